This design comes from an exercise in tuning for small area, a short achievable clock period and few clock cycles per item on the open sky130 flow, not from production work.
RTL that was checked went through simulation tests only; none was proved equivalent to the original.
Runs are listed by start time; runs that overlapped did not see each other's results, and the first one shown may already differ from the original design.
Not every run is shown, and edits may drop behaviour that the tests do not exercise.
Only the layout flow was run in runs 2 to 5; the RTL was not checked for function there.
Power figures rest on the tool's default switching activity, not on a simulated workload.

<file path="config.mk">
export PLATFORM = sky130hd
export DESIGN_NAME = alu_pipe
export DESIGN_NICKNAME = alu_pipe
export VERILOG_FILES = /design/flow/design.v
export SDC_FILE = /design/flow/constraint.sdc
export NUM_CORES = 4
export LEC_CHECK = 0
export CAP_MARGIN = 20
export CORE_MARGIN = 2
export CORE_UTILIZATION = 40
export SLEW_MARGIN = 20
</file>
<file path="constraint.sdc">
create_clock -name core_clock -period 7.5 [get_ports {clk}]
set_input_delay 1.5000 -clock core_clock [delete_from_list [all_inputs] [get_ports {clk}]]
set_output_delay 1.5000 -clock core_clock [all_outputs]
set_load 0.01 [all_outputs]
</file>
<file path="design.v">
module alu_pipe #(
    parameter int OPERANDSIZE = 64
) (
    input  logic                   clk,
    input  logic                   rst,
    input  logic                   inValid,
    output logic                   inReady,
    input  logic [OPERANDSIZE-1:0] a,
    input  logic [OPERANDSIZE-1:0] b,
    input  logic [11:0]            operationSelect,
    output logic                   outValid,
    input  logic                   outReady,
    output logic [OPERANDSIZE-1:0] q,
    output logic                   zero,
    output logic                   carry,
    output logic                   overflow,
    output logic                   illegal
);
    localparam int SHAMTW = $clog2(OPERANDSIZE);
    localparam int MSB    = OPERANDSIZE - 1;
    localparam logic [11:0] OP_ADD  = 12'd0;
    localparam logic [11:0] OP_XOR  = 12'd1;
    localparam logic [11:0] OP_AND  = 12'd2;
    localparam logic [11:0] OP_OR   = 12'd3;
    localparam logic [11:0] OP_SUB  = 12'd4;
    localparam logic [11:0] OP_SLL  = 12'd5;
    localparam logic [11:0] OP_SRL  = 12'd6;
    localparam logic [11:0] OP_SRA  = 12'd7;
    localparam logic [11:0] OP_SLT  = 12'd8;
    localparam logic [11:0] OP_SLTU = 12'd9;
    localparam logic [11:0] OP_MUL  = 12'd10;
    typedef enum logic [1:0] {
        ST_IDLE  = 2'd0,
        ST_MUL   = 2'd1,
        ST_DRAIN = 2'd2
    } state_t;
    state_t                 state_r;
    state_t                 state_next_s;
    logic                   slot_free_s;
    logic                   in_ready_s;
    logic                   accept_s;
    logic                   is_mul_s;
    logic                   is_sub_s;
    logic [OPERANDSIZE-1:0] b_eff_s;
    logic [OPERANDSIZE:0]   sum_s;
    logic [SHAMTW-1:0]      shamt_s;
    logic [OPERANDSIZE-1:0] alu_q_s;
    logic                   alu_carry_s;
    logic                   alu_ovf_s;
    logic                   alu_ill_s;
    logic [OPERANDSIZE-1:0] mcand_r;
    logic [OPERANDSIZE-1:0] mplier_r;
    logic [OPERANDSIZE-1:0] acc_r;
    logic [SHAMTW-1:0]      count_r;
    logic [OPERANDSIZE-1:0] mul_add_s;
    logic [OPERANDSIZE-1:0] mul_result_s;
    logic                   last_iter_s;
    logic                   load_alu_s;
    logic                   load_mul_s;
    logic [OPERANDSIZE-1:0] q_r;
    logic                   out_valid_r;
    logic                   zero_r;
    logic                   carry_r;
    logic                   overflow_r;
    logic                   illegal_r;
    assign slot_free_s = !out_valid_r || outReady;
    assign accept_s    = inValid && in_ready_s;
    assign is_mul_s    = (operationSelect == OP_MUL);
    assign shamt_s     = b[SHAMTW-1:0];
    always_comb begin
        is_sub_s    = (operationSelect == OP_SUB);
        b_eff_s     = is_sub_s ? ~b : b;
        sum_s       = {1'b0, a} + {1'b0, b_eff_s} + {{OPERANDSIZE{1'b0}}, is_sub_s};
        alu_q_s     = {OPERANDSIZE{1'b0}};
        alu_carry_s = 1'b0;
        alu_ovf_s   = 1'b0;
        alu_ill_s   = 1'b0;
        case (operationSelect)
            OP_ADD, OP_SUB: begin
                alu_q_s     = sum_s[OPERANDSIZE-1:0];
                alu_carry_s = sum_s[OPERANDSIZE];
                alu_ovf_s   = (a[MSB] == b_eff_s[MSB]) && (sum_s[MSB] != a[MSB]);
            end
            OP_XOR:  alu_q_s = a ^ b;
            OP_AND:  alu_q_s = a & b;
            OP_OR:   alu_q_s = a | b;
            OP_SLL:  alu_q_s = a << shamt_s;
            OP_SRL:  alu_q_s = a >> shamt_s;
            OP_SRA:  alu_q_s = $unsigned($signed(a) >>> shamt_s);
            OP_SLT:  alu_q_s = {{(OPERANDSIZE-1){1'b0}}, ($signed(a) < $signed(b))};
            OP_SLTU: alu_q_s = {{(OPERANDSIZE-1){1'b0}}, (a < b)};
            OP_MUL:  alu_q_s = {OPERANDSIZE{1'b0}};
            default: alu_ill_s = 1'b1;
        endcase
    end
    always_comb begin
        mul_add_s    = acc_r + (mcand_r[0] ? mplier_r : {OPERANDSIZE{1'b0}});
        last_iter_s  = (count_r == SHAMTW'(OPERANDSIZE - 1));
        mul_result_s = (state_r == ST_MUL) ? mul_add_s : acc_r;
        load_alu_s   = (state_r == ST_IDLE) && accept_s && !is_mul_s;
        load_mul_s   = (((state_r == ST_MUL) && last_iter_s) || (state_r == ST_DRAIN)) && slot_free_s;
    end
    always_ff @(posedge clk) begin
        if (rst) begin
            state_r <= ST_IDLE;
        end else begin
            state_r <= state_next_s;
        end
    end
    always_comb begin
        state_next_s = state_r;
        case (state_r)
            ST_IDLE: begin
                if (accept_s && is_mul_s) begin
                    state_next_s = ST_MUL;
                end else begin
                    state_next_s = ST_IDLE;
                end
            end
            ST_MUL: begin
                if (last_iter_s) begin
                    state_next_s = slot_free_s ? ST_IDLE : ST_DRAIN;
                end else begin
                    state_next_s = ST_MUL;
                end
            end
            ST_DRAIN: begin
                state_next_s = slot_free_s ? ST_IDLE : ST_DRAIN;
            end
            default: state_next_s = ST_IDLE;
        endcase
    end
    always_comb begin
        in_ready_s = 1'b0;
        if (rst) begin
            in_ready_s = 1'b1;
        end else begin
            case (state_r)
                ST_IDLE:  in_ready_s = slot_free_s;
                ST_MUL:   in_ready_s = 1'b0;
                ST_DRAIN: in_ready_s = 1'b0;
                default:  in_ready_s = 1'b0;
            endcase
        end
    end
    always_ff @(posedge clk) begin
        if (rst) begin
            mcand_r  <= {OPERANDSIZE{1'b0}};
            mplier_r <= {OPERANDSIZE{1'b0}};
            acc_r    <= {OPERANDSIZE{1'b0}};
            count_r  <= {SHAMTW{1'b0}};
        end else if ((state_r == ST_IDLE) && accept_s && is_mul_s) begin
            mcand_r  <= a;
            mplier_r <= b;
            acc_r    <= {OPERANDSIZE{1'b0}};
            count_r  <= {SHAMTW{1'b0}};
        end else if (state_r == ST_MUL) begin
            acc_r    <= mul_add_s;
            mplier_r <= mplier_r << 1;
            mcand_r  <= mcand_r >> 1;
            count_r  <= count_r + SHAMTW'(1);
        end
    end
    always_ff @(posedge clk) begin
        if (rst) begin
            out_valid_r <= 1'b0;
            q_r         <= {OPERANDSIZE{1'b0}};
            zero_r      <= 1'b0;
            carry_r     <= 1'b0;
            overflow_r  <= 1'b0;
            illegal_r   <= 1'b0;
        end else if (load_alu_s) begin
            out_valid_r <= 1'b1;
            q_r         <= alu_q_s;
            zero_r      <= (alu_q_s == {OPERANDSIZE{1'b0}});
            carry_r     <= alu_carry_s;
            overflow_r  <= alu_ovf_s;
            illegal_r   <= alu_ill_s;
        end else if (load_mul_s) begin
            out_valid_r <= 1'b1;
            q_r         <= mul_result_s;
            zero_r      <= (mul_result_s == {OPERANDSIZE{1'b0}});
            carry_r     <= 1'b0;
            overflow_r  <= 1'b0;
            illegal_r   <= 1'b0;
        end else if (outReady) begin
            out_valid_r <= 1'b0;
        end
    end
    assign inReady  = in_ready_s;
    assign outValid = out_valid_r;
    assign q        = q_r;
    assign zero     = zero_r;
    assign carry    = carry_r;
    assign overflow = overflow_r;
    assign illegal  = illegal_r;
endmodule
</file>
<file path="run.sh">
#!/bin/bash
# synth_recipe.tcl (not shown) runs the flow's synth.tcl, then flattens the netlist and writes it again
# the make line also repeats each setting of config.mk as NAME=value (left out here)
make -C /OpenROAD-flow-scripts/flow DESIGN_CONFIG=/design/flow/config.mk WORK_HOME=/design/flow/orfs CLKGATE_MAP_FILE= SYNTH_SCRIPT=/design/flow/synth_recipe.tcl finish
</file>
==> results of run 1 <==
## state kept, by name, summed over array words and instances (netlist names)
register,flops
mplier_r,64
overflow_r,1
q_r,64
acc_r,64
out_valid_r,1
illegal_r,1
carry_r,1
zero_r,1
mcand_r,64
count_r,6
state_r,2
## layout by cell type, fill, tap and decap left out, types with 21 or more instances in the layout
master	count
a221o_1	21
a211oi_1	47
o21a_1	21
a21oi_1	368
and3_1	36
or2_2	21
nor3_1	88
o21bai_1	43
o211ai_1	42
mux2_2	65
and2_1	94
a31oi_1	48
o22ai_1	35
ha_1	335
inv_1	191
nor2_1	463
nand2b_1	27
nand4_1	79
nand2_1	560
xnor2_1	104
xor2_1	42
clkdlybuf4s50_1	206
o21ai_0	293
or3_1	23
mux2i_1	133
nand3_1	145
a21o_1	57
nor2b_1	41
nor4_1	44
buf_4	213
dfxtp_1	268
a22oi_1	104
mux4_2	121
a221oi_1	76
o221ai_1	26
clkbuf_16	38
## Yosys cell counts (all sizes together) (104+ instances only)
master  instances
inv           194
mux4          124
a21oi         369
nor2          466
mux2i         133
ha            335
dfxtp         269
a22oi         104
nand2         561
clkbuf        270
nand3         146
xnor2         104
o21ai         310
## metal layers
layer | GRT usage [%] | vias up | share of wire [%]
met3 | 6.407 | 422 | 9.2
met4 | 19.93 | 2 | 5.9
met1 | 54.19 | 19028 | 43
met5 | 0 | - | 0.0061
met2 | 58.38 | 2102 | 42
li1 | - | 17608 | -
## cell families (layout without fill, tap and decap cells)
logic type / after synthesis / after routing
flip-flops: 269 / 269
buffers and inverters: 544 / 699
AND/OR/NAND/NOR: 1701 / 1701
XOR/XNOR: 146 / 146
AO/OA/AOI/OAI: 1380 / 1380
adder cells (fa/ha/maj): 337 / 337
multiplexers: 322 / 322
## worst min-delay path: stages (launching register included)
cell     delay [ns]
dfxtp_1        0.30
nand2_1        0.05
a21oi_1        0.05
## stage by stage
| stage | hold slack (ns) | worst slack [ns] | instance area, um^2 |
|---|---|---|---|
| CTS | 0.4538 | 0.5419 | 40260 |
| global route | 0.4721 | 0.2110 | 40260 |
| global placement | 0.4414 | -0.02997 | 38960 |
| detailed placement | 0.4462 | -0.04854 | 38960 |
| finish | 0.4530 | 0.4729 | 40260 |
| floorplan | 0.4360 | 0.6691 | 34850 |
## where the power goes
part,switching [uW],internal [uW],total (uW)
logic,1130,612,1740
clock network,792,1140,1940
registers,7.24,1430,1440
## cell type report
cell class,instances,area (um^2)
clock buffer,50,1066
clock inverter,17,230.2
fill,8839,46220
inverter,196,740.7
multi-input combinational,3886,27450
sequential,269,5386
tap,1155,1445
timing repair buffer,436,3941
## final timing paths
check | depth (start not counted) | from | slack (ns) | to
max reg2reg | 16 | mcand_r[0] | 1.55 | zero_r
max | 24 | operationSelect[5] | 0.47 | zero_r
min reg2reg | 2 | mcand_r[19] | 0.45 | mcand_r[19]
min | 2 | mcand_r[19] | 0.45 | mcand_r[19]
==> flow_summary.toml, run 1 <==
[setup_path]
critPathMaxStageDelay_ns = 0.57
critPathArrivalTime_ns = 7.56
cp.buffers_inverters = 6
startpoint_type = "input port"
end_kind = "flip-flop"
critPathKind = "in2reg"
critical_path.max_fanout = 6
critical_path_required_ns = 8.04
worst_path_max_delay_cell = "or4_1"
worstPathCellList = "clkdlybuf4s50_1 > or4_1 > nor4b_1 > buf_4 > nand2_4 > xnor2_1 > inv_1 > fa_1 > nand3b_1 > a211oi_1 > buf_4 > nor3b_1 > buf_4 > xor2_1 > nor2_1 > or4_1 > or4_1 > nor4_1 > buf_4 > nand4_1 > and4bb_1 > nand4_1 > o22ai_1 > a31o_1"
worst_path_most_repeated_cell = "buf_4"
worst_path_top_cell_family_by_delay = "simple AND/OR/NAND/NOR gates"

[logic_synthesis]
seq_area_frac_synth_pct = 15.45
synth_area_leader_cell = "dfxtp_1"
synth_compound_area_share_pct = 25.86
synth_flop_cell = "dfxtp_1"
top_cells_by_area_in_the_synthesized_netlist = "dfxtp_1 15%, ha_1 12%, mux4_2 7.8%"
post_synth_and_or_nand_nor_area_fraction_pct = 22.78
synth_edf_count = 0
async_flop_share_pct = 0
yosys.area_share.adder_pct = 12.14
largest_family_of_logic_cells_by_synthesized_area = "compound AO/OA/AOI/OAI gates"
post-synth-top-area-fraction_pct = 15.45
synthesis.area_per_instance_um2 = 7.416
synth.ff_latch_count = 269
synth_fp_nets = 5180
synth.yosys.warnings = 1
synthesized_instance_count = 4699
post_synth_xor_area_fraction_pct = 3.670
syn_area_mm2 = 0.03485
synth.lib_cells_used.distinct = 92
synth_mux_area_share_pct = 13.97

[pwr]
irDropWorstVdd_v = 0.0002593
power_density_mw_per_mm2 = 127.1
p_total_uw = 5119
leakage_uw = 0.01628

[cells_and_area]
nNetsFinal = 5307
layout-area-overhead-vs-synth_pct = 15.53
post_layout_nonfiller_instances = 6009
layout-drive-gt1-share_pct = 11.12
fin_util_pct = 46.55
antenna_cells = 0

[drt]
route.detailed.vias_per_inst = 6.517
wire_length_per_cell_after_detailed_routing_um = 30.20
drt_pre_antenna_iters = 6
total_wire_length_um = 181500
drc = 0
vias = 39162
detailedRoute.firstIterationViolations = 4814
drtAntennaViolNets = 0

[timing]
worstMarginPinSlew_ns = 1.330
slew_headroom_pct = 10.76
finalHoldViolations = 0
fin_skew_ns = 0.05397
setup_viol_count_final = 0
min_period_ns = 7.027
fin_crit_sh_pct = 93.69
final.setup.tns_ns = 0
max_freq_mhz = 142.3
finalMaxSlewViolations = 0
rsz0062_at_grt = "false"

[clocking]
cts_sinks = 269
cts_root_buf = "clkbuf_16"
clock_path_buffers = 3
clkLatencyLatePin_ns = 0.64
post_cts_setup_inserts = 0
cts_repair_resize_count = 0
cts_hold_buffers = 0
htree_levels = 2
cts.reportedPaths.clkPinSlew_ns = 0.06
cts-buffers-inserted = 37
cts_tree = "done"

[die]
num_io_pins = 214
die-area_mm2 = 0.08949
fp.coreArea_mm2 = 0.08648
chipWidth_um = 299.2
rows = 108
die_h_um = 299.2
initial_core_utilization_pct = 40.29

[grt]
grt_first_pass_wirelength_um = 259200
grt-ovfl-total = 0
first_global_vias = 36537
grt_antenna_before_repair = 8
grt_start_max_net_pins = 100
grt.total_usage_pct = 39.10

[place]
io_buffer_count = 213
dpl.cell_count = 5942
gp_routability_congestion = 1.041
dp_hpwl_um = 144400

[worst_hold_path]
worstHoldPathType = "reg2reg"

[job]
maxCapViolations = 0

[run_status]
status = "timing/DRC/antenna clean"
Testbench counts, summed over its fixed seeds: cycles 107,144, items 16,000.
==> run 2, diff against run 1 <==
==> design.v (replaced) <==
module alu_pipe #(
    parameter int OPERANDSIZE = 64
) (
    input  logic                   clk,
    input  logic                   rst,
    input  logic                   inValid,
    output logic                   inReady,
    input  logic [OPERANDSIZE-1:0] a,
    input  logic [OPERANDSIZE-1:0] b,
    input  logic [11:0]            operationSelect,
    output logic                   outValid,
    input  logic                   outReady,
    output logic [OPERANDSIZE-1:0] q,
    output logic                   zero,
    output logic                   carry,
    output logic                   overflow,
    output logic                   illegal
);
    logic [63:0] a_r;
    logic [63:0] b_r;
    logic        v1_r;
    logic        op_addsub_r;    
    logic        op_sub_r;       
    logic        op_xor_r, op_and_r, op_or_r;
    logic        op_sll_r, op_srl_r, op_sra_r;
    logic        op_slt_r, op_sltu_r;
    logic        op_mul_r, op_ill_r;
    logic [5:0]  rot_r;          
    logic [3:0]  cnt_r;          
    logic [3:0]  one_r, two_r, neg_r;
    logic [55:0] acc_s_r;
    logic [55:0] acc_c_r;
    logic [7:0]  lx_r, ly_r;
    logic        ln_r;
    logic [1:0]  ci_r;
    logic [63:0] q0_r, q1_r;
    logic        z0_r, c0_r, o0_r, i0_r, v0_r;
    logic        z1_r, c1_r, o1_r, i1_r, v1s_r;
    logic        load_s, ex_done_s, enq_s, deq_s, mul_step_s;
    assign mul_step_s = v1_r && op_mul_r && !cnt_r[3];
    assign ex_done_s  = v1_r && (!op_mul_r || cnt_r[3]);
    assign enq_s      = ex_done_s && !v1s_r;
    assign load_s     = !v1_r || enq_s;
    assign deq_s      = v0_r && outReady;
    assign inReady    = load_s;
    function automatic logic [11:0] booth_enc(input logic [7:0] bb, input logic bm);
        logic [3:0] one, two, neg;
        logic [8:0] x;
        x = {bb, bm};
        for (int t = 0; t < 4; t++) begin
            one[t] = x[2*t+1] ^ x[2*t];
            two[t] = (x[2*t+2] & !x[2*t+1] & !x[2*t]) | (!x[2*t+2] & x[2*t+1] & x[2*t]);
            neg[t] = x[2*t+2];
        end
        booth_enc = {neg, two, one};
    endfunction
    logic [63:0] pp [4];
    logic [63:0] r0, r1, r2, r3, sv, cv;
    logic [63:0] s1, c1, s2, c2, s3, c3, xs, ys;
    logic [9:0]  low_s;
    always_comb begin
        for (int t = 0; t < 4; t++) begin
            pp[t] = ((({64{one_r[t]}} & a_r) | ({64{two_r[t]}} & {a_r[62:0], 1'b0}))
                     ^ {64{neg_r[t]}}) << (2 * t);
        end
        sv = {8'b0, acc_s_r};
        cv = {8'b0, acc_c_r};
        r0 = pp[0];
        r1 = pp[1] | {63'b0, neg_r[0]};
        r2 = pp[2] | {61'b0, neg_r[1], 2'b0};
        r3 = pp[3] | {59'b0, neg_r[2], 4'b0};
        s1 = sv ^ cv ^ r0;
        c1 = ((sv & cv) | (sv & r0) | (cv & r0)) << 1;
        s2 = r1 ^ r2 ^ r3;
        c2 = ((r1 & r2) | (r1 & r3) | (r2 & r3)) << 1;
        s3 = s1 ^ c1 ^ s2;
        c3 = ((s1 & c1) | (s1 & s2) | (c1 & s2)) << 1;
        xs = s3 ^ c3 ^ c2;
        ys = ((s3 & c3) | (s3 & c2) | (c3 & c2)) << 1;
        low_s = {2'b0, lx_r} + {2'b0, ly_r} + {3'b0, ln_r, 6'b0} + {8'b0, ci_r};
    end
    logic [63:0] bx_s;
    logic [64:0] sum_s;
    logic        ovf_s;
    logic        zadd_s;
    logic [63:0] rot1, rot2, rot3, rot4, rot5, rot6;
    logic [63:0] therm_s;
    logic [63:0] shl_s, shr_s;
    logic [63:0] oth_s;
    logic [63:0] res_s;
    logic        rz_s, rc_s, ro_s, ri_s;
    always_comb begin
        bx_s  = op_sub_r ? ~b_r : b_r;
        sum_s = {1'b0, a_r} + {1'b0, bx_s} + {64'b0, op_sub_r};
        ovf_s = (a_r[63] == bx_s[63]) && (sum_s[63] != a_r[63]);
        zadd_s = ((a_r[0] ^ bx_s[0]) == op_sub_r);
        for (int i = 1; i < 64; i++) begin
            zadd_s = zadd_s & ((a_r[i] ^ bx_s[i]) == (a_r[i-1] | bx_s[i-1]));
        end
        rot1  = rot_r[0] ? {a_r[0],     a_r[63:1]}  : a_r;
        rot2  = rot_r[1] ? {rot1[1:0],  rot1[63:2]} : rot1;
        rot3  = rot_r[2] ? {rot2[3:0],  rot2[63:4]} : rot2;
        rot4  = rot_r[3] ? {rot3[7:0],  rot3[63:8]} : rot3;
        rot5  = rot_r[4] ? {rot4[15:0], rot4[63:16]} : rot4;
        rot6  = rot_r[5] ? {rot5[31:0], rot5[63:32]} : rot5;
        for (int i = 0; i < 64; i++) begin
            therm_s[i] = (6'(i) >= b_r[5:0]);
        end
        for (int i = 0; i < 64; i++) begin
            shl_s[i] = rot6[i] & therm_s[i];
            shr_s[i] = therm_s[63-i] ? rot6[i] : (op_sra_r & a_r[63]);
        end
        oth_s = ({64{op_xor_r}}    & (a_r ^ b_r))
              | ({64{op_and_r}}    & (a_r & b_r))
              | ({64{op_or_r}}     & (a_r | b_r))
              | ({64{op_sll_r}}    & shl_s)
              | ({64{op_srl_r | op_sra_r}} & shr_s)
              | ({64{op_mul_r}}    & {low_s[7:0], b_r[63:8]});
        oth_s[0] = oth_s[0] | (op_slt_r & (sum_s[63] ^ ovf_s)) | (op_sltu_r & !sum_s[64]);
        res_s = op_addsub_r ? sum_s[63:0] : oth_s;
        rz_s  = op_addsub_r ? zadd_s : (oth_s == 64'd0);
        rc_s  = op_addsub_r & sum_s[64];
        ro_s  = op_addsub_r & ovf_s;
        ri_s  = op_ill_r;
    end
    always_ff @(posedge clk) begin
        if (load_s) begin
            a_r         <= a;
            b_r         <= b;
            op_addsub_r <= (operationSelect == 12'd0) || (operationSelect == 12'd4);
            op_sub_r    <= (operationSelect == 12'd4) || (operationSelect == 12'd8) || (operationSelect == 12'd9);
            op_xor_r    <= (operationSelect == 12'd1);
            op_and_r    <= (operationSelect == 12'd2);
            op_or_r     <= (operationSelect == 12'd3);
            op_sll_r    <= (operationSelect == 12'd5);
            op_srl_r    <= (operationSelect == 12'd6);
            op_sra_r    <= (operationSelect == 12'd7);
            op_slt_r    <= (operationSelect == 12'd8);
            op_sltu_r   <= (operationSelect == 12'd9);
            op_mul_r    <= (operationSelect == 12'd10);
            op_ill_r    <= (operationSelect > 12'd10);
            rot_r       <= (operationSelect == 12'd5) ? (6'd0 - b[5:0]) : b[5:0];
            {neg_r, two_r, one_r} <= booth_enc(b[7:0], 1'b0);
        end else if (mul_step_s) begin
            b_r         <= {low_s[7:0], b_r[63:8]};
            {neg_r, two_r, one_r} <= booth_enc(b_r[15:8], b_r[7]);
        end
    end
    always_ff @(posedge clk) begin
        if (mul_step_s) begin
            acc_s_r <= xs[63:8];
            acc_c_r <= ys[63:8];
            lx_r    <= xs[7:0];
            ly_r    <= ys[7:0];
            ln_r    <= neg_r[3];
        end else if (!(v1_r && op_mul_r && !enq_s)) begin
            acc_s_r <= 56'b0;
            acc_c_r <= 56'b0;
            lx_r    <= 8'b0;
            ly_r    <= 8'b0;
            ln_r    <= 1'b0;
        end
        if (mul_step_s && cnt_r != 4'd0) begin
            ci_r <= low_s[9:8];
        end else if (!(v1_r && op_mul_r && !enq_s)) begin
            ci_r <= 2'b0;
        end
    end
    always_ff @(posedge clk) begin
        if (rst) begin
            v1_r  <= 1'b0;
            cnt_r <= 4'd0;
        end else if (load_s) begin
            v1_r  <= inValid;
            cnt_r <= 4'd0;
        end else if (mul_step_s) begin
            cnt_r <= cnt_r + 4'd1;
        end
    end
    always_ff @(posedge clk) begin
        if (rst) begin
            v0_r  <= 1'b0;
            v1s_r <= 1'b0;
        end else begin
            if (!v0_r || deq_s) begin
                v0_r <= v1s_r || enq_s;
            end
            if (v1s_r) begin
                v1s_r <= !deq_s;
            end else if (enq_s && v0_r && !deq_s) begin
                v1s_r <= 1'b1;
            end
        end
    end
    always_ff @(posedge clk) begin
        if (!v0_r || deq_s) begin
            if (v1s_r) begin
                q0_r <= q1_r;
                z0_r <= z1_r;
                c0_r <= c1_r;
                o0_r <= o1_r;
                i0_r <= i1_r;
            end else if (enq_s) begin
                q0_r <= res_s;
                z0_r <= rz_s;
                c0_r <= rc_s;
                o0_r <= ro_s;
                i0_r <= ri_s;
            end
        end
        if (!v1s_r && enq_s && v0_r && !deq_s) begin
            q1_r <= res_s;
            z1_r <= rz_s;
            c1_r <= rc_s;
            o1_r <= ro_s;
            i1_r <= ri_s;
        end
    end
    assign outValid = v0_r;
    assign q        = q0_r;
    assign zero     = z0_r;
    assign carry    = c0_r;
    assign overflow = o0_r;
    assign illegal  = i0_r;
endmodule
--- a/config.mk
+++ b/config.mk
@@ -10,2 +10,3 @@
 export CORE_UTILIZATION = 40
+export SETUP_SLACK_MARGIN = 4.5
 export SLEW_MARGIN = 20
==> run 2 against run 1 <==
Compared with the run above:
- still clean
- sequential power is 95% higher
- clock skew is 0.020 ns lower
- final cell count grew 11%
- highest routed layer unchanged
- critical path depth decreased by 14
- power up 120%
- hold slack improved by 0.0024 ns
- worst setup slack better by 2.7 ns
- utilization grew 7.5 points
- count of clock-buffer cells in the layout rose by 11
- non-clock buffer count rose by 279
- critical path type is now reg2reg
- die area up 30%
==> flow_summary.toml, run 2 <==
[place]
gp_routability_congestion = 1.061
dp_slack_ns = 2.224
dp_hpwl_um = 174300
io_buffer_count = 213

[logic_synthesis]
async_flop_share_pct = 0
synth.yosys.warnings = 2
synth.lib_cells_used.distinct = 78
seq_area_frac_synth_pct = 27.94
yosysMostFrequentCell = "inv_1"
top_cells_by_area_in_the_synthesized_netlist = "edfxtp_1 28%, fa_1 10%, ha_1 7.9%"
synthesized_instance_count = 4753
synth.ff_latch_count = 426
synth_flop_cell = "edfxtp_1"
synth_fp_nets = 5414
synthesis.area_per_instance_um2 = 9.582
synth_commonest_cells = "510 x inv_1, 419 x edfxtp_1, 338 x nand2_1"
synth_edf_count = 419
syn_area_mm2 = 0.04554
post-synth-top-area-fraction_pct = 27.63
synth_area_leader_cell = "edfxtp_1"

[drt]
highest_layer = "met5"
total_wire_length_um = 252000
drtAntennaViolNets = 0
drt_pre_antenna_iters = 9
met2_length_um = 105600
met3_length_um = 32030
wire_length_per_cell_after_detailed_routing_um = 37.77
drc = 0
detailedRoute.firstIterationViolations = 6845
route.layer.met1.wl_um = 93300
vias = 43951
route.detailed.vias_per_inst = 6.588

[timing]
rsz0062_at_grt = "true"
worst_path_setup_slack_after_routing_ns = 3.184
setup_viol_count_final = 0
max_freq_mhz = 231.7
fin_skew_ns = 0.03420
worstMarginPinSlew_ns = 1.129
min_period_ns = 4.316
slew_headroom_pct = 23.95
finalMaxSlewViolations = 0
fin_crit_sh_pct = 57.54
hold-worst-slack_ns = 0.4554
final.setup.tns_ns = 0
finalHoldViolations = 0

[pwr]
power_density_mw_per_mm2 = 188.1
share_clk_of_total_power_pct = 23.8
share_comb_of_total_power_pct = 51.7
power.sequential.fraction_pct = 24.5
irDropWorstVdd_v = 0.0001701
power.net_switching_uw = 4758
netSwitchingFraction_pct = 41.53
p_int_uw = 6700
leakage_uw = 0.02517

[clocking]
clock_path_buffers = 3
cts_tree = "done"
htree_levels = 2
cts_sinks = 426
cts_hold_buffers = 0
clkLatencyLatePin_ns = 0.70
cts.reportedPaths.clkPinSlew_ns = 0.06
cts-buffers-inserted = 54
cts_root_buf = "clkbuf_16"

[cells_and_area]
mostFrequentLayoutCells = "430 x inv_1, 419 x edfxtp_1, 320 x buf_4"
mostFrequentLayoutCell = "inv_1"
multiInputGateArea_mm2 = 0.03456
fillers = 10019
nNetsFinal = 5778
ff_latch_area_mm2 = 0.01273
layout-drive-gt1-share_pct = 31.19
layout-area-overhead-vs-synth_pct = 33.75

[setup_path]
end_kind = "flip-flop"
critPathArrivalTime_ns = 4.87
cp.buffers_inverters = 2
worst_path_top_cell_family_by_delay = "compound AO/OA/AOI/OAI gates"
critPathKind = "reg2reg"
worst_path_max_delay_cell = "edfxtp_1"
critPathMaxStageDelay_ns = 0.59
worstPathCellList = "inv_2 > buf_4 > o21ai_0 > a221oi_1 > o211ai_1 > a211o_1 > nor2_1 > nand4_1 > nor4_2 > o22a_1"
critical_path_required_ns = 8.06
startpoint_type = "flip-flop"
critical_path.max_fanout = 27

[grt]
grt-ovfl-total = 0
grt.total_usage_pct = 41.71
grt_antenna_before_repair = 19
first_global_vias = 41906
grt_start_max_net_pins = 103
grt_first_pass_wirelength_um = 340700

[die]
rows = 123
die-area_mm2 = 0.1166
fp.coreArea_mm2 = 0.1127
chipWidth_um = 341.4
die_h_um = 341.4
initial_core_utilization_pct = 40.43
num_io_pins = 214

[run_status]
status = "timing/DRC/antenna clean"

[job]
maxCapViolations = 0

[worst_hold_path]
worstHoldPathType = "reg2reg"
==> run 2: changes by cell type after synthesis, sizes merged, moves of 66 or more <==
cell	delta
edfxtp	+419
inv	+320
nor2	-281
dfxtp	-262
fa	+228
nand2	-223
xnor2	+221
a22oi	+185
a21oi	-166
nand3	-102
xor2	+76
o21ai	-74
mux2	+66
==> run 2: kinds of logic after synthesis <==
kind of cell             count (synthesis)  synth area share [%]
AO/OA/AOI/OAI                         1190                 17.79
buffers and inverters                  930                 7.940
AND/OR/NAND/NOR                        911                 9.479
adder cells (fa/ha/maj)                517                 18.00
XOR/XNOR                               443                 8.520
flip-flops                             426                 27.94
multiplexers                           336                 10.34
==> run 2: routing by layer <==
metal	up-vias	GRT usage, %
met5	-	0.5719
met1	21945	53.97
met2	3473	60.67
li1	17608	-
met3	919	12.07
met4	6	27.22
==> run 2: path summary, 6_finish.rpt <==
| kind | startpoint | endpoint | slack [ns] | depth (start not counted) |
|---|---|---|---|---|
| worst max-delay path | op_or_r | z0_r | 3.18 | 10 |
| worst min-delay path | op_ill_r | i1_r | 0.46 | 0 |
| worst max register to register | op_or_r | z0_r | 3.18 | 10 |
| worst min register to register | op_ill_r | i1_r | 0.46 | 0 |
==> run 2: per-stage QoR <==
stage | total power (uW) | utilization, % | cell area [um^2] | instances
5_1_grt | 11860 | 54.05 | 60890 | 6664
3_3_place_gp | 7301 | 43.95 | 49510 | 6209
6_report | 11460 | 54.07 | 60910 | 6671
3_5_place_dp | 7298 | 43.95 | 49520 | 6209
4_1_cts | 10800 | 51.06 | 57520 | 6538
2_1_floorplan | 5601 | - | 46380 | 4753
==> run 2: power by group through the flow <==
stage	logic [uW]	registers, uW	clock network (uW)
3_3_place_gp	4430	2870	0
5_1_grt	6220	2810	2830
2_1_floorplan	2770	2830	0
4_1_cts	5250	2800	2740
3_5_place_dp	4420	2870	0
6_report	5920	2810	2720
==> run 2: worst reg2reg max path, stage by stage (launching register included) <==
cell      delay (ns)
edfxtp_1        0.59
inv_2           0.44
buf_4           0.47
o21ai_0         0.52
a221oi_1        0.59
o211ai_1        0.28
a211o_1         0.48
nor2_1          0.16
nand4_1         0.14
nor4_2          0.34
o22a_1          0.17
==> run 2: timing repair <==
action / 4_1_cts / 5_1_grt
resized for setup: 850 / 439
gates cloned: 36 / 7
pin swaps: 204 / 232
setup endpoints to repair: 530 / 281
setup buffers: 192 / 116
==> run 2: final cells by class <==
class | instances | share of cell area (%)
inverters | 519 | 3.352
flip-flops and latches | 426 | 20.89
repair buffers | 715 | 12.93
repair inverters | 2 | 0.02876
well taps | 1500 | 3.081
clock buffers | 61 | 2.297
multi-input cells | 3399 | 56.74
diodes | 9 | 0.03697
clock inverters | 40 | 0.6347
==> run 3, diff against run 2 <==
--- a/design.v
+++ b/design.v
@@ -35,12 +35,17 @@
     logic [1:0]  ci_r;
-    logic [63:0] q0_r, q1_r;
+    logic [63:0] q0_r;
     logic        z0_r, c0_r, o0_r, i0_r, v0_r;
-    logic        z1_r, c1_r, o1_r, i1_r, v1s_r;
+    logic        vs_r;           
     logic        load_s, ex_done_s, enq_s, deq_s, mul_step_s;
-    assign mul_step_s = v1_r && op_mul_r && !cnt_r[3];
+    logic        op_sub_in_s;
+    logic        in_ready_r;
+    assign op_sub_in_s = (operationSelect == 12'd4) || (operationSelect == 12'd8) || (operationSelect == 12'd9);
+    assign mul_step_s = v1_r && op_mul_r && !cnt_r[3] && !vs_r;
     assign ex_done_s  = v1_r && (!op_mul_r || cnt_r[3]);
-    assign enq_s      = ex_done_s && !v1s_r;
-    assign load_s     = !v1_r || enq_s;
+    assign enq_s      = ex_done_s && !vs_r;
+    assign load_s     = in_ready_r;      
     assign deq_s      = v0_r && outReady;
-    assign inReady    = load_s;
+    assign inReady    = in_ready_r;
+    logic skid_load_s;
+    assign skid_load_s = enq_s && v0_r && !deq_s;
     function automatic logic [11:0] booth_enc(input logic [7:0] bb, input logic bm);
@@ -88,3 +93,4 @@
     logic [63:0] shl_s, shr_s;
-    logic [63:0] oth_s;
+    logic [63:0] oth_s, lgc_s, keep_s;
+    logic        zsh_s;
     logic [63:0] res_s;
@@ -92,3 +98,3 @@
     always_comb begin
-        bx_s  = op_sub_r ? ~b_r : b_r;
+        bx_s  = b_r;    
         sum_s = {1'b0, a_r} + {1'b0, bx_s} + {64'b0, op_sub_r};
@@ -112,11 +118,18 @@
         end
-        oth_s = ({64{op_xor_r}}    & (a_r ^ b_r))
+        lgc_s = ({64{op_xor_r}}    & (a_r ^ b_r))
               | ({64{op_and_r}}    & (a_r & b_r))
               | ({64{op_or_r}}     & (a_r | b_r))
+              | ({64{op_mul_r}}    & {low_s[7:0], b_r[63:8]});
+        lgc_s[0] = lgc_s[0] | (op_slt_r & (sum_s[63] ^ ovf_s)) | (op_sltu_r & !sum_s[64]);
+        for (int i = 0; i < 64; i++) begin
+            keep_s[i] = op_sll_r ? therm_s[63-i] : therm_s[i];
+        end
+        zsh_s = ((a_r & keep_s) == 64'd0);
+        oth_s = lgc_s
               | ({64{op_sll_r}}    & shl_s)
-              | ({64{op_srl_r | op_sra_r}} & shr_s)
-              | ({64{op_mul_r}}    & {low_s[7:0], b_r[63:8]});
-        oth_s[0] = oth_s[0] | (op_slt_r & (sum_s[63] ^ ovf_s)) | (op_sltu_r & !sum_s[64]);
+              | ({64{op_srl_r | op_sra_r}} & shr_s);
         res_s = op_addsub_r ? sum_s[63:0] : oth_s;
-        rz_s  = op_addsub_r ? zadd_s : (oth_s == 64'd0);
+        rz_s  = op_addsub_r ? zadd_s
+              : (op_sll_r | op_srl_r | op_sra_r) ? zsh_s
+              : (lgc_s == 64'd0);
         rc_s  = op_addsub_r & sum_s[64];
@@ -128,5 +141,5 @@
             a_r         <= a;
-            b_r         <= b;
+            b_r         <= op_sub_in_s ? ~b : b;
             op_addsub_r <= (operationSelect == 12'd0) || (operationSelect == 12'd4);
-            op_sub_r    <= (operationSelect == 12'd4) || (operationSelect == 12'd8) || (operationSelect == 12'd9);
+            op_sub_r    <= op_sub_in_s;
             op_xor_r    <= (operationSelect == 12'd1);
@@ -149,5 +162,15 @@
     always_ff @(posedge clk) begin
+        if (!(vs_r && !deq_s)) begin
+            if (mul_step_s) begin
+                acc_s_r <= xs[63:8];
+                acc_c_r <= ys[63:8];
+            end else if (skid_load_s) begin
+                acc_s_r <= res_s[55:0];
+                acc_c_r <= {44'b0, res_s[63:56], rz_s, rc_s, ro_s, ri_s};
+            end else begin
+                acc_s_r <= 56'b0;
+                acc_c_r <= 56'b0;
+            end
+        end
         if (mul_step_s) begin
-            acc_s_r <= xs[63:8];
-            acc_c_r <= ys[63:8];
             lx_r    <= xs[7:0];
@@ -156,4 +179,2 @@
         end else if (!(v1_r && op_mul_r && !enq_s)) begin
-            acc_s_r <= 56'b0;
-            acc_c_r <= 56'b0;
             lx_r    <= 8'b0;
@@ -166,2 +187,16 @@
             ci_r <= 2'b0;
+        end
+    end
+    logic v1_n_s, mul_n_s, cnt3_n_s, vs_n_s;
+    always_comb begin
+        v1_n_s   = load_s ? inValid : v1_r;
+        mul_n_s  = load_s ? (operationSelect == 12'd10) : op_mul_r;
+        cnt3_n_s = !load_s && (cnt_r[3] || (mul_step_s && cnt_r[2:0] == 3'd7));
+        vs_n_s   = vs_r ? !deq_s : skid_load_s;
+    end
+    always_ff @(posedge clk) begin
+        if (rst) begin
+            in_ready_r <= 1'b1;
+        end else begin
+            in_ready_r <= !v1_n_s || ((!mul_n_s || cnt3_n_s) && !vs_n_s);
         end
@@ -181,12 +216,12 @@
         if (rst) begin
-            v0_r  <= 1'b0;
-            v1s_r <= 1'b0;
+            v0_r <= 1'b0;
+            vs_r <= 1'b0;
         end else begin
             if (!v0_r || deq_s) begin
-                v0_r <= v1s_r || enq_s;
+                v0_r <= vs_r || enq_s;
             end
-            if (v1s_r) begin
-                v1s_r <= !deq_s;
-            end else if (enq_s && v0_r && !deq_s) begin
-                v1s_r <= 1'b1;
+            if (vs_r) begin
+                vs_r <= !deq_s;
+            end else begin
+                vs_r <= skid_load_s;
             end
@@ -196,22 +231,6 @@
         if (!v0_r || deq_s) begin
-            if (v1s_r) begin
-                q0_r <= q1_r;
-                z0_r <= z1_r;
-                c0_r <= c1_r;
-                o0_r <= o1_r;
-                i0_r <= i1_r;
-            end else if (enq_s) begin
-                q0_r <= res_s;
-                z0_r <= rz_s;
-                c0_r <= rc_s;
-                o0_r <= ro_s;
-                i0_r <= ri_s;
-            end
-        end
-        if (!v1s_r && enq_s && v0_r && !deq_s) begin
-            q1_r <= res_s;
-            z1_r <= rz_s;
-            c1_r <= rc_s;
-            o1_r <= ro_s;
-            i1_r <= ri_s;
+            {q0_r, z0_r, c0_r, o0_r, i0_r} <=
+                  ({68{vs_r}}                 & {acc_c_r[11:4], acc_s_r, acc_c_r[3:0]})
+                | ({68{!vs_r &  op_addsub_r}} & {sum_s[63:0], rz_s, rc_s, ro_s, ri_s})
+                | ({68{!vs_r & !op_addsub_r}} & {oth_s, rz_s, rc_s, ro_s, ri_s});
         end
--- a/config.mk
+++ b/config.mk
@@ -10,3 +10,2 @@
 export CORE_UTILIZATION = 40
-export SETUP_SLACK_MARGIN = 4.5
 export SLEW_MARGIN = 20
==> run 3 against run 2 <==
Compared with the run above:
- first-iteration DRC count decreased by 13%
- largest power group unchanged
- sequential power decreased by 14%
- utilization decreased by 8.7 points
- global-route usage decreased by 1.9 points
- count of clock-buffer cells in the layout decreased by 10
- worst setup slack got worse by 1.4 ns
- flip-flop and latch count decreased by 63
- final cell count decreased by 12%
- routed wire length decreased by 15%
- power decreased by 24%
- sequential share of layout area increased by 2.5 points
==> flow_summary.toml, run 3 <==
[die]
fp.coreArea_mm2 = 0.1020
initial_core_utilization_pct = 40.46
die_h_um = 325.3
rows = 117
die-area_mm2 = 0.1058
chipWidth_um = 325.3
num_io_pins = 214

[logic_synthesis]
synth_edf_count = 354
synth.ff_latch_count = 363
syn_area_mm2 = 0.04129
seq_area_frac_synth_pct = 26.18
synth_fp_nets = 5032
post-synth-top-area-fraction_pct = 25.75
synth_commonest_cells = "454 x inv_1, 354 x edfxtp_1, 338 x a22oi_1, 338 x clkbuf_1, 309 x nand2_1"
top_cells_by_area_in_the_synthesized_netlist = "edfxtp_1 26%, fa_1 11%, a22oi_1 6.1%"
synthesized_instance_count = 4495
synth.lib_cells_used.distinct = 85
synth_area_leader_cell = "edfxtp_1"
async_flop_share_pct = 0
yosysMostFrequentCell = "inv_1"
synth.yosys.warnings = 2
synthesis.area_per_instance_um2 = 9.185
synth_flop_cell = "edfxtp_1"

[drt]
wire_length_per_cell_after_detailed_routing_um = 36.62
drc = 0
vias = 39014
route.detailed.vias_per_inst = 6.632
drt_pre_antenna_iters = 6
drtAntennaViolNets = 0
detailedRoute.firstIterationViolations = 5984
total_wire_length_um = 215400

[cells_and_area]
layout-drive-gt1-share_pct = 9.168
fillers = 9992
mostFrequentLayoutCells = "451 x inv_1, 354 x edfxtp_1, 338 x a22oi_1"
nNetsFinal = 5008
mostFrequentLayoutCell = "inv_1"
layout-area-overhead-vs-synth_pct = 12.05
final_area_mm2 = 0.04626

[setup_path]
critical_path.max_fanout = 23
timing.rr.start = "b_r[1]"
r2r_setup_slack_ns = 1.77
end_kind = "flip-flop"
worst_r2r_endpoint = "acc_s_r[39]"
startpoint_type = "flip-flop"
r2r_cells = 11
critPathArrivalTime_ns = 6.10
critical_path_required_ns = 7.87
critPathKind = "reg2reg"

[grt]
grt_antenna_before_repair = 13
grt-ovfl-total = 0
grt_first_pass_wirelength_um = 297900
grt.total_usage_pct = 39.86
grt_start_max_net_pins = 167
first_global_vias = 37587

[place]
placed_area_mm2 = 0.04459
gp_routability_congestion = 1.112
dp_hpwl_um = 159600
io_buffer_count = 213

[timing]
setup_viol_count_final = 0
fin_skew_ns = 0.03915
worstMarginPinSlew_ns = 1.271
fin_crit_sh_pct = 76.41
min_period_ns = 5.731
finalMaxSlewViolations = 0
max_freq_mhz = 174.5
slew_headroom_pct = 13.08
finalHoldViolations = 0
final.setup.tns_ns = 0
rsz0062_at_grt = "false"

[pwr]
irDropWorstVdd_v = 0.0001690
leakage_uw = 0.01866
power_density_mw_per_mm2 = 188.0

[clocking]
post_cts_setup_inserts = 0
cts.reportedPaths.clkPinSlew_ns = 0.08
cts_tree = "done"
cts_sinks = 363
clkLatencyLatePin_ns = 0.67
cts-buffers-inserted = 46
htree_levels = 2
cts_hold_buffers = 0
cts_root_buf = "clkbuf_16"
clock_path_buffers = 3
cts_repair_resize_count = 0

[worst_hold_path]
worstHoldPathType = "reg2reg"
holdCritStartpoint = "cnt_r[3]"
hold_path_end = "cnt_r[3]"
whs_path_depth = 2

[run_status]
status = "timing/DRC/antenna clean"

[job]
maxCapViolations = 0
==> run 3: changes by cell type in the layout (fill, tap and decap cells not counted), moves of 68 or more <==
cell             previous run  this run
ha_1                      230       162
a21oi_1                   130       270
nor2_1                    155       271
xor2_1                     89       239
inv_2                      77         6
a22oi_1                   257       338
clkdlybuf4s50_1           142       213
buf_4                     320       124
==> run 3: power by group <==
part	switching (uW)	internal [uW]	leakage (uW)
clock	1020	1440	0.000777
combinational	2410	1390	0.0137
sequential	119	2310	0.00413
==> run 3: per-stage QoR <==
stage | setup slack (ns) | hold slack, ns | cells | utilization, % | total power [uW]
CTS | 2.135 | 0.5469 | 5872 | 45.28 | 8614
global route | 1.679 | 0.6026 | 5874 | 45.32 | 9087
floorplan | 3.093 | 0.4803 | 4495 | - | 4698
finish | 1.769 | 0.5516 | 5883 | 45.34 | 8696
detailed placement | 2.191 | 0.5292 | 5790 | 43.70 | 6131
global placement | 2.301 | 0.5273 | 5788 | 43.64 | 6119
==> run 3: worst max-delay path by stage <==
stage,startpoint,end,slack (ns),cells after the start
after CTS,b_r[1],acc_s_r[39],2.14,11
final,b_r[1],acc_s_r[39],1.77,11
after detailed placement,b_r[1],acc_s_r[39],2.19,11
after global placement,b_r[1],q0_r[39],2.30,11
after global routing,b_r[1],acc_s_r[39],1.68,11
after floorplan,outReady,acc_c_r[0],3.09,2
==> run 3: logic make-up (layout without fill, tap and decap cells) <==
kind of cell             Yosys count  count (layout)  synth area share (%)
multiplexers                     269             269                 9.995
AND/OR/NAND/NOR                  907             907                 10.09
XOR/XNOR                         421             421                 8.931
adder cells (fa/ha/maj)          393             393                 16.11
buffers and inverters            877             887                 8.234
other                              0              10                     0
flip-flops                       363             363                 26.18
AO/OA/AOI/OAI                   1265            1265                 20.46
==> run 3: routing by layer <==
| metal | GRT usage (%) | share of wire [%] | up-vias |
|---|---|---|---|
| met1 | 52.02 | 38 | 19432 |
| li1 | - | - | 16069 |
| met3 | 11.23 | 12 | 598 |
| met2 | 56.65 | 41 | 2903 |
| met4 | 28.16 | 8.7 | 12 |
| met5 | 0 | 0.043 | - |
==> run 3: worst max-delay path, cell delays in order (launching register included) <==
cell      delay, ns
edfxtp_1       1.00
inv_1          0.40
ha_1           0.45
a211oi_1       0.41
o211ai_1       0.29
a211oi_1       0.37
o211ai_1       0.29
a21oi_1        0.85
o21ai_0        0.27
xnor2_1        0.25
mux2i_1        0.63
o21ai_0        0.18
==> run 3: final cells by class <==
cell class / instances / area [um^2] / area share (%)
multi-input combinational: 3255 / 27150 / 58.70
sequential: 363 / 10820 / 23.39
timing repair buffer: 345 / 3211 / 6.940
inverter: 460 / 1727 / 3.733
tap: 1368 / 1712 / 3.700
clock buffer: 51 / 1170 / 2.529
clock inverter: 31 / 442.9 / 0.9575
antenna: 10 / 25.02 / 0.05409
==> run 4, diff against run 3 <==
--- a/design.v
+++ b/design.v
@@ -41,3 +41,7 @@
     logic        in_ready_r;
+    logic        op_pg_in_s;
+    logic [63:0] bx_in_s;
     assign op_sub_in_s = (operationSelect == 12'd4) || (operationSelect == 12'd8) || (operationSelect == 12'd9);
+    assign op_pg_in_s  = (operationSelect <= 12'd4) || (operationSelect == 12'd8) || (operationSelect == 12'd9);
+    assign bx_in_s     = op_sub_in_s ? ~b : b;
     assign mul_step_s = v1_r && op_mul_r && !cnt_r[3] && !vs_r;
@@ -86,3 +90,4 @@
     end
-    logic [63:0] bx_s;
+    logic [63:0] pg_p [7];
+    logic [63:0] pg_g [7];
     logic [64:0] sum_s;
@@ -98,8 +103,25 @@
     always_comb begin
-        bx_s  = b_r;    
-        sum_s = {1'b0, a_r} + {1'b0, bx_s} + {64'b0, op_sub_r};
-        ovf_s = (a_r[63] == bx_s[63]) && (sum_s[63] != a_r[63]);
-        zadd_s = ((a_r[0] ^ bx_s[0]) == op_sub_r);
+        pg_p[0] = a_r;
+        pg_g[0] = b_r;
+        pg_g[0][0] = b_r[0] | (a_r[0] & op_sub_r);
+        for (int l = 0; l < 6; l++) begin
+            for (int i = 0; i < 64; i++) begin
+                if (i >= (1 << l)) begin
+                    pg_g[l+1][i] = pg_g[l][i] | (pg_p[l][i] & pg_g[l][i - (1 << l)]);
+                    pg_p[l+1][i] = pg_p[l][i] & pg_p[l][i - (1 << l)];
+                end else begin
+                    pg_g[l+1][i] = pg_g[l][i];
+                    pg_p[l+1][i] = pg_p[l][i];
+                end
+            end
+        end
+        sum_s[0] = a_r[0] ^ op_sub_r;
         for (int i = 1; i < 64; i++) begin
-            zadd_s = zadd_s & ((a_r[i] ^ bx_s[i]) == (a_r[i-1] | bx_s[i-1]));
+            sum_s[i] = a_r[i] ^ pg_g[6][i-1];
+        end
+        sum_s[64] = pg_g[6][63];
+        ovf_s = !a_r[63] && (sum_s[63] != b_r[63]);
+        zadd_s = (a_r[0] == op_sub_r);
+        for (int i = 1; i < 64; i++) begin
+            zadd_s = zadd_s & (a_r[i] == (a_r[i-1] | b_r[i-1]));
         end
@@ -118,4 +140,4 @@
         end
-        lgc_s = ({64{op_xor_r}}    & (a_r ^ b_r))
-              | ({64{op_and_r}}    & (a_r & b_r))
+        lgc_s = ({64{op_xor_r}}    & a_r)
+              | ({64{op_and_r}}    & b_r)
               | ({64{op_or_r}}     & (a_r | b_r))
@@ -140,4 +162,4 @@
         if (load_s) begin
-            a_r         <= a;
-            b_r         <= op_sub_in_s ? ~b : b;
+            a_r         <= op_pg_in_s ? (a ^ bx_in_s) : a;
+            b_r         <= op_pg_in_s ? (a & bx_in_s) : b;
             op_addsub_r <= (operationSelect == 12'd0) || (operationSelect == 12'd4);
--- a/config.mk
+++ b/config.mk
@@ -10,2 +10,4 @@
 export CORE_UTILIZATION = 40
+export SETUP_SLACK_MARGIN = 4.6
 export SLEW_MARGIN = 20
+export TNS_END_PERCENT = 10
==> run 4 against run 3 <==
Compared with the run above:
- still clean on timing, DRC and antenna
- critical path depth grew 2
- routed wire length grew 7.1%
- via count grew 7.4%
- first-iteration DRC count grew 21%
- flip-flop and latch count is the same
- count of clock-buffer cells in the layout grew 7
- critical path type unchanged
- largest power group unchanged
- highest routed layer unchanged
==> flow_summary.toml, run 4 <==
[drt]
total_wire_length_um = 230700
wire_length_per_cell_after_detailed_routing_um = 37.65
detailedRoute.firstIterationViolations = 7231
vias = 41909
drc = 0
route.detailed.vias_per_inst = 6.840
drtAntennaViolNets = 0
drt_pre_antenna_iters = 10

[logic_synthesis]
synth.ff_latch_count = 363
synthesis.area_per_instance_um2 = 8.996
seq_area_frac_synth_pct = 26.27
post-synth-top-area-fraction_pct = 25.83
synth_fp_nets = 5047
synthesized_instance_count = 4574
synth_area_leader_cell = "edfxtp_1"
synth_edf_count = 354
top_cells_by_area_in_the_synthesized_netlist = "edfxtp_1 26%, fa_1 11%, a22oi_1 5.8%"
syn_area_mm2 = 0.04115
synth_flop_cell = "edfxtp_1"
synth.yosys.warnings = 4
synth_commonest_cells = "387 x nand2_1, 354 x edfxtp_1, 345 x nor2_1"
synth.lib_cells_used.distinct = 88
yosysMostFrequentCell = "nand2_1"
async_flop_share_pct = 0

[grt]
grt-ovfl-total = 0
grt_antenna_before_repair = 16
grt_first_pass_wirelength_um = 317200
first_global_vias = 40242
grt_start_max_net_pins = 191
grt.total_usage_pct = 42.42

[clocking]
htree_levels = 2
cts_root_buf = "clkbuf_16"
cts_sinks = 363
clock_path_buffers = 3
clkLatencyLatePin_ns = 0.67
cts-buffers-inserted = 47
cts_tree = "done"
cts.reportedPaths.clkPinSlew_ns = 0.06

[timing]
worstMarginPinSlew_ns = 1.378
slew_headroom_pct = 7.142
hold-worst-slack_ns = 0.5661
final.setup.tns_ns = 0
finalMaxSlewViolations = 0
fin_crit_sh_pct = 55.26
fin_skew_ns = 0.02721
rsz0062_at_grt = "true"
setup_viol_count_final = 0
min_period_ns = 4.144
finalHoldViolations = 0
max_freq_mhz = 241.3

[setup_path]
critPathArrivalTime_ns = 4.51
worstPathCellList = "ha_2 > or2_4 > ha_4 > o211ai_1 > a21oi_4 > o2111ai_4 > a31oi_4 > a211oi_4 > o41ai_4 > a21oi_4 > a211o_4 > o31ai_4 > o21ai_2"
startpoint_type = "flip-flop"
critical_path.max_fanout = 3
worst_path_top_cell_family_by_delay = "compound AO/OA/AOI/OAI gates"
critPathMaxStageDelay_ns = 0.58
worst_path_max_delay_cell = "edfxtp_1"
cp.buffers_inverters = 0
worst_path_most_repeated_cell = "a21oi_4"
critical_path_required_ns = 7.87
end_kind = "flip-flop"
critPathKind = "reg2reg"

[pwr]
leakage_uw = 0.02034
p_total_uw = 8764
power_density_mw_per_mm2 = 171.8
irDropWorstVdd_v = 0.0001503

[place]
placed_area_mm2 = 0.04444
dp_hpwl_um = 155100
gp_routability_congestion = 1.146
dpl.cell_count = 5833
io_buffer_count = 213

[die]
chipWidth_um = 324.7
die_h_um = 324.7
num_io_pins = 214
fp.coreArea_mm2 = 0.1019
die-area_mm2 = 0.1055
rows = 117
initial_core_utilization_pct = 40.39

[job]
maxCapViolations = 0

[cells_and_area]
final_area_mm2 = 0.05102
fillers = 9536
mostFrequentLayoutCells = "368 x nand2_1, 354 x edfxtp_1, 332 x nor2_1"
layout-area-overhead-vs-synth_pct = 23.98
nNetsFinal = 5183
post_layout_nonfiller_instances = 6127
layout-drive-gt1-share_pct = 20.68
ff_latch_area_mm2 = 0.01082
mostFrequentLayoutCell = "nand2_1"
multiInputGateArea_mm2 = 0.02940

[run_status]
status = "timing/DRC/antenna clean"

[worst_hold_path]
worstHoldPathType = "reg2reg"
[run 4: worst register-to-register path: cells and delay by family, from the launching register on]
kind	cells	cell delay, ns
AO/OA/AOI/OAI	10	2.78
adder cells (fa/ha/maj)	2	0.39
flip-flops	1	0.58
AND/OR/NAND/NOR	1	0.13
[run 4: cells by family (layout without fill, tap and decap cells)]
group	count (synthesis)	in the layout	synth area share, %
fa+ha+maj	329	329	14.18
buf+inv	805	976	7.644
simple gates	1028	1031	11.03
compound gates	1301	1301	20.67
xor+xnor	404	404	8.599
flops	363	363	26.27
mux	344	344	11.61
other cells	0	11	0
[run 4: stage by stage]
step                setup slack, ns  utilization, %
global route                  3.433           50.05
global placement              2.607           43.59
floorplan                     3.966               -
CTS                           3.705           48.95
detailed placement            2.574           43.62
finish                        3.356           50.07
[run 4: path summary, 6_finish.rpt]
check / start / endpoint / slack (ns) / cells past startpoint
worst min-delay path: cnt_r[1] / cnt_r[1] / 0.57 / 2
worst max register to register: op_sub_r / q0_r[0] / 3.36 / 13
worst max-delay path: op_sub_r / q0_r[0] / 3.36 / 13
worst min register to register: cnt_r[1] / cnt_r[1] / 0.57 / 2
[run 4: where the power goes]
group          switching [uW]  total [uW]  internal (uW)
logic                    2390        3930           1540
clock network            1030        2410           1380
registers                 111        2420           2310
[run 4: final cells by class]
class	count	share of cell area, %
Antenna cell	11	0.05395
Tap cell	1368	3.355
Multi-Input combinational cell	3409	57.64
Inverter	329	2.443
Clock inverter	29	0.6769
Sequential cell	363	21.21
Timing Repair Buffer	560	12.22
Clock buffer	58	2.406
[run 4: what timing repair did]
item	CTS	global route
endpoints found under the setup margin	590	593
pin swaps	117	65
gates resized for setup	547	164
setup buffers	128	37
hold buffers	0	0
gates cloned	23	5
[run 4: metal layers]
metal	wire length, um	vias to the layer above	global-route usage, %	share of wire [%]
met5	230	-	0.8605	0.10
met4	19550	18	27.89	8.5
met3	34930	995	19.40	15
met2	91440	3658	58.92	40
met1	84530	20534	52.51	37
li1	-	16704	-	-
==> run 5, diff against run 4 <==
--- a/design.v
+++ b/design.v
@@ -30,2 +30,3 @@
     logic [3:0]  one_r, two_r, neg_r;
+    logic [3:0]  onen_r, twon_r, negn_r;    
     logic [55:0] acc_s_r;
@@ -61,3 +62,3 @@
             two[t] = (x[2*t+2] & !x[2*t+1] & !x[2*t]) | (!x[2*t+2] & x[2*t+1] & x[2*t]);
-            neg[t] = x[2*t+2];
+            neg[t] = x[2*t+2] & !(x[2*t+1] & x[2*t]);    
         end
@@ -66,2 +67,5 @@
     logic [63:0] pp [4];
+    logic [63:0] an [4];
+    logic [63:0] sel1 [4];
+    logic [63:0] sel2 [4];
     logic [63:0] r0, r1, r2, r3, sv, cv;
@@ -71,4 +75,6 @@
         for (int t = 0; t < 4; t++) begin
-            pp[t] = ((({64{one_r[t]}} & a_r) | ({64{two_r[t]}} & {a_r[62:0], 1'b0}))
-                     ^ {64{neg_r[t]}}) << (2 * t);
+            an[t] = {a_r[63:32] ^ {32{!negn_r[t]}}, a_r[31:0] ^ {32{neg_r[t]}}};
+            sel1[t] = {{32{!onen_r[t]}}, {32{one_r[t]}}};
+            sel2[t] = {{32{!twon_r[t]}}, {32{two_r[t]}}};
+            pp[t] = ((sel1[t] & an[t]) | (sel2[t] & {an[t][62:0], neg_r[t]})) << (2 * t);
         end
@@ -90,4 +96,14 @@
     end
-    logic [63:0] pg_p [7];
-    logic [63:0] pg_g [7];
+    assign pg_p[0] = a_r;
+    assign pg_g[0] = {b_r[63:1], b_r[0] | (a_r[0] & op_sub_r)};
+    for (genvar l = 0; l < 7; l++) begin : g_ks
+        alu_pipe_ks_level #(
+            .SHIFT (l == 0 ? 1 : (l == 6 ? 1 : (1 << l))),
+            .PARITY(l == 6 ? 0 : 1)
+        ) u_lvl (
+            .g_i(pg_g[l]), .p_i(pg_p[l]), .g_o(pg_g[l+1]), .p_o(pg_p[l+1])
+        );
+    end
+    logic [63:0] pg_p [8];
+    logic [63:0] pg_g [8];
     logic [64:0] sum_s;
@@ -99,3 +115,3 @@
     logic [63:0] oth_s, lgc_s, keep_s;
-    logic        zsh_s;
+    logic        zsh_s, zmul_s, slt_s;
     logic [63:0] res_s;
@@ -103,21 +119,7 @@
     always_comb begin
-        pg_p[0] = a_r;
-        pg_g[0] = b_r;
-        pg_g[0][0] = b_r[0] | (a_r[0] & op_sub_r);
-        for (int l = 0; l < 6; l++) begin
-            for (int i = 0; i < 64; i++) begin
-                if (i >= (1 << l)) begin
-                    pg_g[l+1][i] = pg_g[l][i] | (pg_p[l][i] & pg_g[l][i - (1 << l)]);
-                    pg_p[l+1][i] = pg_p[l][i] & pg_p[l][i - (1 << l)];
-                end else begin
-                    pg_g[l+1][i] = pg_g[l][i];
-                    pg_p[l+1][i] = pg_p[l][i];
-                end
-            end
-        end
         sum_s[0] = a_r[0] ^ op_sub_r;
         for (int i = 1; i < 64; i++) begin
-            sum_s[i] = a_r[i] ^ pg_g[6][i-1];
-        end
-        sum_s[64] = pg_g[6][63];
+            sum_s[i] = a_r[i] ^ pg_g[7][i-1];
+        end
+        sum_s[64] = pg_g[7][63];
         ovf_s = !a_r[63] && (sum_s[63] != b_r[63]);
@@ -142,5 +144,4 @@
               | ({64{op_and_r}}    & b_r)
-              | ({64{op_or_r}}     & (a_r | b_r))
-              | ({64{op_mul_r}}    & {low_s[7:0], b_r[63:8]});
-        lgc_s[0] = lgc_s[0] | (op_slt_r & (sum_s[63] ^ ovf_s)) | (op_sltu_r & !sum_s[64]);
+              | ({64{op_or_r}}     & (a_r | b_r));
+        slt_s    = (op_slt_r & (sum_s[63] ^ ovf_s)) | (op_sltu_r & !sum_s[64]);
         for (int i = 0; i < 64; i++) begin
@@ -149,3 +150,6 @@
         zsh_s = ((a_r & keep_s) == 64'd0);
+        zmul_s = (b_r[63:8] == 56'd0) && (low_s[7:0] == 8'd0);
         oth_s = lgc_s
+              | {63'b0, slt_s}
+              | ({64{op_mul_r}}    & {low_s[7:0], b_r[63:8]})
               | ({64{op_sll_r}}    & shl_s)
@@ -155,2 +159,4 @@
               : (op_sll_r | op_srl_r | op_sra_r) ? zsh_s
+              : op_mul_r ? zmul_s
+              : (op_slt_r | op_sltu_r) ? !slt_s
               : (lgc_s == 64'd0);
@@ -178,2 +184,3 @@
             {neg_r, two_r, one_r} <= booth_enc(b[7:0], 1'b0);
+            {negn_r, twon_r, onen_r} <= ~booth_enc(b[7:0], 1'b0);
         end else if (mul_step_s) begin
@@ -181,2 +188,3 @@
             {neg_r, two_r, one_r} <= booth_enc(b_r[15:8], b_r[7]);
+            {negn_r, twon_r, onen_r} <= ~booth_enc(b_r[15:8], b_r[7]);
         end
@@ -266 +274,22 @@
 endmodule
+module alu_pipe_ks_level #(
+    parameter int SHIFT  = 1,
+    parameter int PARITY = 1
+) (
+    input  logic [63:0] g_i,
+    input  logic [63:0] p_i,
+    output logic [63:0] g_o,
+    output logic [63:0] p_o
+);
+    always_comb begin
+        for (int i = 0; i < 64; i++) begin
+            if (i >= SHIFT && (i % 2) == PARITY) begin
+                g_o[i] = g_i[i] | (p_i[i] & g_i[i - SHIFT]);
+                p_o[i] = p_i[i] & p_i[i - SHIFT];
+            end else begin
+                g_o[i] = g_i[i];
+                p_o[i] = p_i[i];
+            end
+        end
+    end
+endmodule
--- a/config.mk
+++ b/config.mk
@@ -12,2 +12,3 @@
 export SLEW_MARGIN = 20
+export SYNTH_HIERARCHICAL = 1
 export TNS_END_PERCENT = 10
==> run 5 against run 4 <==
Compared with the run above:
- clock power rose by 3%
- global-route usage fell by 6.6 points
- sequential power rose by 5%
- area after synthesis rose by 13%
- highest routed layer unchanged
- critical path type unchanged
- via count rose by 2.5%
- maximum frequency rose by 6.6%
- clock skew rose by 0.0052 ns
- die area rose by 13%
- register-to-register slack improved by 0.26 ns
- flip-flop and latch count rose by 12
- utilization fell by 5.0 points
- synthesized cell count rose by 11%
==> flow_summary.toml, run 5 <==
[logic_synthesis]
synthesis.area_per_instance_um2 = 9.149
syn_area_mm2 = 0.04652
synth_fp_nets = 5565
synthesized_instance_count = 5085
synth.yosys.warnings = 26

[cells_and_area]
layout-area-overhead-vs-synth_pct = 12.20
mostFrequentLayoutCell = "edfxtp_1"
fillers = 11160
mostFrequentLayoutCells = "366 x edfxtp_1, 342 x inv_1, 285 x nand2_1"
nNetsFinal = 5224
multiInputGateArea_mm2 = 0.03029
ff_latch_area_mm2 = 0.01118
layout-drive-gt1-share_pct = 17.85

[timing]
rsz0062_at_grt = "true"
finalHoldViolations = 0
slew_headroom_pct = 15.46
fin_crit_sh_pct = 51.84
hold-worst-slack_ns = 0.5599
fin_skew_ns = 0.03239
worstMarginPinSlew_ns = 1.265
final.setup.tns_ns = 0
setup_viol_count_final = 0
worst_path_setup_slack_after_routing_ns = 3.612
min_period_ns = 3.888
finalMaxSlewViolations = 0
max_freq_mhz = 257.2

[worst_hold_path]
worstHoldPathType = "reg2reg"
whs_path_depth = 2
hold_path_end = "cnt_r[3]"
holdCritStartpoint = "cnt_r[3]"

[drt]
route.detailed.vias_per_inst = 6.789
drtAntennaViolNets = 0
drc = 0
drt_pre_antenna_iters = 9
vias = 42955
detailedRoute.firstIterationViolations = 6236
total_wire_length_um = 225500
wire_length_per_cell_after_detailed_routing_um = 35.64

[clocking]
cts-buffers-inserted = 50
cts_sinks = 375
cts.reportedPaths.clkPinSlew_ns = 0.06
htree_levels = 2
cts_tree = "done"
cts_root_buf = "clkbuf_16"
clock_path_buffers = 3
clkLatencyLatePin_ns = 0.67

[setup_path]
startpoint_type = "flip-flop"
critPathKind = "reg2reg"
critPathArrivalTime_ns = 4.30
critPathMaxStageDelay_ns = 0.56
worst_r2r_endpoint = "q0_r[38]"
critical_path_required_ns = 7.91
timing.rr.start = "rot_r[0]"
r2r_cells = 12
worst_path_max_delay_cell = "mux4_2"
critical_path.max_fanout = 7
end_kind = "flip-flop"
r2r_setup_slack_ns = 3.61
worstPathCellList = "buf_12 > buf_16 > buf_12 > buf_4 > mux4_2 > mux2i_1 > nand2_1 > o21ai_0 > mux4_2 > nor2_1 > o22ai_2 > o21ai_1"

[place]
gp_routability_congestion = 1.109
io_buffer_count = 213
dp_hpwl_um = 153300
dp_slack_ns = 2.384

[job]
maxCapViolations = 0

[grt]
grt.total_usage_pct = 35.83
grt_first_pass_wirelength_um = 308400
grt-ovfl-total = 0
first_global_vias = 40121
grt_start_max_net_pins = 159
grt_antenna_before_repair = 22

[die]
num_io_pins = 214
fp.coreArea_mm2 = 0.1157
initial_core_utilization_pct = 40.20
die_h_um = 345.0
die-area_mm2 = 0.1190
rows = 125
chipWidth_um = 345.0

[run_status]
status = "timing/DRC/antenna clean"

[pwr]
power_density_mw_per_mm2 = 167.1
leakage_uw = 0.02141
irDropWorstVdd_v = 0.0001915
p_total_uw = 8722
==> run 5: layout make-up <==
class                      count  area share, %
antenna                       18        0.08630
clock buffer                  61          2.476
timing repair buffer         521          10.96
timing repair inverter         2        0.02877
inverter                     359          2.656
tap                         1524          3.653
sequential                   375          21.42
clock inverter                32         0.6880
multi-input combinational   3435          58.03
==> run 5: worst max-delay path by stage <==
stage,cells after the start,endpoint,slack (ns),from
after floorplan,9,a_r[12],3.50,operationSelect[6]
after global placement,9,a_r[54],2.43,operationSelect[6]
after detailed placement,9,a_r[47],2.38,operationSelect[6]
after CTS,13,z0_r,3.80,lx_r[1]
after global routing,13,z0_r,3.67,lx_r[1]
final,12,q0_r[38],3.61,rot_r[0]
==> run 5: routing by layer <==
layer	vias to the layer above	global-route usage (%)	wire length, um
met5	-	0	22
met4	4	24.83	19000
met3	874	11.54	27890
met2	3235	51.88	94180
met1	21397	45.24	84410
li1	17445	-	-
==> run 5: power by group <==
group | internal [uW] | leakage, uW | total, uW | switching [uW]
clock network | 1440 | 0.000790 | 2490 | 1050
logic | 1470 | 0.0164 | 3700 | 2230
registers | 2390 | 0.00426 | 2530 | 140
total | 5300 | 0.0214 | 8720 | 3420
==> run 5: critical path: cells and delay by family (launching register included) <==
family	cells	cell delay, ns
mux	3	1.08
simple gates	2	0.60
compound gates	3	0.89
buf+inv	4	0.62
flops	1	0.42
==> run 5: metrics by stage <==
step	cell area, um^2	util [%]	cells
detailed placement	46720	40.37	6063
global route	52170	45.07	6315
CTS	50220	43.39	6231
finish	52200	45.10	6327
floorplan	46600	-	5085
global placement	46690	40.34	6062
==> run 5: what timing repair did <==
action,4_1_cts,5_1_grt
gates resized for setup,262,234
hold endpoints to repair,0,0
hold buffers,0,0
pin swaps,30,44
setup buffers,59,65
gates cloned,16,13
endpoints found under the setup margin,507,506
==> run 6, diff against run 5 <==
--- a/design.v
+++ b/design.v
@@ -41,8 +41,12 @@
     logic        op_sub_in_s;
-    logic        in_ready_r;
+    logic        in_ready_r;     
+    logic        load_n_r;       
+    logic        ben_n_r;        
     logic        op_pg_in_s;
-    logic [63:0] bx_in_s;
+    logic [63:0] x_in_s, n_in_s, m_in_s;
     assign op_sub_in_s = (operationSelect == 12'd4) || (operationSelect == 12'd8) || (operationSelect == 12'd9);
     assign op_pg_in_s  = (operationSelect <= 12'd4) || (operationSelect == 12'd8) || (operationSelect == 12'd9);
-    assign bx_in_s     = op_sub_in_s ? ~b : b;
+    assign x_in_s      = a ^ b;
+    assign n_in_s      = a & b;
+    assign m_in_s      = a & ~b;
     assign mul_step_s = v1_r && op_mul_r && !cnt_r[3] && !vs_r;
@@ -50,3 +54,3 @@
     assign enq_s      = ex_done_s && !vs_r;
-    assign load_s     = in_ready_r;      
+    assign load_s     = !load_n_r;       
     assign deq_s      = v0_r && outReady;
@@ -145,3 +149,4 @@
               | ({64{op_or_r}}     & (a_r | b_r));
-        slt_s    = (op_slt_r & (sum_s[63] ^ ovf_s)) | (op_sltu_r & !sum_s[64]);
+        slt_s    = (op_slt_r & (a_r[63] ? !pg_g[7][62] : b_r[63]))
+                 | (op_sltu_r & !pg_g[7][63]);
         for (int i = 0; i < 64; i++) begin
@@ -157,7 +162,8 @@
         res_s = op_addsub_r ? sum_s[63:0] : oth_s;
-        rz_s  = op_addsub_r ? zadd_s
-              : (op_sll_r | op_srl_r | op_sra_r) ? zsh_s
-              : op_mul_r ? zmul_s
-              : (op_slt_r | op_sltu_r) ? !slt_s
-              : (lgc_s == 64'd0);
+        rz_s  = (op_addsub_r & zadd_s)
+              | ((op_sll_r | op_srl_r | op_sra_r) & zsh_s)
+              | (op_mul_r & zmul_s)
+              | ((op_slt_r | op_sltu_r) & !slt_s)
+              | ((op_xor_r | op_and_r | op_or_r) & (lgc_s == 64'd0))
+              | op_ill_r;
         rc_s  = op_addsub_r & sum_s[64];
@@ -168,4 +174,3 @@
         if (load_s) begin
-            a_r         <= op_pg_in_s ? (a ^ bx_in_s) : a;
-            b_r         <= op_pg_in_s ? (a & bx_in_s) : b;
+            a_r         <= op_pg_in_s ? (op_sub_in_s ? ~x_in_s : x_in_s) : a;
             op_addsub_r <= (operationSelect == 12'd0) || (operationSelect == 12'd4);
@@ -183,8 +188,15 @@
             rot_r       <= (operationSelect == 12'd5) ? (6'd0 - b[5:0]) : b[5:0];
-            {neg_r, two_r, one_r} <= booth_enc(b[7:0], 1'b0);
-            {negn_r, twon_r, onen_r} <= ~booth_enc(b[7:0], 1'b0);
-        end else if (mul_step_s) begin
-            b_r         <= {low_s[7:0], b_r[63:8]};
-            {neg_r, two_r, one_r} <= booth_enc(b_r[15:8], b_r[7]);
-            {negn_r, twon_r, onen_r} <= ~booth_enc(b_r[15:8], b_r[7]);
+        end
+    end
+    always_ff @(posedge clk) begin
+        if (!ben_n_r) begin
+            if (load_s) begin
+                b_r <= op_pg_in_s ? (op_sub_in_s ? m_in_s : n_in_s) : b;
+                {neg_r, two_r, one_r}    <= booth_enc(b[7:0], 1'b0);
+                {negn_r, twon_r, onen_r} <= ~booth_enc(b[7:0], 1'b0);
+            end else begin
+                b_r <= {low_s[7:0], b_r[63:8]};
+                {neg_r, two_r, one_r}    <= booth_enc(b_r[15:8], b_r[7]);
+                {negn_r, twon_r, onen_r} <= ~booth_enc(b_r[15:8], b_r[7]);
+            end
         end
@@ -229,4 +241,9 @@
             in_ready_r <= 1'b1;
+            load_n_r   <= 1'b0;
+            ben_n_r    <= 1'b0;
         end else begin
             in_ready_r <= !v1_n_s || ((!mul_n_s || cnt3_n_s) && !vs_n_s);
+            load_n_r   <= !(!v1_n_s || ((!mul_n_s || cnt3_n_s) && !vs_n_s));
+            ben_n_r    <= !(!v1_n_s || ((!mul_n_s || cnt3_n_s) && !vs_n_s)
+                            || (v1_n_s && mul_n_s && !cnt3_n_s && !vs_n_s));
         end
==> run 6 against run 5 <==
Compared with the run above:
- hold slack got worse by 0.067 ns
- sequential share of layout area decreased by 0.75 points
- via count increased by 4.2%
- critical endpoint is now acc_s_r[14]
- utilization increased by 2.5 points
- final area increased by 4.0%
- maximum frequency increased by 2.9%
- die area decreased by 1.2%
- register-to-register slack improved by 0.11 ns
- worst setup slack improved by 0.11 ns
==> flow_summary.toml, run 6 <==
[die]
num_io_pins = 214
die_h_um = 342.9
initial_core_utilization_pct = 40.23
chipWidth_um = 342.9
rows = 124
fp.coreArea_mm2 = 0.1142
die-area_mm2 = 0.1176

[timing]
finalHoldViolations = 0
fin_crit_sh_pct = 50.40
worstMarginPinSlew_ns = 1.271
fin_skew_ns = 0.03645
finalMaxSlewViolations = 0
setup_viol_count_final = 0
min_period_ns = 3.780
max_freq_mhz = 264.6
rsz0062_at_grt = "true"
slew_headroom_pct = 13.92
final.setup.tns_ns = 0

[run_status]
status = "timing/DRC/antenna clean"

[place]
gp_routability_congestion = 1.078
io_buffer_count = 213
dp_hpwl_um = 160000

[logic_synthesis]
synth_fp_nets = 5691
synthesis.area_per_instance_um2 = 8.708
synthesized_instance_count = 5275
syn_area_mm2 = 0.04594
synth.yosys.warnings = 26

[setup_path]
r2r_cells = 11
startpoint_type = "flip-flop"
critPathArrivalTime_ns = 4.17
end_kind = "flip-flop"
critical_path_required_ns = 7.89
critical_path.max_fanout = 7
setup.worst_path.start = "rot_r[0]"
critPathKind = "reg2reg"
worst_r2r_endpoint = "acc_s_r[14]"
timing.rr.start = "rot_r[0]"
r2r_setup_slack_ns = 3.72
timing.critical_path.to = "acc_s_r[14]"

[pwr]
leakage_uw = 0.02154
irDropWorstVdd_v = 0.0001607
power_density_mw_per_mm2 = 162.8

[grt]
grt_start_max_net_pins = 126
grt_antenna_before_repair = 28
grt_first_pass_wirelength_um = 326200
grt-ovfl-total = 0
first_global_vias = 41515
grt.total_usage_pct = 39.26

[worst_hold_path]
worstHoldPathType = "reg2reg"

[drt]
total_wire_length_um = 238800
drtAntennaViolNets = 0
drt_pre_antenna_iters = 9
detailedRoute.firstIterationViolations = 6784
wire_length_per_cell_after_detailed_routing_um = 35.83
vias = 44750
route.detailed.vias_per_inst = 6.716
drc = 0

[cells_and_area]
fillers = 10854
multiInputGateArea_mm2 = 0.03032
mostFrequentLayoutCells = "525 x nand2_1, 366 x edfxtp_1, 361 x o21ai_0"
mostFrequentLayoutCell = "nand2_1"
ff_latch_area_mm2 = 0.01122
layout-area-overhead-vs-synth_pct = 18.22
layout-drive-gt1-share_pct = 21.88
fin_util_pct = 47.56
nNetsFinal = 5509

[clocking]
cts-buffers-inserted = 46
cts_root_buf = "clkbuf_16"
cts_tree = "done"
clock_path_buffers = 3
clkLatencyLatePin_ns = 0.66
cts.reportedPaths.clkPinSlew_ns = 0.07
cts_sinks = 377
htree_levels = 2

[job]
maxCapViolations = 0
## run 6: worst max-delay path: stages (launching register included)
cell and delay, ns:
edfxtp_1 0.37, buf_12 0.17, buf_6 0.12, buf_16 0.14
mux4_2 0.56, mux4_2 0.55, nand2_1 0.10, nand2_1 0.09
mux2i_1 0.58, a21oi_1 0.13, o22ai_2 0.55, o21ai_0 0.15
## run 6: area by class of cell
type                    count  area share, %
well taps                1512          3.484
flip-flops and latches    377          20.66
clock buffers              57          2.272
repair inverters            2        0.02765
inverters                 364          2.700
clock inverters            26         0.5530
multi-input cells        3606          55.84
repair buffers            696          14.35
diodes                     23         0.1060
## run 6: worst min-delay path by stage
| stage | startpoint | to | slack (ns) | depth (start not counted) |
|---|---|---|---|---|
| after global routing | cnt_r[2] | cnt_r[2] | 0.52 | 2 |
| after CTS | cnt_r[1] | cnt_r[1] | 0.50 | 2 |
| after global placement | cnt_r[2] | cnt_r[2] | 0.48 | 2 |
| final | cnt_r[1] | cnt_r[1] | 0.49 | 2 |
| after detailed placement | cnt_r[1] | cnt_r[1] | 0.49 | 2 |
| after floorplan | cnt_r[2] | cnt_r[2] | 0.46 | 2 |
## run 6: metrics by stage
stage          hold WS, ns  setup slack [ns]  power [uW]  area [um^2]  instances
4_1_cts             0.4969             3.879        8473        51460       6515
6_report            0.4930             3.720        8841        54310       6663
5_1_grt             0.5238             3.810        9152        54250       6642
3_3_place_gp        0.4785             2.705        5799        46150       6238
3_5_place_dp        0.4889             2.656        5806        46160       6238
2_1_floorplan       0.4617             4.304        4706        46080       5275
## run 6: report_power, final
group	internal [uW]	switching (uW)
sequential	2400	120
combinational	1570	2380
clock	1370	995
## run 6: repair_timing
item | 4_1_cts | 5_1_grt
resized for setup | 388 | 431
cloned | 31 | 4
pin swaps | 75 | 94
setup buffers | 163 | 121
hold buffers | 0 | 0
setup endpoints to repair | 392 | 396
## run 6: routing by layer
layer  vias up  wire length (um)  global-route usage (%)
met3       973             29590                   12.31
met4        14             21130                   27.22
li1      18252                 -                       -
met2      3528             97870                   55.95
met5         -                94                       0
met1     21983             90080                   50.52
Testbench counts for the RTL of run 6, summed over its fixed seeds: cycles 27,408, items 16,000.
==> run 7, diff against run 6 <==
--- a/design.v
+++ b/design.v
@@ -28,2 +28,3 @@
     logic [5:0]  rot_r;          
+    logic [5:0]  sh_r;           
     logic [3:0]  cnt_r;          
@@ -46,2 +47,5 @@
     logic [63:0] x_in_s, n_in_s, m_in_s;
+    logic        op_sh_in_s;
+    logic [5:0]  rot_amt_in_s;
+    logic [63:0] rot_in_s;
     assign op_sub_in_s = (operationSelect == 12'd4) || (operationSelect == 12'd8) || (operationSelect == 12'd9);
@@ -49,2 +53,12 @@
     assign x_in_s      = a ^ b;
+    assign op_sh_in_s  = (operationSelect == 12'd5) || (operationSelect == 12'd6) || (operationSelect == 12'd7);
+    assign rot_amt_in_s = (operationSelect == 12'd5) ? (6'd0 - b[5:0]) : b[5:0];
+    always_comb begin
+        case (rot_amt_in_s[1:0])
+            2'd0:    rot_in_s = a;
+            2'd1:    rot_in_s = {a[0],   a[63:1]};
+            2'd2:    rot_in_s = {a[1:0], a[63:2]};
+            default: rot_in_s = {a[2:0], a[63:3]};
+        endcase
+    end
     assign n_in_s      = a & b;
@@ -115,3 +129,3 @@
     logic        zadd_s;
-    logic [63:0] rot1, rot2, rot3, rot4, rot5, rot6;
+    logic [63:0] rot3, rot4, rot5, rot6;
     logic [63:0] therm_s;
@@ -119,3 +133,3 @@
     logic [63:0] oth_s, lgc_s, keep_s;
-    logic        zsh_s, zmul_s, slt_s;
+    logic        zsh_s, zmul_s, slt_s, slt_e_s;
     logic [63:0] res_s;
@@ -128,3 +142,3 @@
         sum_s[64] = pg_g[7][63];
-        ovf_s = !a_r[63] && (sum_s[63] != b_r[63]);
+        ovf_s = !a_r[63] && (pg_g[7][62] != b_r[63]);
         zadd_s = (a_r[0] == op_sub_r);
@@ -133,5 +147,3 @@
         end
-        rot1  = rot_r[0] ? {a_r[0],     a_r[63:1]}  : a_r;
-        rot2  = rot_r[1] ? {rot1[1:0],  rot1[63:2]} : rot1;
-        rot3  = rot_r[2] ? {rot2[3:0],  rot2[63:4]} : rot2;
+        rot3  = rot_r[2] ? {b_r[3:0],   b_r[63:4]}  : b_r;
         rot4  = rot_r[3] ? {rot3[7:0],  rot3[63:8]} : rot3;
@@ -140,3 +152,3 @@
         for (int i = 0; i < 64; i++) begin
-            therm_s[i] = (6'(i) >= b_r[5:0]);
+            therm_s[i] = (6'(i) >= sh_r);
         end
@@ -149,3 +161,5 @@
               | ({64{op_or_r}}     & (a_r | b_r));
-        slt_s    = (op_slt_r & (a_r[63] ? !pg_g[7][62] : b_r[63]))
+        slt_e_s  = op_slt_r & !a_r[63] & b_r[63];
+        slt_s    = slt_e_s
+                 | (op_slt_r & a_r[63] & !pg_g[7][62])
                  | (op_sltu_r & !pg_g[7][63]);
@@ -165,5 +179,7 @@
               | (op_mul_r & zmul_s)
-              | ((op_slt_r | op_sltu_r) & !slt_s)
               | ((op_xor_r | op_and_r | op_or_r) & (lgc_s == 64'd0))
-              | op_ill_r;
+              | op_ill_r
+              | (op_slt_r & !a_r[63] & !b_r[63])
+              | (op_slt_r & a_r[63] & pg_g[7][62])
+              | (op_sltu_r & pg_g[7][63]);
         rc_s  = op_addsub_r & sum_s[64];
@@ -187,3 +203,4 @@
             op_ill_r    <= (operationSelect > 12'd10);
-            rot_r       <= (operationSelect == 12'd5) ? (6'd0 - b[5:0]) : b[5:0];
+            rot_r       <= rot_amt_in_s;
+            sh_r        <= b[5:0];
         end
@@ -193,3 +210,4 @@
             if (load_s) begin
-                b_r <= op_pg_in_s ? (op_sub_in_s ? m_in_s : n_in_s) : b;
+                b_r <= op_pg_in_s ? (op_sub_in_s ? m_in_s : n_in_s)
+                     : op_sh_in_s ? rot_in_s : b;
                 {neg_r, two_r, one_r}    <= booth_enc(b[7:0], 1'b0);
--- a/config.mk
+++ b/config.mk
@@ -13,2 +13,2 @@
 export SYNTH_HIERARCHICAL = 1
-export TNS_END_PERCENT = 10
+export TNS_END_PERCENT = 3
==> run 7 against run 6 <==
Compared with the run above:
- global-route usage grew 1.1 points
- sequential power is essentially flat
- synthesized cell count shrank 3.4%
- maximum frequency grew 0.65%
- register-to-register slack gained 0.02 ns
- clock power grew 9.3%
- utilization shrank 2.3 points
- die area shrank 1.7%
- worst setup slack gained 0.024 ns
- count of clock-buffer cells in the layout grew 5
- non-clock buffer count shrank 115
- via count shrank 1.3%
==> flow_summary.toml, run 7 <==
[die]
num_io_pins = 214
initial_core_utilization_pct = 40.23
die-area_mm2 = 0.1155
fp.coreArea_mm2 = 0.1122
chipWidth_um = 339.9
rows = 123
die_h_um = 339.9

[logic_synthesis]
synthesis.area_per_instance_um2 = 8.859
synth_fp_nets = 5513
synth.yosys.warnings = 26
synthesized_instance_count = 5095
syn_area_mm2 = 0.04514

[setup_path]
critical_path.max_fanout = 20
startpoint_type = "flip-flop"
end_kind = "flip-flop"
critPathKind = "reg2reg"
critical_path_required_ns = 7.90
critPathArrivalTime_ns = 4.15

[timing]
hold-worst-slack_ns = 0.5061
final.setup.tns_ns = 0
setup_viol_count_final = 0
rsz0062_at_grt = "true"
slew_headroom_pct = 16.57
finalHoldViolations = 0
fin_skew_ns = 0.06476
worstMarginPinSlew_ns = 1.243
min_period_ns = 3.755
fin_crit_sh_pct = 50.07
finalMaxSlewViolations = 0
max_freq_mhz = 266.3

[grt]
grt-ovfl-total = 0
grt_start_max_net_pins = 133
first_global_vias = 40890
grt_antenna_before_repair = 25
grt_first_pass_wirelength_um = 330000
grt.total_usage_pct = 40.35

[drt]
detailedRoute.firstIterationViolations = 7576
drc = 0
wire_length_per_cell_after_detailed_routing_um = 38.25
total_wire_length_um = 243100
drt_pre_antenna_iters = 19
vias = 44179
drtAntennaViolNets = 0
route.detailed.vias_per_inst = 6.952

[cells_and_area]
mostFrequentLayoutCell = "nand2_1"
fillers = 10757
nNetsFinal = 5212
fin_util_pct = 45.24
layout-drive-gt1-share_pct = 15.83
layout-area-overhead-vs-synth_pct = 12.44
mostFrequentLayoutCells = "432 x nand2_1, 370 x edfxtp_1, 348 x inv_1"
final_area_mm2 = 0.05075

[clocking]
clock_path_buffers = 3
clkLatencyLatePin_ns = 0.72
cts.reportedPaths.clkPinSlew_ns = 0.07
cts_sinks = 381
cts_tree = "done"
cts_hold_buffers = 0
cts-buffers-inserted = 49
htree_levels = 2
cts_root_buf = "clkbuf_16"

[pwr]
p_total_uw = 8740
irDropWorstVdd_v = 0.0001785
leakage_uw = 0.02027
power_density_mw_per_mm2 = 172.2

[worst_hold_path]
worstHoldPathType = "reg2reg"

[place]
placed_area_mm2 = 0.04566
dp_hpwl_um = 160600
gp_routability_congestion = 1.120
io_buffer_count = 213

[job]
maxCapViolations = 0

[run_status]
status = "timing/DRC/antenna clean"
[run 7: cell count changes in the layout (fill, tap and decap cells not counted), sizes merged, moves of 60 or more]
cell    before  now
a222oi       2   66
buf        469  355
a22oi      142   77
nand2      550  441
a22o        13   73
o21ai      480  382
[run 7: where the power goes]
part,switching [uW],total (uW),internal [uW]
clock,1100,2590,1490
combinational,2270,3650,1380
sequential,76.6,2500,2420
total,3440,8740,5300
[run 7: cell type report]
class / instances / area (um^2) / share of cell area (%)
inverters: 363 / 1401 / 2.761
flip-flops and latches: 381 / 11340 / 22.34
multi-input cells: 3417 / 27970 / 55.11
diodes: 23 / 57.56 / 0.1134
well taps: 1500 / 1877 / 3.698
repair inverters: 1 / 7.507 / 0.01479
clock inverters: 27 / 397.9 / 0.7839
clock buffers: 62 / 1275 / 2.512
repair buffers: 581 / 6427 / 12.66
[run 7: per-stage QoR]
stage          setup WS (ns)  std cells
4_1_cts                3.834       6284
2_1_floorplan          4.185       5095
5_1_grt                3.768       6333
3_3_place_gp           2.750       6067
3_5_place_dp           2.714       6067
6_report               3.745       6355
[run 7: final timing paths]
kind / from / cells after the start / endpoint / slack [ns]
min reg2reg: cnt_r[2] / 2 / cnt_r[2] / 0.51
max reg2reg: a_r[2] / 11 / q0_r[59] / 3.74
max: a_r[2] / 11 / q0_r[59] / 3.74
min: cnt_r[2] / 2 / cnt_r[2] / 0.51
[run 7: routing by layer]
metal / wire length (um) / track usage, % / vias to the layer above
met5: 245 / 1.062 / -
li1: - / - / 17434
met3: 34570 / 17.31 / 1132
met1: 88700 / 49.93 / 21761
met2: 96410 / 55.55 / 3832
met4: 23180 / 29.44 / 20
[run 7: repair_timing]
item                                    in CTS  in global routing
pin swaps                                   44                 18
cloned                                      17                 13
gates resized for setup                    276                143
setup buffers                              111                 35
hold endpoints to repair                     0                  0
endpoints found under the setup margin     446                434
[run 7: critical path, cell delays in order (launching register included)]
cell	delay [ns]
edfxtp_1	0.32
buf_4	0.37
and2_2	0.25
and2_1	0.18
and2_1	0.16
a21o_1	0.39
a21o_1	0.45
a21o_1	0.54
a21o_1	0.24
xnor2_1	0.13
a32o_1	0.29
o21ai_1	0.10
Testbench counts for the RTL of run 7, summed over its fixed seeds: cycles 27,408, items 16,000.
==> run 8, diff against run 7 <==
--- a/config.mk
+++ b/config.mk
@@ -7,2 +7,3 @@
 export LEC_CHECK = 0
+export ABC_AREA = 1
 export CAP_MARGIN = 20
@@ -13,2 +14,2 @@
 export SYNTH_HIERARCHICAL = 1
-export TNS_END_PERCENT = 3
+export TNS_END_PERCENT = 1
==> run 8 against run 7 <==
Compared with the run above:
- still clean on timing, DRC and antenna
- first-iteration DRC count increased by 3.9%
- utilization decreased by 0.51 points
- sequential power increased by 3%
- synthesized cell count increased by 41%
- highest routed layer unchanged
==> flow_summary.toml, run 8 <==
[die]
initial_core_utilization_pct = 40.43
num_io_pins = 214
die_h_um = 349.9
rows = 126
chipWidth_um = 349.9
die-area_mm2 = 0.1225
fp.coreArea_mm2 = 0.1184

[setup_path]
critPathKind = "reg2reg"
critPathArrivalTime_ns = 3.93
r2r_cells = 12
timing.rr.start = "rot_r[2]"
critical_path.max_fanout = 44
startpoint_type = "flip-flop"
worst_r2r_endpoint = "q0_r[3]"
end_kind = "flip-flop"
critical_path_required_ns = 8.04
r2r_setup_slack_ns = 4.11

[logic_synthesis]
synth_fp_nets = 7577
synthesis.area_per_instance_um2 = 6.686
syn_area_mm2 = 0.04787
synthesized_instance_count = 7159
synth.yosys.warnings = 26

[grt]
grt-ovfl-total = 0
first_global_vias = 46828
grt.total_usage_pct = 44.46
grt_first_pass_wirelength_um = 378400
grt_antenna_before_repair = 25
grt_start_max_net_pins = 127

[clocking]
cts_sinks = 381
cts_tree = "done"
cts-buffers-inserted = 50
cts_root_buf = "clkbuf_16"
htree_levels = 2
clock_path_buffers = 3
cts_hold_buffers = 0
cts.reportedPaths.clkPinSlew_ns = 0.06
clkLatencyLatePin_ns = 0.68

[worst_hold_path]
worstHoldPathType = "reg2reg"
holdCritStartpoint = "cnt_r[1]"
whs_path_depth = 2
hold_path_end = "cnt_r[1]"

[pwr]
power_density_mw_per_mm2 = 186.6
leakage_uw = 0.02589
irDropWorstVdd_v = 0.0001756

[cells_and_area]
mostFrequentLayoutCell = "nand2_1"
final_area_mm2 = 0.05296
nNetsFinal = 7333
layout-area-overhead-vs-synth_pct = 10.64
post_layout_nonfiller_instances = 8572
mostFrequentLayoutCells = "1877 x nand2_1, 1149 x inv_1, 416 x o21ai_0"
layout-drive-gt1-share_pct = 9.261
fin_util_pct = 44.73

[drt]
route.detailed.vias_per_inst = 5.933
route.layer.met1.wl_um = 105400
drtAntennaViolNets = 0
highest_layer = "met5"
met2_length_um = 111300
drt_pre_antenna_iters = 9
drc = 0
wire_length_per_cell_after_detailed_routing_um = 32.49
vias = 50861
met3_length_um = 36750
total_wire_length_um = 278500
detailedRoute.firstIterationViolations = 7872

[timing]
finalHoldViolations = 0
hold-worst-slack_ns = 0.5138
slew_headroom_pct = 19.55
setup_viol_count_final = 0
fin_crit_sh_pct = 45.23
worstMarginPinSlew_ns = 1.194
rsz0062_at_grt = "true"
min_period_ns = 3.393
finalMaxSlewViolations = 0
final.setup.tns_ns = 0
max_freq_mhz = 294.8
fin_skew_ns = 0.04504

[job]
maxCapViolations = 0

[place]
gp_routability_congestion = 1.155
io_buffer_count = 213
dpl.cell_count = 8302
dp_hpwl_um = 204600
placed_area_mm2 = 0.04842

[run_status]
status = "timing/DRC/antenna clean"
==> run 8: cell count changes in the layout (fill, tap and decap cells not counted), sizes merged, moves of 97 or more <==
cell	before	now
o22ai	80	278
nand2	441	1938
nor2	200	441
a21o	206	0
a221oi	98	1
and2	201	0
o21ai	382	487
nand3	26	328
inv	356	1185
a21oi	223	332
==> run 8: metal layers <==
| metal | track usage (%) | vias to the layer above |
|---|---|---|
| met2 | 62.43 | 3826 |
| met5 | 0 | - |
| met3 | 16.10 | 922 |
| li1 | - | 21800 |
| met4 | 31.73 | 16 |
| met1 | 56.07 | 24297 |
==> run 8: worst max-delay path by stage <==
stage                     startpoint          end
final                       rot_r[2]      q0_r[3]
after global routing        neg_r[3]   acc_c_r[2]
after CTS                    sh_r[5]   acc_c_r[3]
after floorplan             outReady  acc_s_r[41]
after detailed placement        b[1]      b_r[25]
after global placement          b[1]      b_r[17]
==> run 8: area by class of cell <==
| cell class | instances | area, um^2 |
|---|---|---|
| sequential | 381 | 11330 |
| clock inverter | 30 | 246.5 |
| multi-input combinational | 4740 | 27850 |
| tap | 1600 | 2002 |
| fill | 12241 | 65430 |
| clock buffer | 61 | 1314 |
| timing repair buffer | 539 | 5509 |
| timing repair inverter | 3 | 25.02 |
| antenna | 18 | 45.04 |
| inverter | 1200 | 4636 |
==> run 8: through the flow <==
| stage | power [uW] | worst slack (ns) |
|---|---|---|
| final | 9883 | 4.107 |
| after global routing | 10310 | 4.230 |
| after CTS | 9526 | 4.132 |
| after detailed placement | 6999 | 2.372 |
| after global placement | 6968 | 2.412 |
| after floorplan | 5495 | 4.002 |
==> run 8: power by group <==
| group | leakage [uW] | switching [uW] | internal, uW |
|---|---|---|---|
| Clock | 0.000763 | 1100 | 1350 |
| Combinational | 0.0208 | 3230 | 1630 |
| Sequential | 0.00429 | 118 | 2460 |
| Total | 0.0259 | 4450 | 5440 |
==> run 8: critical path, cell delays in order, from the launching register on <==
cell,delay (ns)
edfxtp_1,0.44
clkbuf_16,0.26
inv_6,0.32
nand2_1,0.11
nand3_1,0.09
o21ai_0,0.14
mux2i_1,0.56
nand2_1,0.10
o21ai_1,0.30
nand3_1,0.26
nand4_1,0.34
nand2_1,0.13
nand2_1,0.09
==> run 8: what timing repair did <==
action,CTS,global route
resized for setup,135,256
pin swaps,16,39
setup buffers,70,72
setup endpoints to repair,456,430
gates cloned,11,5
==> run 9, diff against run 8 <==
--- a/config.mk
+++ b/config.mk
@@ -14,2 +14,2 @@
 export SYNTH_HIERARCHICAL = 1
-export TNS_END_PERCENT = 1
+export TNS_END_PERCENT = 3
==> run 9 against run 8 <==
Compared with the run above:
- synthesized cell count is the same
- global-route usage barely moved
- die area unchanged
- utilization grew 0.37 points
- hold slack got worse by 0.0032 ns
- sequential power is essentially flat
- critical path depth decreased by 2
- highest routed layer unchanged
- first-iteration DRC count rose by 2.6%
- still clean
- clock power about the same
- non-clock buffer count up 24
- area after synthesis stayed put
- register-to-register slack lost 0.02 ns
==> flow_summary.toml, run 9 <==
[job]
maxCapViolations = 0

[setup_path]
critPathArrivalTime_ns = 3.96
critPathKind = "reg2reg"
worstPathCellList = "inv_1 > o21ai_0 > o21ai_0 > mux2i_1 > nand2_1 > o21ai_1 > nand3_1 > nand4_1 > nand2_1 > nand2_1"
worst_path_most_repeated_cell = "nand2_1"
end_kind = "flip-flop"
worst_path_max_delay_cell = "edfxtp_1"
critical_path.max_fanout = 5
critPathMaxStageDelay_ns = 0.66
startpoint_type = "flip-flop"
critical_path_required_ns = 8.04

[die]
chipWidth_um = 349.9
die_h_um = 349.9
initial_core_utilization_pct = 40.43
fp.coreArea_mm2 = 0.1184
num_io_pins = 214
die-area_mm2 = 0.1225
rows = 126

[timing]
slew_headroom_pct = 17.12
worstMarginPinSlew_ns = 1.235
finalMaxSlewViolations = 0
final.setup.tns_ns = 0
fin_skew_ns = 0.05015
max_freq_mhz = 292.7
setup_viol_count_final = 0
rsz0062_at_grt = "true"
finalHoldViolations = 0
fin_crit_sh_pct = 45.56
min_period_ns = 3.417

[logic_synthesis]
synth_fp_nets = 7577
synthesized_instance_count = 7159
syn_area_mm2 = 0.04787
synthesis.area_per_instance_um2 = 6.686
synth.yosys.warnings = 26

[clocking]
cts_hold_buffers = 0
clkLatencyLatePin_ns = 0.68
cts-buffers-inserted = 50
cts_tree = "done"
cts.reportedPaths.clkPinSlew_ns = 0.06
clock_path_buffers = 3
cts_sinks = 381
htree_levels = 2
cts_root_buf = "clkbuf_16"

[cells_and_area]
layout-drive-gt1-share_pct = 9.745
multiInputGateArea_mm2 = 0.02799
ff_latch_area_mm2 = 0.01133
layout-area-overhead-vs-synth_pct = 11.55
fillers = 12211
mostFrequentLayoutCell = "nand2_1"
fin_util_pct = 45.10
nNetsFinal = 7357
mostFrequentLayoutCells = "1871 x nand2_1, 1153 x inv_1, 411 x o21ai_0"

[drt]
drt_pre_antenna_iters = 8
total_wire_length_um = 279000
drc = 0
route.detailed.vias_per_inst = 5.905
wire_length_per_cell_after_detailed_routing_um = 32.46
vias = 50750
detailedRoute.firstIterationViolations = 8080
drtAntennaViolNets = 0

[grt]
first_global_vias = 46834
grt_antenna_before_repair = 30
grt.total_usage_pct = 44.47
grt_first_pass_wirelength_um = 378300
grt-ovfl-total = 0
grt_start_max_net_pins = 127

[worst_hold_path]
worstHoldPathType = "reg2reg"

[pwr]
leakage_uw = 0.02610
p_total_uw = 9933
irDropWorstVdd_v = 0.0001755
power_density_mw_per_mm2 = 186.0

[place]
io_buffer_count = 213
dp_hpwl_um = 204600
gp_routability_congestion = 1.155

[run_status]
status = "timing/DRC/antenna clean"
## run 9: area by class of cell
type / count / area share (%)
antenna: 16 / 0.07498
clock buffer: 61 / 2.460
clock inverter: 30 / 0.4616
inverter: 1200 / 8.700
multi-input combinational: 4740 / 52.42
sequential: 381 / 21.22
tap: 1600 / 3.749
timing repair buffer: 563 / 10.86
timing repair inverter: 3 / 0.04686
## run 9: through the flow
stage	std cells	hold WS, ns	area, um^2	setup WS (ns)
final	8594	0.5106	53400	4.083
after floorplan	7159	0.4641	47900	4.002
after CTS	8474	0.5053	51220	4.132
after detailed placement	8302	0.4967	48420	2.372
after global routing	8580	0.5277	53360	4.216
after global placement	8302	0.4824	48420	2.412
## run 9: worst max-delay path, delay by kind of cell, from the launching register on
| family | cells | cell delay, ns |
|---|---|---|
| AND/OR/NAND/NOR | 5 | 0.94 |
| buffers and inverters | 1 | 0.28 |
| flip-flops | 1 | 0.66 |
| multiplexers | 1 | 0.54 |
| AO/OA/AOI/OAI | 3 | 0.84 |
## run 9: report_power, final
group / switching (uW) / internal [uW]
Combinational: 3250 / 1650
Sequential: 110 / 2460
Clock: 1100 / 1350
Total: 4470 / 5470
## run 9: final timing paths
check,to,depth (start not counted),start,slack [ns]
max,q0_r[3],10,b_r[35],4.08
min,cnt_r[1],2,cnt_r[1],0.51
max reg2reg,q0_r[3],10,b_r[35],4.08
min reg2reg,cnt_r[1],2,cnt_r[1],0.51
## run 9: repair_timing
item,4_1_cts,5_1_grt
pin swaps,17,43
cloned,11,6
endpoints found under the setup margin,456,415
setup buffers,70,94
gates resized for setup,150,302
## run 9: layer usage
metal / wire length, um / GRT usage, % / vias to the layer above
met5: 132 / 0 / -
met1: 104700 / 55.98 / 24136
met2: 111400 / 62.78 / 3813
li1: - / - / 21857
met4: 24900 / 31.37 / 20
met3: 37870 / 16.07 / 924
==> run 10, diff against run 9 <==
--- a/config.mk
+++ b/config.mk
@@ -11,5 +11,5 @@
 export CORE_UTILIZATION = 40
-export SETUP_SLACK_MARGIN = 4.6
+export SETUP_SLACK_MARGIN = 4.4
 export SLEW_MARGIN = 20
 export SYNTH_HIERARCHICAL = 1
-export TNS_END_PERCENT = 3
+export TNS_END_PERCENT = 1
==> run 10 against run 9 <==
Compared with the run above:
- utilization shrank 1.1 points
- clock skew shrank 0.0047 ns
- area after synthesis did not move
- critical path type unchanged
- critical endpoint is now q0_r[57]
- largest power group unchanged
==> flow_summary.toml, run 10 <==
[run_status]
status = "timing/DRC/antenna clean"

[setup_path]
critical_path_cell_count = 8
timing.rr.start = "b_r[25]"
setup.worst_path.start = "b_r[25]"
worst_path_top_cell_family_by_delay = "compound AO/OA/AOI/OAI gates"
r2r_setup_slack_ns = 4.03
timing.critical_path.to = "q0_r[57]"
worst_path_most_repeated_cell = "o21ai_0"
cp.buffers_inverters = 1
critPathArrivalTime_ns = 4.01
startpoint_type = "flip-flop"
critPathMaxStageDelay_ns = 0.78
worstPathCellList = "inv_1 > o21ai_1 > o21ai_0 > mux2i_1 > o21ai_0 > o21ai_2 > nand3_1 > nand2_1"
worst_path_max_delay_cell = "edfxtp_1"
worst_r2r_endpoint = "q0_r[57]"
critical_path_required_ns = 8.04
critPathKind = "reg2reg"
r2r_cells = 8
end_kind = "flip-flop"
critical_path.max_fanout = 5

[timing]
slew_headroom_pct = 19.70
max_freq_mhz = 287.8
worst_path_setup_slack_after_routing_ns = 4.025
fin_crit_sh_pct = 46.33
rsz0062_at_grt = "true"
min_period_ns = 3.475
finalMaxSlewViolations = 0
fin_skew_ns = 0.04542
finalHoldViolations = 0
setup_viol_count_final = 0
final.setup.tns_ns = 0
worstMarginPinSlew_ns = 1.197

[grt]
grt_use_met3_pct = 15.69
grt_antenna_before_repair = 28
first_global_vias = 46713
global_route.usage.met2_pct = 61.98
global_route.peak_usage_layer = "met2"
grt_start_max_net_pins = 127
grt-ovfl-total = 0
grt_first_pass_wirelength_um = 376300
global_route.usage.met1_pct = 55.90
grt.total_usage_pct = 44.20

[job]
maxCapViolations = 0

[die]
initial_core_utilization_pct = 40.43
chipWidth_um = 349.9
fp.coreArea_mm2 = 0.1184
rows = 126
die-area_mm2 = 0.1225
die_h_um = 349.9
num_io_pins = 214

[clocking]
cts_sinks = 381
cts.reportedPaths.clkPinSlew_ns = 0.06
clkLatencyLatePin_ns = 0.68
cts_hold_buffers = 0
clock_path_buffers = 3
cts-buffers-inserted = 50
cts_tree = "done"
cts_root_buf = "clkbuf_16"
htree_levels = 2

[place]
io_buffer_count = 213
gp_routability_congestion = 1.155
dp_slack_ns = 2.372
dp_hpwl_um = 204600

[pwr]
leakage_uw = 0.02555
power_density_mw_per_mm2 = 187.9
irDropWorstVdd_v = 0.0001730
p_total_uw = 9792

[drt]
route.detailed.vias_per_inst = 5.907
drt_pre_antenna_iters = 9
vias = 50373
detailedRoute.firstIterationViolations = 7781
wire_length_per_cell_after_detailed_routing_um = 32.46
drtAntennaViolNets = 0
total_wire_length_um = 276800
drc = 0

[cells_and_area]
mostFrequentLayoutCells = "1903 x nand2_1, 1162 x inv_1, 422 x o21ai_0"
layout-drive-gt1-share_pct = 7.774
mostFrequentLayoutCell = "nand2_1"
nNetsFinal = 7287
layout-area-overhead-vs-synth_pct = 8.835

[logic_synthesis]
synth_fp_nets = 7577
synthesis.area_per_instance_um2 = 6.686
synthesized_instance_count = 7159
synth.yosys.warnings = 26
syn_area_mm2 = 0.04787

[worst_hold_path]
whs_path_depth = 2
worstHoldPathType = "reg2reg"
==> run 10: what timing repair did <==
item / 4_1_cts / 5_1_grt
setup buffers: 63 / 39
gates resized for setup: 115 / 151
endpoints found under the setup margin: 366 / 368
pin swaps: 14 / 12
gates cloned: 8 / 3
==> run 10: per-layer routing <==
metal | vias up | routed length [um]
li1 | 21726 | -
met1 | 23984 | 105100
met2 | 3726 | 109800
met3 | 917 | 36270
met4 | 20 | 25490
met5 | - | 117
==> run 10: cell type report <==
class                   count  area (um^2)
inverters                1200         4598
repair inverters            3        25.02
fillers                 12329        66300
multi-input cells        4740        27650
diodes                     20        50.05
well taps                1600         2002
repair buffers            493         4883
flip-flops and latches    381        11330
clock inverters            30        246.5
clock buffers              61         1314
==> run 10: per-stage QoR <==
stage	hold WS, ns	util (%)	std cells	cell area [um^2]
after floorplan	0.4641	-	7159	47900
after global routing	0.5277	43.96	8508	52050
after global placement	0.4824	40.89	8302	48420
after detailed placement	0.4967	40.89	8302	48420
after CTS	0.5053	43.10	8464	51030
final	0.5027	44.00	8528	52100
==> run 10: power breakdown <==
part | internal, uW | leakage [uW] | switching, uW | total [uW]
sequential | 2460 | 0.00429 | 130 | 2590
clock | 1350 | 0.000763 | 1110 | 2460
combinational | 1570 | 0.0205 | 3170 | 4740
==> run 10: tightest hold or removal path: stages (launching register included) <==
cell and delay, ns:
dfxtp_1 0.32, inv_1 0.07, a21oi_1 0.06
==> run 10: how the worst min path moves through the flow <==
stage,start,end,slack [ns]
detailed placement,cnt_r[1],cnt_r[1],0.50
floorplan,cnt_r[1],cnt_r[1],0.46
CTS,cnt_r[1],cnt_r[1],0.51
global route,cnt_r[1],cnt_r[1],0.53
finish,cnt_r[1],cnt_r[1],0.50
global placement,cnt_r[1],cnt_r[1],0.48

==> afterwards: timing with drivers on the ports <==
The results above use ideal ports. As a check the final layouts listed here were re-extracted and re-timed, cells and wires unchanged.
Step 1 sets driving cells, clkbuf_16 on the clock port and buf_2 on the other inputs (assumed; they add their load-dependent delay and slew).
Step 2 also shifts input and output timing later by t, the mid clock arrival at the registers, as if the neighbouring blocks saw the same clock.
a / b / c = ideal / step 1 / step 2; a / b = the first two.
run	t, ns	setup WS [ns]	worst setup path after step 2
run 1	0.692	0.473 / 0.516 / -0.175	input to register
run 2	0.756	3.184 / 3.184 / 3.184	register to register
run 3	0.724	1.769 / 1.769 / 1.769	register to register
run 4	0.735	3.356 / 3.356 / 3.151	input to register
run 5	0.730	3.612 / 3.612 / 3.163	input to register
run 6	0.724	3.720 / 3.720 / 3.570	input to register
run 7	0.767	3.745 / 3.745 / 3.470	input to register
run 8	0.736	4.107 / 4.107 / 3.695	input to register
run 9	0.730	4.083 / 4.083 / 3.674	input to register
run 10	0.734	4.025 / 4.025 / 3.589	input to register
With both steps, setup timing fails in run 1, where it was met with ideal ports. For run 1, which loses most, drivers alone change the setup slack by +0.043 ns; drivers and shift together by -0.648 ns.
